Context: an optimization exercise on an open-source flow, tuned for small area, a short achievable clock period and few clock cycles per item. The choices shown serve that exercise and are no tape-out recipe.
RTL that was checked went through simulation tests only; none was proved equivalent to the original.
Order is by start time. A run may have started before the one above it ended, and the first run may already hold edits.
Some runs may be left out. An edit can pass the tests and still lose a function that they never use.
For run 1, only the layout was checked, not whether the RTL still works.
Power figures rest on the tool's default switching activity, not on a simulated workload.

**flow/config.mk**
```make
export PLATFORM = sky130hd
export DESIGN_NAME = key_expansion_engine
export DESIGN_NICKNAME = key_expansion_engine
export VERILOG_FILES = /design/flow/design.v
export SDC_FILE = /design/flow/constraint.sdc
export NUM_CORES = 4
export LEC_CHECK = 0
export CAP_MARGIN = 20
export CORE_MARGIN = 2
export CORE_UTILIZATION = 40
export SLEW_MARGIN = 20
```
**flow/constraint.sdc**
```tcl
create_clock -name core_clock -period 18.0 [get_ports {clk}]
set_input_delay 3.6000 -clock core_clock [delete_from_list [all_inputs] [get_ports {clk}]]
set_output_delay 3.6000 -clock core_clock [all_outputs]
set_load 0.01 [all_outputs]
```
**flow/design.v**
```verilog
module key_expansion_engine (
    input  logic         clk,
    input  logic         rst,
    input  logic [127:0] key_in,
    input  logic         key_valid,
    output logic         key_ready,
    input  logic         abort,
    output logic [31:0]  rk_word,
    output logic [5:0]   rk_index,
    output logic [3:0]   rk_round,
    output logic         rk_valid,
    input  logic         rk_ready,
    output logic         rk_last,
    output logic         busy
);
    logic [31:0] s [4];
    logic [5:0]  idx;
    logic        busy_q;    
    logic        valid_q;   
    logic        ready_q;   
    logic        last_q;
    function automatic logic [7:0] sbox(input logic [7:0] a);
        logic U0, U1, U2, U3, U4, U5, U6, U7;
        logic T1, T2, T3, T4, T5, T6, T7, T8, T9, T10, T11, T12;
        logic T13, T14, T15, T16, T17, T18, T19, T20, T21, T22, T23, T24;
        logic T25, T26, T27;
        logic M1, M2, M3, M4, M5, M6, M7, M8, M9, M10, M11, M12;
        logic M13, M14, M15, M16, M17, M18, M19, M20, M21, M22, M23, M24;
        logic M25, M26, M27, M28, M29, M30, M31, M32, M33, M34, M35, M36;
        logic M37, M38, M39, M40, M41, M42, M43, M44, M45, M46, M47, M48;
        logic M49, M50, M51, M52, M53, M54, M55, M56, M57, M58, M59, M60;
        logic M61, M62, M63;
        logic L0, L1, L2, L3, L4, L5, L6, L7, L8, L9, L10, L11;
        logic L12, L13, L14, L15, L16, L17, L18, L19, L20, L21, L22, L23;
        logic L24, L25, L26, L27, L28, L29;
        logic S0, S1, S2, S3, S4, S5, S6, S7;
        {U0, U1, U2, U3, U4, U5, U6, U7} = a;
        T1 = U0 ^ U3;
        T2 = U0 ^ U5;
        T3 = U0 ^ U6;
        T4 = U3 ^ U5;
        T5 = U4 ^ U6;
        T6 = T1 ^ T5;
        T7 = U1 ^ U2;
        T8 = U7 ^ T6;
        T9 = U7 ^ T7;
        T10 = T6 ^ T7;
        T11 = U1 ^ U5;
        T12 = U2 ^ U5;
        T13 = T3 ^ T4;
        T14 = T6 ^ T11;
        T15 = T5 ^ T11;
        T16 = T5 ^ T12;
        T17 = T9 ^ T16;
        T18 = U3 ^ U7;
        T19 = T7 ^ T18;
        T20 = T1 ^ T19;
        T21 = U6 ^ U7;
        T22 = T7 ^ T21;
        T23 = T2 ^ T22;
        T24 = T2 ^ T10;
        T25 = T20 ^ T17;
        T26 = T3 ^ T16;
        T27 = T1 ^ T12;
        M1 = T13 & T6;
        M2 = T23 & T8;
        M3 = T14 ^ M1;
        M4 = T19 & U7;
        M5 = M4 ^ M1;
        M6 = T3 & T16;
        M7 = T22 & T9;
        M8 = T26 ^ M6;
        M9 = T20 & T17;
        M10 = M9 ^ M6;
        M11 = T1 & T15;
        M12 = T4 & T27;
        M13 = M12 ^ M11;
        M14 = T2 & T10;
        M15 = M14 ^ M11;
        M16 = M3 ^ M2;
        M17 = M5 ^ T24;
        M18 = M8 ^ M7;
        M19 = M10 ^ M15;
        M20 = M16 ^ M13;
        M21 = M17 ^ M15;
        M22 = M18 ^ M13;
        M23 = M19 ^ T25;
        M24 = M22 ^ M23;
        M25 = M22 & M20;
        M26 = M21 ^ M25;
        M27 = M20 ^ M21;
        M28 = M23 ^ M25;
        M29 = M28 & M27;
        M30 = M26 & M24;
        M31 = M20 & M23;
        M32 = M27 & M31;
        M33 = M27 ^ M25;
        M34 = M21 & M22;
        M35 = M24 & M34;
        M36 = M24 ^ M25;
        M37 = M21 ^ M29;
        M38 = M32 ^ M33;
        M39 = M23 ^ M30;
        M40 = M35 ^ M36;
        M41 = M38 ^ M40;
        M42 = M37 ^ M39;
        M43 = M37 ^ M38;
        M44 = M39 ^ M40;
        M45 = M42 ^ M41;
        M46 = M44 & T6;
        M47 = M40 & T8;
        M48 = M39 & U7;
        M49 = M43 & T16;
        M50 = M38 & T9;
        M51 = M37 & T17;
        M52 = M42 & T15;
        M53 = M45 & T27;
        M54 = M41 & T10;
        M55 = M44 & T13;
        M56 = M40 & T23;
        M57 = M39 & T19;
        M58 = M43 & T3;
        M59 = M38 & T22;
        M60 = M37 & T20;
        M61 = M42 & T1;
        M62 = M45 & T4;
        M63 = M41 & T2;
        L0 = M61 ^ M62;
        L1 = M50 ^ M56;
        L2 = M46 ^ M48;
        L3 = M47 ^ M55;
        L4 = M54 ^ M58;
        L5 = M49 ^ M61;
        L6 = M62 ^ L5;
        L7 = M46 ^ L3;
        L8 = M51 ^ M59;
        L9 = M52 ^ M53;
        L10 = M53 ^ L4;
        L11 = M60 ^ L2;
        L12 = M48 ^ M51;
        L13 = M50 ^ L0;
        L14 = M52 ^ M61;
        L15 = M55 ^ L1;
        L16 = M56 ^ L0;
        L17 = M57 ^ L1;
        L18 = M58 ^ L8;
        L19 = M63 ^ L4;
        L20 = L0 ^ L1;
        L21 = L1 ^ L7;
        L22 = L3 ^ L12;
        L23 = L18 ^ L2;
        L24 = L15 ^ L9;
        L25 = L6 ^ L10;
        L26 = L7 ^ L9;
        L27 = L8 ^ L10;
        L28 = L11 ^ L14;
        L29 = L11 ^ L17;
        S0 = L6 ^ L24;
        S1 = ~(L16 ^ L26);
        S2 = ~(L19 ^ L28);
        S3 = L6 ^ L21;
        S4 = L20 ^ L22;
        S5 = L25 ^ L29;
        S6 = ~(L13 ^ L27);
        S7 = ~(L6 ^ L23);
        sbox = {S0, S1, S2, S3, S4, S5, S6, S7};
    endfunction
    function automatic logic [7:0] rcon_of(input logic [3:0] r);
        case (r)
            4'd0:    rcon_of = 8'h01;
            4'd1:    rcon_of = 8'h02;
            4'd2:    rcon_of = 8'h04;
            4'd3:    rcon_of = 8'h08;
            4'd4:    rcon_of = 8'h10;
            4'd5:    rcon_of = 8'h20;
            4'd6:    rcon_of = 8'h40;
            4'd7:    rcon_of = 8'h80;
            4'd8:    rcon_of = 8'h1b;
            default: rcon_of = 8'h36;
        endcase
    endfunction
    logic [1:0]  j;
    logic [7:0]  sb_in, sb;
    logic [31:0] x0, x1, x2, x3;
    logic        clr;
    assign j = idx[1:0];
    always_comb begin
        case (j)
            2'd0:    sb_in = s[3][23:16];
            2'd1:    sb_in = s[2][15:8];
            2'd2:    sb_in = s[1][7:0];
            default: sb_in = s[0][31:24];
        endcase
        sb = sbox(sb_in);
    end
    assign x0 = s[1] ^ {24'h0, sb};
    assign x1 = x0 ^ s[2];
    assign x2 = x1 ^ s[3];
    assign x3 = x2 ^ s[0];
    assign clr  = rst | abort;
    always_ff @(posedge clk) begin
        if (!busy_q || rst) begin
            s[0] <= key_in[127:96];
            s[1] <= key_in[95:64];
            s[2] <= key_in[63:32];
            s[3] <= key_in[31:0];
        end else if (rk_ready) begin
            case (j)
                2'd0: begin
                    s[0] <= s[1];
                    s[1] <= s[2];
                    s[2] <= s[3];
                    s[3] <= s[0] ^ {sb ^ rcon_of(idx[5:2]), 24'h0};
                end
                2'd1: begin
                    s[0] <= s[1];
                    s[1] <= s[2];
                    s[2] <= s[3] ^ {8'h0, sb, 16'h0};
                    s[3] <= s[0];
                end
                2'd2: begin
                    s[0] <= s[1];
                    s[1] <= s[2] ^ {16'h0, sb, 8'h0};
                    s[2] <= s[3];
                    s[3] <= s[0];
                end
                default: begin
                    s[0] <= x0;
                    s[1] <= x1;
                    s[2] <= x2;
                    s[3] <= x3;
                end
            endcase
        end
    end
    always_ff @(posedge clk) begin
        if (clr) begin
            busy_q  <= 1'b0;
            valid_q <= 1'b0;
            ready_q <= 1'b1;
            idx     <= 6'd0;
            last_q  <= 1'b0;
        end else if (!busy_q) begin
            busy_q  <= key_valid;
            valid_q <= key_valid;
            ready_q <= !key_valid;
            idx     <= 6'd0;
            last_q  <= 1'b0;
        end else if (rk_ready) begin
            if (last_q) begin
                busy_q  <= 1'b0;
                valid_q <= 1'b0;
                ready_q <= 1'b1;
            end
            idx    <= idx + 6'd1;
            last_q <= (idx == 6'd42);
        end
    end
    assign key_ready = ready_q;
    assign busy      = valid_q;
    assign rk_valid  = valid_q;
    assign rk_word   = s[0];
    assign rk_index  = idx;
    assign rk_round  = idx[5:2];
    assign rk_last   = last_q;
endmodule
```
**flow/run.sh**
```bash
#!/bin/bash
# synth_recipe.tcl (not shown) runs the flow's synth.tcl, then flattens the netlist and writes it again
# the make line also repeats each setting of config.mk as NAME=value (left out here)
make -C /OpenROAD-flow-scripts/flow DESIGN_CONFIG=/design/flow/config.mk WORK_HOME=/design/flow/orfs CLKGATE_MAP_FILE= SYNTH_SCRIPT=/design/flow/synth_recipe.tcl finish
```
==> results.txt, run 1 <==
Initial Utilization: 40.8%
Worst-Skew Late Latency: 0.42 ns
largest area contributor in the netlist: edfxtp_1
Synth Warn #: 2
endpoints failing setup: 0
Startpoint Class: flop
top cells by count, synth: nand2_1, nor2_1, edfxtp_1, xor2_1, xnor2_1
CORE AREA: 0.0270 sq mm
Root Driver: clkbuf_16
Layout Area Growth over Synthesis: 23.4%
setup TNS: 0 ns
Routed wire per std cell: 21.5 microns
Setup Buffers After CTS: 0
CTS Hold Buffers Added: 0
initial antenna violation count: 0
Routed WL: 35.4 mm
DR iter-0 viols: 946
FF+latch count, synth: 146
mapped cell area: 0.0110 sq mm
Final Max Slew Viols: 0
nets: 1434
final hold violation count: 0
CTS Buffer Depth: 2
Routed Antenna Nets: 0
Num CTS Buffers: 17
DR pass1 iterations: 5
gp weighted congestion: 0.931
CP Cell Sequence: clkinv_1, ha_1, a222oi_1, a21oi_4, xnor2_1, xor2_1, nand2_1, nand2_1, inv_1, ha_1, xor2_1, xnor2_1, xnor3_1, nor2_1, o2111ai_2, o41ai_2, nor4_4, xnor3_2, xnor2_2, xnor2_1, a221oi_1, nor2_1
Slew HR: 34.4%
register clock-pin slew on the reported worst setup and hold paths: 0.07 ns
MaxCap Viol Count: 0
GRT Util Overall: 24.2%
n_diodes: 0
cell count after synthesis: 1161
status: timing/DRC/antenna clean
Final min period: 8.20 ns
first-pass GRT wire length: 53.4 mm
Critical Path RT: 18.17 ns
H-tree depth: 4
critical path class: reg2reg
most used cell, CP: xnor2_1
fraction of final layout cells sized beyond drive strength 1: 9.40%
chip height: 170 microns
Die X: 170 microns
syn_nets: 1300
clk_skew: 0.0108 ns
min-delay worst type: reg2reg
syn_area_per_cell: 9.49 sq um
Synth top area share: 34.9%
top cells by area, synth: edfxtp_1, xor2_1, xnor2_1
io pins: 179
vias in the first global route: 9155
Critical Path Max Stage Delay: 0.76 ns
vias: 9635
Congestion Overflow GR: 0
worst slack at placement: 9.89 ns
unrepaired setup endpoints after global routing: false
fin crit share: 45.5%
CTS sink cnt: 146
std cell rows: 60
asr flop ratio synth: 0%
FMAX: 122 MHz
most common cell in the netlist: nand2_1
critical path capture point type: flop
Final Worst Setup Slack: 9.80 ns
register area share after synthesis: 38.2%
dominant synthesized flop cell: edfxtp_1
Slew @ Worst Pin: 0.979 ns
CTS tree: built
slowest stage cell, crit path: xnor3_1
largest net degree at the start of global routing: 67
Post-synth EDFFs: 128
die area: 0.0289 sq mm
post-route DRC violation count: 0
half-perimeter wire length after placement: 25.4 mm
Cell variety after synth: 84
Crit Path Max Fanout: 19
Vias per Instance: 5.84
IO buf count: 178
worst path arrival time: 8.37 ns
post-CTS sizing: 0
==> kinds of logic after synthesis <==
family,Yosys count,share of synthesized area (%)
AO/OA/AOI/OAI,283,18.4
XOR/XNOR,199,20.5
adder cells (fa/ha/maj),6,0.681
buffers and inverters,93,3.67
flip-flops,146,38.2
multiplexers,10,1.01
AND/OR/NAND/NOR,424,17.5
==> registers in the layout (all words and copies together), names as in the netlist, named ones only <==
signal,count
last_q,1
busy_q,1
valid_q,1
ready_q,1
idx,6
s,128
==> cell usage in the layout, fill, tap and decap left out, drive strengths merged, types with 8 or more instances in the layout <==
master         instances
buf                   13
nor3                   9
a221oi                40
dfxtp                 18
nor2                 141
nand2b                11
a21oi                 60
xnor3                 26
xnor2                 78
o211ai                 8
or2                   18
nand2                160
xor2                  91
clkdlybuf4s50        178
or3                    8
o22ai                 11
a31oi                 43
edfxtp               128
nor2b                 10
clkbuf                20
nand4                 12
a22o                   8
o21ai                 52
nand3                 37
inv                   25
==> path summary, 6_finish.rpt <==
path                              start       to  slack (ns)  cells past startpoint
worst max-delay path             idx[1]  s[1][6]        9.80                     22
worst max register to register   idx[1]  s[1][6]        9.80                     22
worst min register to register  ready_q  ready_q        0.46                      2
worst min-delay path            ready_q  ready_q        0.46                      2
==> layer usage <==
| metal | global-route usage, % | share of wire [%] | routed length, microns | vias up |
|---|---|---|---|---|
| met2 | 38.7 | 46 | 16300 | 373 |
| li1 | - | - | - | 4497 |
| met1 | 34.3 | 46 | 16400 | 4706 |
| met5 | 0 | 0 | 0 | - |
| met3 | 3.12 | 5.4 | 1920 | 59 |
| met4 | 6.87 | 2.3 | 823 | 0 |
==> worst max-delay path, delay by kind of cell (launching register included) <==
family / cells / cell delay (ns)
AO/OA/AOI/OAI: 5 / 1.29
buffers and inverters: 2 / 0.49
flip-flops: 1 / 0.51
adder cells (fa/ha/maj): 2 / 0.85
XOR/XNOR: 8 / 3.65
AND/OR/NAND/NOR: 5 / 1.11
==> area by class of cell <==
type,instances,area [sq um]
Fill cell,2551,13400
Multi-Input combinational cell,922,6460
Sequential cell,146,4200
Timing Repair Buffer,191,1880
Clock buffer,20,468
Tap cell,341,427
Clock inverter,12,91.3
Inverter,17,63.8
==> metrics by stage <==
| stage | instance area, sq um | utilization [%] | hold slack [ns] | instances |
|---|---|---|---|---|
| final | 13600 | 50.3 | 0.464 | 1649 |
| after global routing | 13600 | 50.3 | 0.478 | 1649 |
| after CTS | 13600 | 50.3 | 0.465 | 1649 |
| after detailed placement | 13000 | 48.2 | 0.450 | 1617 |
| after global placement | 13000 | 48.2 | 0.452 | 1617 |
| after floorplan | 11000 | - | 0.478 | 1161 |
Power of run 1 is not shown: the default activity estimate is doubtful for this run.
==> run 2: changes to the inputs <==
--- a/flow/design.v
+++ b/flow/design.v
@@ -13,8 +13,9 @@
     output logic         rk_last,
     output logic         busy
 );
-    logic [31:0] s [4];
+    logic [31:0] s0, s1, s2, s3;
     logic [5:0]  idx;
+    logic [3:0]  ph;        
     logic        busy_q;    
     logic        valid_q;   
     logic        ready_q;   
@@ -179,72 +180,52 @@
             default: rcon_of = 8'h36;
         endcase
     endfunction
-    logic [1:0]  j;
     logic [7:0]  sb_in, sb;
-    logic [31:0] x0, x1, x2, x3;
-    logic        clr;
-    assign j = idx[1:0];
+    logic [31:0] p1, p2, p3;
     always_comb begin
-        case (j)
-            2'd0:    sb_in = s[3][23:16];
-            2'd1:    sb_in = s[2][15:8];
-            2'd2:    sb_in = s[1][7:0];
-            default: sb_in = s[0][31:24];
-        endcase
+        sb_in = ({8{ph[0]}} & s3[23:16])
+              | ({8{ph[1]}} & s2[15:8])
+              | ({8{ph[2]}} & s1[7:0])
+              | ({8{ph[3]}} & s0[31:24]);
         sb = sbox(sb_in);
     end
-    assign x0 = s[1] ^ {24'h0, sb};
-    assign x1 = x0 ^ s[2];
-    assign x2 = x1 ^ s[3];
-    assign x3 = x2 ^ s[0];
-    assign clr  = rst | abort;
+    assign p1 = s1 ^ s2;
+    assign p2 = p1 ^ s3;
+    assign p3 = p2 ^ s0;
     always_ff @(posedge clk) begin
-        if (!busy_q || rst) begin
-            s[0] <= key_in[127:96];
-            s[1] <= key_in[95:64];
-            s[2] <= key_in[63:32];
-            s[3] <= key_in[31:0];
+        if (!busy_q) begin
+            s0 <= key_in[127:96];
+            s1 <= key_in[95:64];
+            s2 <= key_in[63:32];
+            s3 <= key_in[31:0];
         end else if (rk_ready) begin
-            case (j)
-                2'd0: begin
-                    s[0] <= s[1];
-                    s[1] <= s[2];
-                    s[2] <= s[3];
-                    s[3] <= s[0] ^ {sb ^ rcon_of(idx[5:2]), 24'h0};
-                end
-                2'd1: begin
-                    s[0] <= s[1];
-                    s[1] <= s[2];
-                    s[2] <= s[3] ^ {8'h0, sb, 16'h0};
-                    s[3] <= s[0];
-                end
-                2'd2: begin
-                    s[0] <= s[1];
-                    s[1] <= s[2] ^ {16'h0, sb, 8'h0};
-                    s[2] <= s[3];
-                    s[3] <= s[0];
-                end
-                default: begin
-                    s[0] <= x0;
-                    s[1] <= x1;
-                    s[2] <= x2;
-                    s[3] <= x3;
-                end
-            endcase
+            if (ph[3]) begin
+                s0 <= s1 ^ {24'h0, sb};
+                s1 <= p1 ^ {24'h0, sb};
+                s2 <= p2 ^ {24'h0, sb};
+                s3 <= p3 ^ {24'h0, sb};
+            end else begin
+                s0 <= s1;
+                s1 <= ph[2] ? s2 ^ {16'h0, sb, 8'h0} : s2;
+                s2 <= ph[1] ? s3 ^ {8'h0, sb, 16'h0} : s3;
+                s3 <= ph[0] ? s0 ^ {sb ^ rcon_of(idx[5:2]), 24'h0} : s0;
+            end
         end
     end
     always_ff @(posedge clk) begin
-        if (clr) begin
+        if (rst || abort) begin
             busy_q  <= 1'b0;
             valid_q <= 1'b0;
             ready_q <= 1'b1;
             idx     <= 6'd0;
+            ph      <= 4'b0001;
             last_q  <= 1'b0;
         end else if (!busy_q) begin
             busy_q  <= key_valid;
             valid_q <= key_valid;
             ready_q <= !key_valid;
             idx     <= 6'd0;
+            ph      <= 4'b0001;
             last_q  <= 1'b0;
         end else if (rk_ready) begin
             if (last_q) begin
@@ -253,13 +234,14 @@
                 ready_q <= 1'b1;
             end
             idx    <= idx + 6'd1;
+            ph     <= {ph[2:0], ph[3]};
             last_q <= (idx == 6'd42);
         end
     end
     assign key_ready = ready_q;
     assign busy      = valid_q;
     assign rk_valid  = valid_q;
-    assign rk_word   = s[0];
+    assign rk_word   = s0;
     assign rk_index  = idx;
     assign rk_round  = idx[5:2];
     assign rk_last   = last_q;
--- a/flow/config.mk
+++ b/flow/config.mk
@@ -5,6 +5,7 @@
 export SDC_FILE = /design/flow/constraint.sdc
 export NUM_CORES = 4
 export LEC_CHECK = 0
+export ABC_AREA = 1
 export CAP_MARGIN = 20
 export CORE_MARGIN = 2
 export CORE_UTILIZATION = 40
==> results.txt, run 2 <==
std cell rows: 60
register area share after synthesis: 39.3%
Final min period: 5.76 ns
simple-gate share of the synthesized area: 37.2%
top cells by count, synth: nand2_1, edfxtp_1, nand3_1, inv_1, a21oi_1
Num CTS Buffers: 17
Final Util: 50.1%
n_diodes: 0
CTS tree: built
io pins: 179
Final Non-Filler Cells: 1979
Final Max Slew Viols: 0
compound-gate portion of the synthesized area: 7.62%
Routed WL: 31.7 mm
Routed Antenna Nets: 0
fin crit share: 32.0%
Startpoint Class: input port
half-perimeter wire length after placement: 23.3 mm
endpoints failing setup: 0
Worst-Skew Late Latency: 0.42 ns
Post-synth EDFFs: 128
Synth top area share: 35.3%
setup TNS: 0 ns
slowest stage cell, crit path: clkdlybuf4s50_1
vias: 9970
Setup Buffers After CTS: 0
status: timing/DRC/antenna clean
fraction of final layout cells sized beyond drive strength 1: 11.6%
DR pass1 iterations: 5
power density cells: 163 mW/mm^2
most common cell in the netlist: nand2_1
CORE AREA: 0.0269 sq mm
Root Driver: clkbuf_16
Critical Path RT: 18.05 ns
CTS Buffer Depth: 2
min-delay worst type: reg2reg
top cells by area, synth: edfxtp_1, nand2_1, nand3_1
Routed wire per std cell: 16.0 microns
mapped cell area: 0.0109 sq mm
MaxCap Viol Count: 0
CTS Hold Buffers Added: 0
FF+latch count, synth: 150
Slew @ Worst Pin: 1.06 ns
gp weighted congestion: 0.877
Final Cell Area: 0.0135 sq mm
post-place instance area: 0.0129 sq mm
commonest non-fill, non-tap cells in the layout: nand2_1, clkdlybuf4s50_1, edfxtp_1
H-tree depth: 4
syn_nets: 1614
most common cell after layout, fill and taps aside: nand2_1
GRT Util Overall: 22.0%
chip height: 169 microns
Leak Pwr: 5.90 nW
critical path capture point type: flop
IO buf count: 178
register clock-pin slew on the reported worst setup and hold paths: 0.07 ns
mux cell area share after synthesis: 0%
Synth Warn #: 1
unrepaired setup endpoints after global routing: false
largest net degree at the start of global routing: 93
Adder-Cell Fraction of Synth Area: 0.459%
critical path class: in2reg
syn_area_per_cell: 7.38 sq um
FMAX: 174 MHz
DR iter-0 viols: 815
post-CTS sizing: 0
asr flop ratio synth: 0%
post-route DRC violation count: 0
Slew HR: 29.5%
nets: 1762
Crit Path Max Fanout: 79
worst path arrival time: 5.81 ns
Max IR drop VDD: 0.120 mV
first-pass GRT wire length: 49.3 mm
delay-heaviest family, CP: buffers and inverters
vias in the first global route: 9163
CP Cell Sequence: clkdlybuf4s50_1, inv_1, nand2_8, buf_4
largest family of logic cells by synthesized area: simple AND/OR/NAND/NOR gates
crit path buf inv count: 3
clk_skew: 0.0140 ns
Cell variety after synth: 40
cell count after synthesis: 1477
Die X: 169 microns
xor and xnor area share after synthesis: 8.84%
Vias per Instance: 5.04
final hold violation count: 0
CTS sink cnt: 150
Congestion Overflow GR: 0
# placed instances: 1947
Critical Path Max Stage Delay: 0.68 ns
largest area contributor in the netlist: edfxtp_1
dominant synthesized flop cell: edfxtp_1
Initial Utilization: 40.6%
initial antenna violation count: 0
Layout Area Growth over Synthesis: 23.6%
die area: 0.0286 sq mm
==> run 2: kinds of logic after synthesis <==
family                     after synthesis
AOI/OAI and AO/OA                      161
and+or+nand+nor                        882
xor gates and xnor gates               104
buffers and inverters                  176
DFF                                    150
adders and majority gates                4
==> run 2: worst reg2reg max path: cells and delay by family (launching register included) <==
kind,cells,cell delay [ns]
buf+inv,4,0.34
simple gates,23,2.63
fa+ha+maj,1,0.32
xor+xnor,4,1.14
flops,1,0.86
==> run 2: worst paths after layout <==
kind	start	to	slack, ns	cells past startpoint
max	rk_ready	s1[17]	12.24	4
min	ready_q	ready_q	0.47	2
max reg2reg	ph[3]	s2[5]	12.45	32
min reg2reg	ready_q	ready_q	0.47	2
==> run 2: power by group <==
part | switching [mW] | total (mW) | internal, mW
clock | 0.155 | 0.346 | 0.191
combinational | 0.973 | 1.41 | 0.438
sequential | 0.0290 | 0.446 | 0.417
==> run 2: cell type report <==
type / count / area (sq um)
clock buffer: 18 / 429
clock inverter: 14 / 126
sequential: 150 / 4290
inverter: 122 / 465
tap: 341 / 427
timing repair buffer: 183 / 1820
fill: 2679 / 13400
multi-input combinational: 1151 / 5910
==> run 2: stage by stage <==
stage,total power [mW],hold slack (ns),setup WS [ns]
final,2.20,0.472,12.24
after CTS,2.21,0.477,11.88
after global routing,2.39,0.491,11.87
after global placement,1.83,0.440,11.47
after detailed placement,1.85,0.466,11.43
after floorplan,1.46,0.474,10.64
==> run 2: layer usage <==
metal | up-vias | GRT usage [%] | wire length, microns
met4 | 0 | 6.09 | 548
met5 | - | 0 | 0
li1 | 5068 | - | -
met3 | 24 | 3.13 | 1590
met2 | 265 | 35.6 | 14900
met1 | 4613 | 30.9 | 14700
Testbench counts for the RTL of run 2, summed over its fixed seeds: cycles 5,760, keys 128.
==> run 3: changes to the inputs <==
==> flow/flow/run.sh (new file) <==
#!/bin/bash
# Standard ORFS layout (standard.sh, standard synthesis), with two
# changes to how it is made: the port buffers are buf_2 cells, and the
# resizer's timing repair aims for extra setup slack so that it sizes the
# critical paths (the constraints and clock period are the design's).
set -euo pipefail
MARGIN=${MARGIN:-13}
bash standard.sh \
  SETUP_SLACK_MARGIN=$MARGIN \
  TNS_END_PERCENT=100 \
  "BUFFER_PORTS_ARGS=-buffer_cell sky130_fd_sc_hd__buf_2" \
  finish > make_finish.log 2>&1
==> flow/standard.sh (new file) <==
#!/bin/bash
# synth_recipe.tcl (not shown) runs the flow's synth.tcl, then flattens the netlist and writes it again
# the make line also repeats each setting of config.mk as NAME=value (left out here)
make -C /OpenROAD-flow-scripts/flow DESIGN_CONFIG=/design/flow/config.mk WORK_HOME=/design/flow/orfs CLKGATE_MAP_FILE= SYNTH_SCRIPT=/design/flow/synth_recipe.tcl "${@:-finish}"
removed: flow/run.sh
==> results.txt, run 3 <==
Synth top area share: 35.3%
R2R Path Start: ph[3]
top cells by count, synth: nand2_1, edfxtp_1, nand3_1, inv_1, a21oi_1
reg-to-reg slack, setup: 13.31 ns
worst slack at placement: 12.00 ns
setup TNS: 0 ns
CP Cell Sequence: buf_2, inv_1, nand2_8
worst hold stages: 2
Max IR drop VDD: 0.134 mV
Slew HR: 30.2%
FF+latch count, synth: 150
half-perimeter wire length after placement: 23.6 mm
most common cell in the netlist: nand2_1
DR pass1 iterations: 5
first-pass GRT wire length: 50.3 mm
register clock-pin slew on the reported worst setup and hold paths: 0.07 ns
Synth Warn #: 1
Levels on crit path: 3
nets: 1771
final hold violation count: 0
Startpoint Class: input port
chip height: 169 microns
hold path startpoint: ready_q
crit path capture: s1[6]
CTS tree: built
critical path class: in2reg
initial antenna violation count: 0
Vias per Instance: 5.10
MaxCap Viol Count: 0
FMAX: 203 MHz
worst reg2reg path endpoint: s3[30]
dominant synthesized flop cell: edfxtp_1
register area share after synthesis: 39.3%
delay-heaviest family, CP: simple AND/OR/NAND/NOR gates
min-delay worst type: reg2reg
vias in the first global route: 9310
Final Max Slew Viols: 0
Worst-Skew Late Latency: 0.43 ns
most common cell after layout, fill and taps aside: nand2_1
endpoints failing setup: 0
crit path buf inv count: 2
IO buf count: 178
mapped cell area: 0.0109 sq mm
largest area contributor in the netlist: edfxtp_1
std cell rows: 60
post-route DRC violation count: 0
critical path capture point type: flop
DR iter-0 viols: 914
Routed wire per std cell: 16.5 microns
Post-synth EDFFs: 128
Critical Path Max Stage Delay: 0.57 ns
R2R depth: 39
largest net degree at the start of global routing: 129
clk_skew: 0.0142 ns
Slew @ Worst Pin: 1.05 ns
power density cells: 175 mW/mm^2
vias: 10100
Cell variety after synth: 40
io pins: 179
Leak Pwr: 6.07 nW
Die X: 169 microns
Routed Antenna Nets: 0
commonest non-fill, non-tap cells in the layout: nand2_1, buf_2, edfxtp_1
Critical Path RT: 17.91 ns
top cells by area, synth: edfxtp_1, nand2_1, nand3_1
Num CTS Buffers: 17
asr flop ratio synth: 0%
Routed WL: 32.8 mm
Initial Utilization: 40.6%
Crit Path Max Fanout: 128
status: timing/DRC/antenna clean
fraction of final layout cells sized beyond drive strength 1: 24.3%
syn_nets: 1614
Layout Area Growth over Synthesis: 18.7%
die area: 0.0286 sq mm
Final min period: 4.93 ns
n_diodes: 0
Congestion Overflow GR: 0
CTS Buffer Depth: 2
GRT Util Overall: 22.7%
CTS sink cnt: 150
slowest stage cell, crit path: nand2_8
Root Driver: clkbuf_16
Final Worst Setup Slack: 13.07 ns
fin crit share: 27.4%
gp weighted congestion: 0.890
crit path launch: rk_ready
unrepaired setup endpoints after global routing: true
H-tree depth: 4
CORE AREA: 0.0269 sq mm
syn_area_per_cell: 7.38 sq um
cell count after synthesis: 1477
worst path arrival time: 4.84 ns
[run 3: cell counts after synthesis]
No cell type changed its count.
[run 3: layout make-up]
cell class	instances	area [sq um]
Tap cell	341	427
Timing Repair Buffer	192	1060
Sequential cell	150	4300
Clock buffer	19	443
Inverter	122	468
Multi-Input combinational cell	1151	6060
Fill cell	2725	13900
Clock inverter	13	173
[run 3: worst reg2reg max path: cells and delay by family, from the launching register on]
kind | cells | cell delay [ns]
XOR/XNOR | 2 | 0.37
adder cells (fa/ha/maj) | 1 | 0.32
buffers and inverters | 8 | 0.57
flip-flops | 1 | 0.40
AND/OR/NAND/NOR | 28 | 2.78
[run 3: routing by layer]
| layer | global-route usage, % | part of all wire, % | vias to the layer above |
|---|---|---|---|
| met4 | 6.61 | 1.4 | 0 |
| met3 | 3.53 | 5.5 | 29 |
| met5 | 0 | 0 | - |
| met2 | 36.5 | 47 | 281 |
| met1 | 31.6 | 46 | 4742 |
| li1 | - | - | 5084 |
[run 3: worst min-delay path by stage]
| stage | end | slack, ns |
|---|---|---|
| after floorplan | ready_q | 0.47 |
| after global placement | ready_q | 0.44 |
| after detailed placement | ready_q | 0.44 |
| after CTS | ready_q | 0.46 |
| after global routing | ready_q | 0.50 |
| final | ready_q | 0.45 |
[run 3: per-stage QoR]
stage          instances  cell area, sq um  total power [mW]  hold WS, ns  utilization [%]
6_report            1988             12900              2.26        0.450             48.1
5_1_grt             1988             12900              2.44        0.502             48.1
4_1_cts             1982             12700              2.19        0.455             47.4
3_5_place_dp        1946             12000              1.80        0.440             44.7
3_3_place_gp        1946             12000              1.79        0.437             44.7
2_1_floorplan       1477             10900              1.46        0.474                -
[run 3: power by group]
group          internal, mW  leakage (nW)  switching, mW
clock network         0.224         0.292          0.156
registers             0.416          1.53         0.0314
logic                 0.451          4.26          0.985
[run 3: kinds of logic after synthesis]
family                     count (synthesis)  share of synthesized area (%)
adders and majority gates                  4                          0.459
xor gates and xnor gates                 104                           8.84
DFF                                      150                           39.3
AOI/OAI and AO/OA                        161                           7.62
and+or+nand+nor                          882                           37.2
buffers and inverters                    176                           6.60
[run 3: timing repair]
| item | CTS | global route |
|---|---|---|
| endpoints found under the setup margin | 56 | 92 |
| hold buffers | 0 | 0 |
| gates cloned | 1 | 1 |
| resized for setup | 12 | 30 |
| setup buffers | 3 | 5 |
| pin swaps | 0 | 3 |
==> run 4: changes to the inputs <==
==> flow/flow/run.sh (replaced) <==
#!/bin/bash
# Standard ORFS layout (standard.sh: standard synthesis, floorplan,
# power grid, placement, CTS, routing), with two changes to how it is made:
# the port buffers are buf_2 cells, and the resizer's timing repair aims for
# extra setup slack so that it sizes the critical paths. The SDC (clock
# period, I/O delays, loads) is the design's, unchanged.
set -euo pipefail
bash standard.sh \
  SETUP_SLACK_MARGIN=13.3 \
  "BUFFER_PORTS_ARGS=-buffer_cell sky130_fd_sc_hd__buf_2" \
  finish > make_finish.log 2>&1
--- a/flow/config.mk
+++ b/flow/config.mk
@@ -10,3 +10,4 @@
 export CORE_MARGIN = 2
 export CORE_UTILIZATION = 40
 export SLEW_MARGIN = 20
+export TNS_END_PERCENT = 0
==> results.txt, run 4 <==
simple-gate share of the synthesized area: 37.2%
worst reg2reg path endpoint: s2[1]
dominant synthesized flop cell: edfxtp_1
critical path class: reg2out
gp weighted congestion: 0.898
Slew HR: 30.4%
Final Non-Filler Cells: 2011
Final Worst Setup Slack: 13.21 ns
vias in the first global route: 9481
CTS sink cnt: 150
Final Max Slew Viols: 0
xor and xnor area share after synthesis: 8.84%
slowest stage cell, crit path: edfxtp_1
area of the multi-input gates: 0.00624 sq mm
register area: 0.00430 sq mm
n_diodes: 0
first-pass GRT wire length: 51.2 mm
R2R Path Start: ph[1]
mux cell area share after synthesis: 0%
FILL cells: 2710
clk_skew: 0.0174 ns
hold path startpoint: ready_q
mapped cell area: 0.0109 sq mm
cell count after synthesis: 1477
worst hold stages: 2
Die X: 169 microns
commonest non-fill, non-tap cells in the layout: nand2_1, buf_2, edfxtp_1
Startpoint Class: flop
most common cell after layout, fill and taps aside: nand2_1
CTS Hold Buffers Added: 0
Hold Path End: ready_q
Max IR drop VDD: 0.110 mV
CORE AREA: 0.0269 sq mm
CTS tree: built
die area: 0.0286 sq mm
CTS Buffer Depth: 2
Adder-Cell Fraction of Synth Area: 0.459%
Layout Area Growth over Synthesis: 21.1%
FF+latch count, synth: 150
Routed wire per std cell: 16.6 microns
asr flop ratio synth: 0%
Crit Path Max Fanout: 4
compound-gate portion of the synthesized area: 7.62%
Vias per Instance: 5.13
Leak Pwr: 6.18 nW
largest family of logic cells by synthesized area: simple AND/OR/NAND/NOR gates
std cell rows: 60
largest area contributor in the netlist: edfxtp_1
nets: 1794
post-route DRC violation count: 0
top cells by count, synth: nand2_1, edfxtp_1, nand3_1, inv_1, a21oi_1
reg-to-reg slack, setup: 13.51 ns
Initial Utilization: 40.6%
GRT Util Overall: 22.9%
register clock-pin slew on the reported worst setup and hold paths: 0.07 ns
DR iter-0 viols: 999
Synth top area share: 35.3%
initial antenna violation count: 0
Num CTS Buffers: 17
Critical Path Max Stage Delay: 0.48 ns
syn_nets: 1614
register area share after synthesis: 39.3%
Root Driver: clkbuf_16
top cells by area, synth: edfxtp_1, nand2_1, nand3_1
critical path capture point type: output pin
most common cell in the netlist: nand2_1
Slew @ Worst Pin: 1.04 ns
final hold slack: 0.466 ns
worst path arrival time: 1.19 ns
fin crit share: 26.6%
syn_area_per_cell: 7.38 sq um
# placed instances: 1946
fraction of final layout cells sized beyond drive strength 1: 26.9%
chip height: 169 microns
setup TNS: 0 ns
Cell variety after synth: 40
Post-synth EDFFs: 128
post-place instance area: 0.0120 sq mm
FMAX: 209 MHz
power density cells: 178 mW/mm^2
Synth Warn #: 1
min-delay worst type: reg2reg
DR pass1 iterations: 5
most used cell, CP: buf_6
vias: 10300
Final Cell Area: 0.0132 sq mm
Routed WL: 33.3 mm
CP Cell Sequence: buf_6, buf_6
largest net degree at the start of global routing: 129
H-tree depth: 4
Congestion Overflow GR: 0
Critical Path RT: 14.40 ns
half-perimeter wire length after placement: 23.7 mm
MaxCap Viol Count: 0
endpoints failing setup: 0
final hold violation count: 0
io pins: 179
unrepaired setup endpoints after global routing: true
Worst-Skew Late Latency: 0.43 ns
Final Util: 49.1%
IO buf count: 178
worst slack at placement: 12.39 ns
Total Power: 2.34 mW
R2R depth: 33
status: timing/DRC/antenna clean
Final min period: 4.79 ns
Routed Antenna Nets: 0
[run 4: where the power goes]
| part | internal, mW | switching [mW] | total (mW) |
|---|---|---|---|
| Sequential | 0.416 | 0.0297 | 0.446 |
| Clock | 0.181 | 0.162 | 0.342 |
| Combinational | 0.514 | 1.04 | 1.56 |
| Total | 1.11 | 1.23 | 2.34 |
[run 4: layer usage]
layer / up-vias / global-route usage (%) / wire length (microns) / share of wire (%)
li1: 5125 / - / - / -
met2: 338 / 36.8 / 15800 / 47
met5: - / 0 / 0 / 0
met4: 0 / 6.21 / 677 / 2.0
met3: 34 / 2.78 / 1810 / 5.4
met1: 4812 / 32.7 / 15100 / 45
[run 4: worst max-delay path, delay by kind of cell (launching register included)]
| family | cells | cell delay [ns] |
|---|---|---|
| buffers and inverters | 2 | 0.28 |
| flip-flops | 1 | 0.48 |
[run 4: what timing repair did]
| action | 4_1_cts | 5_1_grt |
|---|---|---|
| resized for setup | 18 | 61 |
| setup buffers | 12 | 21 |
| pin swaps | 1 | 16 |
| hold endpoints to repair | 0 | 0 |
| endpoints found under the setup margin | 64 | 199 |
[run 4: cell families (layout without fill, tap and decap cells)]
logic type	count (synthesis)	count (layout)
fa+ha+maj	4	4
simple gates	882	882
compound gates	161	161
flops	150	150
xor+xnor	104	104
buf+inv	176	369
[run 4: area by class of cell]
type                    count  share of cell area (%)
clock buffers              18                    3.25
flip-flops and latches    150                    32.6
clock inverters            14                   0.901
inverters                 122                    3.58
well taps                 341                    3.23
repair buffers            215                    9.11
multi-input cells        1151                    47.3
[run 4: worst max path at each step]
stage | start | end | slack [ns] | cells past startpoint
2_1_floorplan | rk_ready | s0[0] | 13.19 | 4
3_3_place_gp | ph[3] | s3[29] | 12.50 | 35
3_5_place_dp | ph[3] | s3[29] | 12.39 | 35
4_1_cts | abort | flop | 13.27 | 12
5_1_grt | s2[14] | s2[16] | 13.16 | 32
6_report | s0[25] | rk_word[25] | 13.21 | 2
==> run 5: changes to the inputs <==
--- a/flow/design.v
+++ b/flow/design.v
@@ -167,21 +167,11 @@
         sbox = {S0, S1, S2, S3, S4, S5, S6, S7};
     endfunction
     function automatic logic [7:0] rcon_of(input logic [3:0] r);
-        case (r)
-            4'd0:    rcon_of = 8'h01;
-            4'd1:    rcon_of = 8'h02;
-            4'd2:    rcon_of = 8'h04;
-            4'd3:    rcon_of = 8'h08;
-            4'd4:    rcon_of = 8'h10;
-            4'd5:    rcon_of = 8'h20;
-            4'd6:    rcon_of = 8'h40;
-            4'd7:    rcon_of = 8'h80;
-            4'd8:    rcon_of = 8'h1b;
-            default: rcon_of = 8'h36;
-        endcase
+        if (r[3]) rcon_of = r[0] ? 8'h36 : 8'h1b;
+        else      rcon_of = 8'h01 << r[2:0];
     endfunction
     logic [7:0]  sb_in, sb;
-    logic [31:0] p1, p2, p3;
+    logic [31:0] f;
     always_comb begin
         sb_in = ({8{ph[0]}} & s3[23:16])
               | ({8{ph[1]}} & s2[15:8])
@@ -189,9 +179,10 @@
               | ({8{ph[3]}} & s0[31:24]);
         sb = sbox(sb_in);
     end
-    assign p1 = s1 ^ s2;
-    assign p2 = p1 ^ s3;
-    assign p3 = p2 ^ s0;
+    assign f = {{8{ph[0]}} & (sb ^ rcon_of(idx[5:2])),
+                {8{ph[1]}} & sb,
+                {8{ph[2]}} & sb,
+                {8{ph[3]}} & sb};
     always_ff @(posedge clk) begin
         if (!busy_q) begin
             s0 <= key_in[127:96];
@@ -199,17 +190,10 @@
             s2 <= key_in[63:32];
             s3 <= key_in[31:0];
         end else if (rk_ready) begin
-            if (ph[3]) begin
-                s0 <= s1 ^ {24'h0, sb};
-                s1 <= p1 ^ {24'h0, sb};
-                s2 <= p2 ^ {24'h0, sb};
-                s3 <= p3 ^ {24'h0, sb};
-            end else begin
-                s0 <= s1;
-                s1 <= ph[2] ? s2 ^ {16'h0, sb, 8'h0} : s2;
-                s2 <= ph[1] ? s3 ^ {8'h0, sb, 16'h0} : s3;
-                s3 <= ph[0] ? s0 ^ {sb ^ rcon_of(idx[5:2]), 24'h0} : s0;
-            end
+            s0 <= s1 ^ {24'h0, f[7:0]};
+            s1 <= s2 ^ {16'h0, f[15:0]};
+            s2 <= s3 ^ {8'h0, f[23:0]};
+            s3 <= s0 ^ ({32{!ph[0]}} & s3) ^ f;
         end
     end
     always_ff @(posedge clk) begin
==> flow/flow/run.sh (replaced) <==
#!/bin/bash
# Standard ORFS layout (standard.sh: standard synthesis, floorplan,
# power grid, placement, CTS, routing), with two changes to how it is made:
# the port buffers are buf_1 cells (the resizer upsizes them where timing
# needs it), and the resizer's timing repair aims for extra setup slack so
# that it sizes the critical paths. The SDC (clock period, I/O delays, loads)
# is the design's, unchanged.
set -euo pipefail
bash standard.sh \
  SETUP_SLACK_MARGIN=13.5 \
  "BUFFER_PORTS_ARGS=-buffer_cell sky130_fd_sc_hd__buf_1" \
  finish > make_finish.log 2>&1
--- a/flow/config.mk
+++ b/flow/config.mk
@@ -9,5 +9,6 @@
 export CAP_MARGIN = 20
 export CORE_MARGIN = 2
 export CORE_UTILIZATION = 40
+export CTS_BUF_LIST = sky130_fd_sc_hd__clkbuf_8
 export SLEW_MARGIN = 20
 export TNS_END_PERCENT = 0
==> results.txt, run 5 <==
status: timing/DRC/antenna clean
CTS Hold Buffers Added: 0
mapped cell area: 0.00979 sq mm
commonest non-fill, non-tap cells in the layout: nand2_1, buf_1, edfxtp_1
gp weighted congestion: 0.869
combinational share of power: 67.8%
vias in the first global route: 8149
nets: 1629
delay-heaviest family, CP: flip-flops
Root Driver: clkbuf_8
CTS sink cnt: 142
top cells by count, synth: nand2_1, edfxtp_1, xor2_1, inv_1, nand3_1
MaxCap Viol Count: 0
clock share of power: 12.6%
FMAX: 212 MHz
Layout Area Growth over Synthesis: 20.5%
compound-gate portion of the synthesized area: 4.63%
die area: 0.0257 sq mm
Critical Path Max Stage Delay: 0.45 ns
register area: 0.00415 sq mm
cell count after synthesis: 1314
fraction of final layout cells sized beyond drive strength 1: 14.8%
Congestion Overflow GR: 0
FILL cells: 2421
register area share after synthesis: 42.1%
GR peak layer: met2
Final Max Slew Viols: 0
Routed Antenna Nets: 0
fin crit share: 26.3%
met1 Track Usage GR: 31.7%
final hold violation count: 0
largest net degree at the start of global routing: 88
initial antenna violation count: 0
largest family of logic cells by synthesized area: simple AND/OR/NAND/NOR gates
largest area contributor in the netlist: edfxtp_1
Adder-Cell Fraction of Synth Area: 0.511%
Int Power: 1.01 mW
critical path class: reg2out
syn_area_per_cell: 7.45 sq um
io pins: 179
top cells by area, synth: edfxtp_1, nand2_1, xor2_1
# placed instances: 1772
DR iter-0 viols: 752
IO buf count: 178
most common cell after layout, fill and taps aside: nand2_1
Slew @ Worst Pin: 0.925 ns
Routed wire per std cell: 15.6 microns
FF+latch count, synth: 142
Cell variety after synth: 39
mux cell area share after synthesis: 0%
Worst-Skew Late Latency: 0.47 ns
simple-gate share of the synthesized area: 37.1%
Reg power frac: 19.5%
CTS tree: built
Synth top area share: 39.3%
Startpoint Class: flop
Crit Path Max Fanout: 3
Critical Path RT: 14.40 ns
Num CTS Buffers: 17
dominant synthesized flop cell: edfxtp_1
endpoints failing setup: 0
Final Util: 48.8%
Max IR drop VDD: 0.147 mV
slowest stage cell, crit path: edfxtp_1
worst path arrival time: 1.13 ns
crit path buf inv count: 1
Leak Pwr: 5.19 nW
half-perimeter wire length after placement: 19.5 mm
sw frac: 53.2%
post-route DRC violation count: 0
Routed WL: 28.6 mm
n_diodes: 0
most common cell in the netlist: nand2_1
first-pass GRT wire length: 43.4 mm
CP Cell Sequence: buf_1
unrepaired setup endpoints after global routing: true
xor and xnor area share after synthesis: 10.0%
DR pass1 iterations: 5
area of the multi-input gates: 0.00555 sq mm
H-tree depth: 4
met3 Use GR: 3.15%
Die X: 160 microns
min-delay worst type: reg2reg
register clock-pin slew on the reported worst setup and hold paths: 0.08 ns
Post-synth EDFFs: 128
vias: 9046
switching power: 1.14 mW
CTS Buffer Depth: 2
met2 Use GR: 32.8%
std cell rows: 57
power density cells: 182 mW/mm^2
Initial Utilization: 40.5%
Vias per Instance: 4.95
asr flop ratio synth: 0%
Total Power: 2.15 mW
Final Non-Filler Cells: 1829
chip height: 160 microns
syn_nets: 1451
clk_skew: 0.0275 ns
Synth Warn #: 1
Final min period: 4.73 ns
critical path capture point type: output pin
CORE AREA: 0.0242 sq mm
Slew HR: 38.4%
GRT Util Overall: 21.5%
setup TNS: 0 ns
[run 5: cell type report]
class,instances,share of cell area (%)
clock buffer,17,1.98
multi-input combinational,1043,47.1
inverter,83,2.76
sequential,142,35.2
clock inverter,15,1.44
timing repair buffer,205,8.11
tap,324,3.44
[run 5: kinds of logic after synthesis]
group                    after synthesis
XOR/XNOR                             110
buffers and inverters                132
flip-flops                           142
adder cells (fa/ha/maj)                4
AND/OR/NAND/NOR                      844
AO/OA/AOI/OAI                         82
[run 5: stage by stage]
step	hold WS (ns)	area (sq um)	setup slack (ns)
floorplan	0.491	9800	13.34
global placement	0.457	10700	12.51
detailed placement	0.458	10700	12.48
CTS	0.494	11300	13.27
global route	0.512	11800	13.17
finish	0.487	11800	13.27
[run 5: power groups by stage]
stage	Combinational, mW	Sequential (mW)	Clock, mW
global placement	1.20	0.427	0
global route	1.61	0.424	0.288
floorplan	0.943	0.423	0
finish	1.46	0.420	0.272
detailed placement	1.22	0.427	0
CTS	1.25	0.420	0.274
[run 5: repair_timing]
item | in CTS | in global routing
setup buffers | 5 | 15
gates resized for setup | 23 | 91
endpoints found under the setup margin | 254 | 255
hold endpoints to repair | 0 | 0
pin swaps | 3 | 29
gates cloned | 4 | 1
[run 5: worst paths after layout]
| kind | startpoint | end | slack [ns] | depth (start not counted) |
|---|---|---|---|---|
| worst max-delay path | s0[25] | rk_word[25] | 13.27 | 1 |
| worst min-delay path | ready_q | ready_q | 0.49 | 2 |
| worst max register to register | ph[2] | s3[17] | 13.52 | 31 |
| worst min register to register | ready_q | ready_q | 0.49 | 2 |
[run 5: per-layer routing]
layer	vias to the layer above	share of wire, %	wire length (microns)
met2	304	44	12700
met4	0	2.4	672
met1	4159	47	13600
met5	-	0	0
li1	4554	-	-
met3	29	5.8	1660
Testbench counts for the RTL of run 5, summed over its fixed seeds: cycles 5,760, keys 128.
==> run 6: changes to the inputs <==
--- a/flow/design.v
+++ b/flow/design.v
@@ -15,7 +15,6 @@
 );
     logic [31:0] s0, s1, s2, s3;
     logic [5:0]  idx;
-    logic [3:0]  ph;        
     logic        busy_q;    
     logic        valid_q;   
     logic        ready_q;   
@@ -170,15 +169,23 @@
         if (r[3]) rcon_of = r[0] ? 8'h36 : 8'h1b;
         else      rcon_of = 8'h01 << r[2:0];
     endfunction
-    logic [7:0]  sb_in, sb;
+    logic [3:0]  ph;        
+    logic [7:0]  sb_q, sb;
+    always_comb begin
+        ph = 4'b0000;
+        ph[idx[1:0]] = 1'b1;
+    end
     logic [31:0] f;
-    always_comb begin
-        sb_in = ({8{ph[0]}} & s3[23:16])
-              | ({8{ph[1]}} & s2[15:8])
-              | ({8{ph[2]}} & s1[7:0])
-              | ({8{ph[3]}} & s0[31:24]);
-        sb = sbox(sb_in);
-    end
+    always_ff @(posedge clk) begin
+        if (!busy_q)
+            sb_q <= key_in[23:16];
+        else if (rk_ready)
+            sb_q <= ({8{ph[0]}} & s3[15:8])
+                  | ({8{ph[1]}} & s2[7:0])
+                  | ({8{ph[2]}} & s1[31:24])
+                  | ({8{ph[3]}} & (s0[23:16] ^ s3[23:16]));
+    end
+    assign sb = sbox(sb_q);
     assign f = {{8{ph[0]}} & (sb ^ rcon_of(idx[5:2])),
                 {8{ph[1]}} & sb,
                 {8{ph[2]}} & sb,
@@ -202,14 +209,12 @@
             valid_q <= 1'b0;
             ready_q <= 1'b1;
             idx     <= 6'd0;
-            ph      <= 4'b0001;
             last_q  <= 1'b0;
         end else if (!busy_q) begin
             busy_q  <= key_valid;
             valid_q <= key_valid;
             ready_q <= !key_valid;
             idx     <= 6'd0;
-            ph      <= 4'b0001;
             last_q  <= 1'b0;
         end else if (rk_ready) begin
             if (last_q) begin
@@ -218,7 +223,6 @@
                 ready_q <= 1'b1;
             end
             idx    <= idx + 6'd1;
-            ph     <= {ph[2:0], ph[3]};
             last_q <= (idx == 6'd42);
         end
     end
==> results.txt, run 6 <==
status: timing/DRC/antenna clean
commonest non-fill, non-tap cells in the layout: nand2_1, buf_1, edfxtp_1
post-route DRC violation count: 0
Worst-Skew Late Latency: 0.47 ns
CTS sink cnt: 146
Num CTS Buffers: 17
FMAX: 215 MHz
Slew HR: 37.1%
Startpoint Class: flop
Layout Area Growth over Synthesis: 16.5%
Critical Path RT: 14.40 ns
Max IR drop VDD: 0.117 mV
met2 Use GR: 33.7%
register area: 0.00430 sq mm
first-pass GRT wire length: 42.8 mm
final hold violation count: 0
area of the multi-input gates: 0.00517 sq mm
Final min period: 4.66 ns
Synth top area share: 41.2%
FF+latch count, synth: 146
DR iter-0 viols: 651
critical path class: reg2out
Leak Pwr: 5.12 nW
crit path buf inv count: 1
cell count after synthesis: 1328
vias: 9054
MaxCap Viol Count: 0
fraction of final layout cells sized beyond drive strength 1: 10.9%
GR peak layer: met2
half-perimeter wire length after placement: 20.2 mm
power density cells: 167 mW/mm^2
asr flop ratio synth: 0%
vias in the first global route: 8193
register area share after synthesis: 43.2%
gp weighted congestion: 0.899
setup TNS: 0 ns
mapped cell area: 0.00992 sq mm
unrepaired setup endpoints after global routing: true
final hold slack: 0.475 ns
Die X: 162 microns
top cells by area, synth: edfxtp_1, nand2_1, nand3_1
Initial Utilization: 40.8%
endpoints failing setup: 0
most common cell after layout, fill and taps aside: nand2_1
met3 Use GR: 3.03%
Routed Antenna Nets: 0
Post-synth EDFFs: 136
reg-to-reg slack, setup: 13.72 ns
CTS Hold Buffers Added: 0
worst path arrival time: 1.06 ns
CORE AREA: 0.0243 sq mm
n_diodes: 0
slowest stage cell, crit path: edfxtp_1
Final Util: 47.5%
critical path capture point type: output pin
largest net degree at the start of global routing: 99
Final Max Slew Viols: 0
Routed wire per std cell: 15.1 microns
Routed WL: 27.8 mm
nets: 1646
GRT Util Overall: 21.1%
Final Cell Area: 0.0116 sq mm
CTS tree: built
CP Cell Sequence: buf_1
Vias per Instance: 4.91
clk_skew: 0.0162 ns
Critical Path Max Stage Delay: 0.44 ns
Congestion Overflow GR: 0
met1 Track Usage GR: 30.4%
Synth Warn #: 1
die area: 0.0261 sq mm
post-place instance area: 0.0109 sq mm
register clock-pin slew on the reported worst setup and hold paths: 0.10 ns
delay-heaviest family, CP: flip-flops
largest area contributor in the netlist: edfxtp_1
std cell rows: 57
chip height: 162 microns
fin crit share: 25.9%
Root Driver: clkbuf_8
IO buf count: 178
DR pass1 iterations: 5
dominant synthesized flop cell: edfxtp_1
Cell variety after synth: 37
Crit Path Max Fanout: 2
syn_area_per_cell: 7.47 sq um
initial antenna violation count: 0
syn_nets: 1468
H-tree depth: 4
io pins: 179
most common cell in the netlist: nand2_1
top cells by count, synth: nand2_1, edfxtp_1, inv_1, nand3_1, nor2_1
Slew @ Worst Pin: 0.943 ns
FILL cells: 2459
min-delay worst type: reg2reg
CTS Buffer Depth: 2
run 6: cells by family (layout without fill, tap and decap cells):
kind of cell | Yosys count | after routing | share of synthesized area [%]
buffers and inverters | 158 | 347 | 6.27
AOI/OAI and AO/OA | 114 | 114 | 6.29
and+or+nand+nor | 820 | 822 | 35.7
adders and majority gates | 7 | 7 | 0.883
xor gates and xnor gates | 83 | 83 | 7.67
DFF | 146 | 146 | 43.2
run 6: worst register-to-register path, cell delays in order (launching register included):
cell	delay (ns)
edfxtp_1	0.46
inv_1	0.14
nand2_1	0.09
nand3_1	0.15
nand2_2	0.13
xor2_2	0.20
ha_1	0.31
xor2_1	0.19
inv_1	0.06
nand2_1	0.07
nand2_2	0.10
xnor2_2	0.24
nand3_1	0.11
nand2_1	0.10
nand2_2	0.11
nand2_1	0.09
nand3_1	0.09
nand2_1	0.15
nand3_1	0.11
nand2_1	0.09
nand3_1	0.14
nand2_2	0.14
inv_2	0.05
nand2_1	0.07
nand2_1	0.16
nand2_1	0.20
xor2_1	0.20
o21ai_1	0.07
run 6: through the flow:
stage / instances / setup WS (ns) / power [mW]
CTS: 1826 / 13.31 / 1.81
global placement: 1785 / 12.36 / 1.53
floorplan: 1328 / 13.31 / 1.28
detailed placement: 1785 / 12.34 / 1.55
global route: 1843 / 13.29 / 2.09
finish: 1843 / 13.34 / 1.93
run 6: path summary, 6_finish.rpt:
path	start	endpoint	cells past startpoint
setup / recovery	s0[4]	rk_word[4]	1
hold / removal	ready_q	ready_q	2
hold reg to reg	ready_q	ready_q	2
setup reg to reg	sb_q[6]	s2[12]	27
run 6: final cells by class:
cell class / count / share of cell area, %
Inverter: 107 / 3.57
Clock inverter: 15 / 1.07
Clock buffer: 17 / 2.02
Timing Repair Buffer: 208 / 7.86
Multi-Input combinational cell: 1026 / 44.7
Tap cell: 324 / 3.51
Sequential cell: 146 / 37.2
run 6: report_power, final:
group / internal [mW] / switching (mW)
clock: 0.0991 / 0.153
combinational: 0.390 / 0.857
sequential: 0.411 / 0.0223
total: 0.901 / 1.03
run 6: routing by layer:
metal	routed length, microns	part of all wire, %	vias to the layer above
met2	12700	46	250
met5	0	0	-
met1	13200	48	4121
met4	289	1.0	0
met3	1520	5.5	20
li1	-	-	4663
run 6: timing repair:
item | CTS | global route
resized for setup | 12 | 23
pin swaps | 0 | 2
setup buffers | 8 | 16
endpoints found under the setup margin | 127 | 179
endpoints found under the hold margin | 0 | 0
cloned | 1 | 1
Testbench counts for the RTL of run 6, summed over its fixed seeds: cycles 5,760, keys 128.
==> run 7: changes to the inputs <==
--- a/flow/config.mk
+++ b/flow/config.mk
@@ -8,7 +8,7 @@
 export ABC_AREA = 1
 export CAP_MARGIN = 20
 export CORE_MARGIN = 2
-export CORE_UTILIZATION = 40
+export CORE_UTILIZATION = 65
 export CTS_BUF_LIST = sky130_fd_sc_hd__clkbuf_8
 export SLEW_MARGIN = 20
 export TNS_END_PERCENT = 0
==> results.txt, run 7 <==
min-delay worst type: reg2reg
Hold Path End: ready_q
largest net degree at the start of global routing: 115
reg-to-reg slack, setup: 13.51 ns
Max IR drop VDD: 0.157 mV
CTS Buffer Depth: 2
endpoints failing setup: 0
Final Cell Area: 0.0113 sq mm
crit path buf inv count: 1
Slew HR: 26.7%
worst slack at placement: 12.79 ns
R2R Path Start: sb_q[5]
FF+latch count, synth: 146
largest area contributor in the netlist: edfxtp_1
Leak Pwr: 5.06 nW
post-place instance area: 0.0107 sq mm
Vias per Instance: 5.52
Synth top area share: 41.2%
setup TNS: 0 ns
Slew @ Worst Pin: 1.10 ns
dominant synthesized flop cell: edfxtp_1
mapped cell area: 0.00992 sq mm
Cell variety after synth: 37
worst reg2reg path endpoint: s1[4]
delay-heaviest family, CP: flip-flops
first-pass GRT wire length: 40.5 mm
final hold slack: 0.466 ns
# placed instances: 1647
status: timing/DRC/antenna clean
unrepaired setup endpoints after global routing: true
Final Max Slew Viols: 0
critical path capture point type: output pin
Startpoint Class: flop
most common cell in the netlist: nand2_1
cell count after synthesis: 1328
commonest non-fill, non-tap cells in the layout: nand2_1, buf_1, edfxtp_1
CTS sink cnt: 146
area of the multi-input gates: 0.00512 sq mm
Crit Path Max Fanout: 6
hold path startpoint: ready_q
FMAX: 214 MHz
asr flop ratio synth: 0%
die area: 0.0163 sq mm
initial antenna violation count: 0
Critical Path RT: 14.40 ns
worst path arrival time: 1.07 ns
CORE AREA: 0.0150 sq mm
syn_area_per_cell: 7.47 sq um
MaxCap Viol Count: 0
power density cells: 161 mW/mm^2
Num CTS Buffers: 17
Final min period: 4.67 ns
Post-synth EDFFs: 136
post-route DRC violation count: 0
io pins: 179
chip height: 128 microns
Critical Path Max Stage Delay: 0.43 ns
H-tree depth: 4
register area: 0.00429 sq mm
Routed Antenna Nets: 0
GRT Util Overall: 32.3%
final hold violation count: 0
Final Non-Filler Cells: 1696
CTS tree: built
DR pass1 iterations: 5
fin crit share: 26.0%
DR iter-0 viols: 858
std cell rows: 45
top cells by area, synth: edfxtp_1, nand2_1, nand3_1
register area share after synthesis: 43.2%
syn_nets: 1468
critical path class: reg2out
Layout Area Growth over Synthesis: 13.5%
top cells by count, synth: nand2_1, edfxtp_1, inv_1, nand3_1, nor2_1
IO buf count: 178
vias in the first global route: 8164
Worst-Skew Late Latency: 0.47 ns
Synth Warn #: 1
Routed WL: 26.2 mm
FILL cells: 1239
n_diodes: 0
slowest stage cell, crit path: dfxtp_1
Routed wire per std cell: 15.4 microns
most common cell after layout, fill and taps aside: nand2_1
register clock-pin slew on the reported worst setup and hold paths: 0.08 ns
R2R depth: 24
Congestion Overflow GR: 0
Root Driver: clkbuf_8
Initial Utilization: 66.0%
Final Worst Setup Slack: 13.33 ns
half-perimeter wire length after placement: 18.3 mm
worst hold stages: 2
vias: 9362
gp weighted congestion: 0.945
nets: 1635
clk_skew: 0.00866 ns
CP Cell Sequence: buf_1
Die X: 128 microns
fraction of final layout cells sized beyond drive strength 1: 9.48%
run 7: cell counts after synthesis:
Identical to the previous run, type by type.
run 7: final cells by class:
cell class / count / share of cell area, %
clock buffers: 18 / 2.20
clock inverters: 14 / 1.23
inverters: 107 / 3.67
multi-input cells: 1025 / 45.4
flip-flops and latches: 146 / 38.1
well taps: 188 / 2.09
repair buffers: 198 / 7.26
run 7: worst max-delay path by stage:
stage              from           to  depth (start not counted)
6_report         idx[1]  rk_index[1]                          1
5_1_grt         sb_q[5]        s0[2]                         29
4_1_cts          s0[17]  rk_word[17]                          1
3_5_place_dp   rk_ready       s0[11]                          3
3_3_place_gp   rk_ready       s0[11]                          3
2_1_floorplan  rk_ready        s0[0]                          3
run 7: logic make-up after synthesis:
group / count (synthesis) / share of synthesized area [%]
simple gates: 820 / 35.7
flops: 146 / 43.2
fa+ha+maj: 7 / 0.883
compound gates: 114 / 6.29
xor+xnor: 83 / 7.67
buf+inv: 158 / 6.27
run 7: power by group:
group | internal (mW) | switching [mW] | leakage [nW]
Combinational | 0.336 | 0.787 | 3.34
Clock | 0.126 | 0.134 | 0.200
Sequential | 0.412 | 0.0232 | 1.52
Total | 0.874 | 0.944 | 5.06
run 7: repair_timing:
action                                  CTS  global route
pin swaps                                 1             1
resized for setup                         4            14
hold endpoints to repair                  0             0
endpoints found under the setup margin  197           194
hold buffers                              0             0
setup buffers                             6            10
gates cloned                              1             0
run 7: stage by stage:
stage / total power, mW / utilization [%]
after CTS: 1.77 / 73.9
after global placement: 1.49 / 71.0
after floorplan: 1.28 / -
after global routing: 1.96 / 74.9
after detailed placement: 1.51 / 71.0
final: 1.82 / 74.9
run 7: worst register-to-register path, cell delays in order (launching register included):
cell      delay (ns)
edfxtp_1        0.48
buf_4           0.18
nand2_1         0.05
nand2_1         0.10
nand2_1         0.10
nand2_1         0.15
xor2_2          0.20
ha_1            0.32
xor2_1          0.19
nand3_1         0.11
nand2_2         0.16
xor2_4          0.23
nand3_1         0.15
nand3_1         0.15
nand2_1         0.10
nor2_1          0.17
nand2_1         0.11
nand2_2         0.15
xor2_1          0.29
inv_1           0.10
nand2_1         0.09
nand2_1         0.15
nand2_2         0.16
xor2_1          0.24
o21ai_1         0.09
run 7: per-layer routing:
| layer | track usage (%) | routed length [microns] | up-vias | share of wire, % |
|---|---|---|---|---|
| met2 | 50.7 | 12300 | 409 | 47 |
| met5 | 0 | 0 | - | 0 |
| li1 | - | - | 4631 | - |
| met3 | 6.11 | 2030 | 57 | 7.8 |
| met1 | 45.2 | 11100 | 4265 | 42 |
| met4 | 11.4 | 713 | 0 | 2.7 |
==> run 8: changes to the inputs <==
--- a/flow/design.v
+++ b/flow/design.v
@@ -19,6 +19,79 @@
     logic        valid_q;   
     logic        ready_q;   
     logic        last_q;
+    function automatic logic [7:0] rcon_of(input logic [3:0] r);
+        if (r[3]) rcon_of = r[0] ? 8'h36 : 8'h1b;
+        else      rcon_of = 8'h01 << r[2:0];
+    endfunction
+    logic [3:0]  ph;        
+    logic [7:0]  sb_q, sb;
+    always_comb begin
+        ph = 4'b0000;
+        ph[idx[1:0]] = 1'b1;
+    end
+    logic [31:0] f;
+    always_ff @(posedge clk) begin
+        if (!busy_q)
+            sb_q <= key_in[23:16];
+        else if (rk_ready)
+            sb_q <= ({8{ph[0]}} & s3[15:8])
+                  | ({8{ph[1]}} & s2[7:0])
+                  | ({8{ph[2]}} & s1[31:24])
+                  | ({8{ph[3]}} & (s0[23:16] ^ s3[23:16]));
+    end
+    kexp_sbox u_sbox (.a(sb_q), .y(sb));
+    assign f = {{8{ph[0]}} & (sb ^ rcon_of(idx[5:2])),
+                {8{ph[1]}} & sb,
+                {8{ph[2]}} & sb,
+                {8{ph[3]}} & sb};
+    always_ff @(posedge clk) begin
+        if (!busy_q) begin
+            s0 <= key_in[127:96];
+            s1 <= key_in[95:64];
+            s2 <= key_in[63:32];
+            s3 <= key_in[31:0];
+        end else if (rk_ready) begin
+            s0 <= s1 ^ {24'h0, f[7:0]};
+            s1 <= s2 ^ {16'h0, f[15:0]};
+            s2 <= s3 ^ {8'h0, f[23:0]};
+            s3 <= s0 ^ ({32{!ph[0]}} & s3) ^ f;
+        end
+    end
+    always_ff @(posedge clk) begin
+        if (rst || abort) begin
+            busy_q  <= 1'b0;
+            valid_q <= 1'b0;
+            ready_q <= 1'b1;
+            idx     <= 6'd0;
+            last_q  <= 1'b0;
+        end else if (!busy_q) begin
+            busy_q  <= key_valid;
+            valid_q <= key_valid;
+            ready_q <= !key_valid;
+            idx     <= 6'd0;
+            last_q  <= 1'b0;
+        end else if (rk_ready) begin
+            if (last_q) begin
+                busy_q  <= 1'b0;
+                valid_q <= 1'b0;
+                ready_q <= 1'b1;
+            end
+            idx    <= idx + 6'd1;
+            last_q <= (idx == 6'd42);
+        end
+    end
+    assign key_ready = ready_q;
+    assign busy      = valid_q;
+    assign rk_valid  = valid_q;
+    assign rk_word   = s0;
+    assign rk_index  = idx;
+    assign rk_round  = idx[5:2];
+    assign rk_last   = last_q;
+endmodule
+module kexp_sbox (
+    input  logic [7:0] a,
+    output logic [7:0] y
+);
     function automatic logic [7:0] sbox(input logic [7:0] a);
         logic U0, U1, U2, U3, U4, U5, U6, U7;
         logic T1, T2, T3, T4, T5, T6, T7, T8, T9, T10, T11, T12;
@@ -165,72 +238,5 @@
         S7 = ~(L6 ^ L23);
         sbox = {S0, S1, S2, S3, S4, S5, S6, S7};
     endfunction
-    function automatic logic [7:0] rcon_of(input logic [3:0] r);
-        if (r[3]) rcon_of = r[0] ? 8'h36 : 8'h1b;
-        else      rcon_of = 8'h01 << r[2:0];
-    endfunction
-    logic [3:0]  ph;        
-    logic [7:0]  sb_q, sb;
-    always_comb begin
-        ph = 4'b0000;
-        ph[idx[1:0]] = 1'b1;
-    end
-    logic [31:0] f;
-    always_ff @(posedge clk) begin
-        if (!busy_q)
-            sb_q <= key_in[23:16];
-        else if (rk_ready)
-            sb_q <= ({8{ph[0]}} & s3[15:8])
-                  | ({8{ph[1]}} & s2[7:0])
-                  | ({8{ph[2]}} & s1[31:24])
-                  | ({8{ph[3]}} & (s0[23:16] ^ s3[23:16]));
-    end
-    assign sb = sbox(sb_q);
-    assign f = {{8{ph[0]}} & (sb ^ rcon_of(idx[5:2])),
-                {8{ph[1]}} & sb,
-                {8{ph[2]}} & sb,
-                {8{ph[3]}} & sb};
-    always_ff @(posedge clk) begin
-        if (!busy_q) begin
-            s0 <= key_in[127:96];
-            s1 <= key_in[95:64];
-            s2 <= key_in[63:32];
-            s3 <= key_in[31:0];
-        end else if (rk_ready) begin
-            s0 <= s1 ^ {24'h0, f[7:0]};
-            s1 <= s2 ^ {16'h0, f[15:0]};
-            s2 <= s3 ^ {8'h0, f[23:0]};
-            s3 <= s0 ^ ({32{!ph[0]}} & s3) ^ f;
-        end
-    end
-    always_ff @(posedge clk) begin
-        if (rst || abort) begin
-            busy_q  <= 1'b0;
-            valid_q <= 1'b0;
-            ready_q <= 1'b1;
-            idx     <= 6'd0;
-            last_q  <= 1'b0;
-        end else if (!busy_q) begin
-            busy_q  <= key_valid;
-            valid_q <= key_valid;
-            ready_q <= !key_valid;
-            idx     <= 6'd0;
-            last_q  <= 1'b0;
-        end else if (rk_ready) begin
-            if (last_q) begin
-                busy_q  <= 1'b0;
-                valid_q <= 1'b0;
-                ready_q <= 1'b1;
-            end
-            idx    <= idx + 6'd1;
-            last_q <= (idx == 6'd42);
-        end
-    end
-    assign key_ready = ready_q;
-    assign busy      = valid_q;
-    assign rk_valid  = valid_q;
-    assign rk_word   = s0;
-    assign rk_index  = idx;
-    assign rk_round  = idx[5:2];
-    assign rk_last   = last_q;
+    assign y = sbox(a);
 endmodule
==> flow/flow/run.sh (replaced) <==
#!/bin/bash
# Standard ORFS layout (standard.sh: standard synthesis, floorplan,
# power grid, placement, CTS, routing) with these changes to how it is made:
#  - synthesis keeps the S-box module (kexp_sbox) apart until technology
#    mapping, and ABC maps it with the platform's script and the rest of the
#    design with flow/abc_top.script (area-oriented); synth_recipe.tcl then
#    flattens and renames as usual, so the registers are the standard ones;
#  - the port buffers are buf_1 cells (the resizer upsizes them where timing
#    needs it);
#  - the resizer's timing repair aims for extra setup slack so that it sizes
#    the critical paths.
# The SDC (clock period, I/O delays, loads) is the design's, unchanged.
set -euo pipefail
work=$(pwd)
rm -rf "$work/scripts"
cp -r "$FLOW_HOME/scripts" "$work/scripts"
chmod -R u+w "$work/scripts"
python3 flow/patch_synth.py "$work/scripts/synth.tcl" > patch_synth.log 2>&1
cp flow/abc_top.script "$work/scripts/abc_top.script"
bash standard.sh \
  SCRIPTS_DIR="$work/scripts" \
  SYNTH_KEEP_MODULES=kexp_sbox \
  ABC_TOP_SCRIPT="$work/scripts/abc_top.script" \
  SETUP_SLACK_MARGIN=13.5 \
  "BUFFER_PORTS_ARGS=-buffer_cell sky130_fd_sc_hd__buf_1" \
  finish > make_finish.log 2>&1
==> flow/flow/abc_top.script (new file) <==
strash
dch
map -a
topo
stime -c
buffer -c
upsize -c
dnsize -c
==> flow/flow/patch_synth.py (new file) <==
#!/usr/bin/env python3
# Patches a copy of ORFS's scripts/synth.tcl so that, when the design has a
# module kexp_sbox (kept as its own module with SYNTH_KEEP_MODULES), ABC maps
# that module and the top module in two separate runs: the S-box with the
# platform's script (ABC_AREA's), the top module with ABC_TOP_SCRIPT.
# Everything else in the synthesis is unchanged; the design is flattened
# afterwards by synth_recipe.tcl as in the standard synthesis.
import sys
path = sys.argv[1]
s = open(path).read()
old_pre = 'source $::env(SCRIPTS_DIR)/synth_preamble.tcl\n'
new_pre = old_pre + '''proc get_modules_kexp { } {
  return [tee -q -s result.string select -list-mod kexp_sbox]
}
'''
old_abc = '  log_cmd abc {*}$abc_args\n} else {\n'
new_abc = '''  if { [llength [get_modules_kexp]] > 0 } {
    set top_args $abc_args
    if { [env_var_exists_and_non_empty ABC_TOP_SCRIPT] } {
      set top_args [lreplace $abc_args 1 1 $::env(ABC_TOP_SCRIPT)]
    }
    log_cmd abc {*}$abc_args kexp_sbox
    log_cmd abc {*}$top_args $::env(DESIGN_NAME)
  } else {
    log_cmd abc {*}$abc_args
  }
} else {
'''
assert s.count(old_pre) == 1 and s.count(old_abc) == 1, 'synth.tcl is not the expected version'
s = s.replace(old_pre, new_pre).replace(old_abc, new_abc)
open(path, 'w').write(s)
print('patched', path)
==> results.txt, run 8 <==
gp weighted congestion: 0.907
Critical Path Max Stage Delay: 0.49 ns
FMAX: 212 MHz
asr flop ratio synth: 0%
dominant synthesized flop cell: edfxtp_1
Routed wire per std cell: 16.1 microns
status: timing/DRC/antenna clean
DR pass1 iterations: 5
CTS Buffer Depth: 2
vias: 8474
post-route DRC violation count: 0
crit path buf inv count: 1
Post-synth EDFFs: 136
FF+latch count, synth: 146
largest net degree at the start of global routing: 114
GR peak layer: met2
DR iter-0 viols: 852
std cell rows: 44
CTS tree: built
Routed WL: 24.5 mm
Worst-Skew Late Latency: 0.46 ns
endpoints failing setup: 0
unrepaired setup endpoints after global routing: true
cell count after synthesis: 1165
Crit Path Max Fanout: 3
worst path arrival time: 1.11 ns
critical path capture point type: output pin
CTS sink cnt: 146
Critical Path RT: 14.40 ns
met3 Use GR: 5.33%
most common cell in the netlist: nand2_1
Total Power: 1.95 mW
half-perimeter wire length after placement: 16.9 mm
Final Worst Setup Slack: 13.29 ns
R2R depth: 27
reg-to-reg slack, setup: 13.46 ns
Int Power: 0.978 mW
met1 Track Usage GR: 42.7%
slowest stage cell, crit path: edfxtp_1
critical path class: reg2out
min-delay worst type: reg2reg
Slew HR: 35.4%
sw frac: 49.7%
top cells by count, synth: nand2_1, edfxtp_1, o21ai_0, xor2_1, inv_1
Synth top area share: 43.1%
Num CTS Buffers: 17
vias in the first global route: 7654
switching power: 0.968 mW
die area: 0.0156 sq mm
CORE AREA: 0.0144 sq mm
chip height: 125 microns
register area share after synthesis: 45.2%
fin crit share: 26.2%
n_diodes: 0
nets: 1468
most common cell after layout, fill and taps aside: nand2_1
Die X: 125 microns
Vias per Instance: 5.56
Final Max Slew Viols: 0
Initial Utilization: 65.9%
Startpoint Class: flop
Final Non-Filler Cells: 1524
syn_area_per_cell: 8.13 sq um
Final min period: 4.71 ns
Slew @ Worst Pin: 0.970 ns
FILL cells: 1119
io pins: 179
Cell variety after synth: 46
clk_skew: 0.0159 ns
largest area contributor in the netlist: edfxtp_1
Leak Pwr: 4.69 nW
setup TNS: 0 ns
Root Driver: clkbuf_8
combinational share of power: 63.7%
R2R Path Start: sb_q[5]
Layout Area Growth over Synthesis: 15.4%
hold path startpoint: ready_q
register area: 0.00429 sq mm
Routed Antenna Nets: 0
worst slack at placement: 12.75 ns
fraction of final layout cells sized beyond drive strength 1: 11.3%
Reg power frac: 22.6%
register clock-pin slew on the reported worst setup and hold paths: 0.09 ns
H-tree depth: 4
initial antenna violation count: 0
CP Cell Sequence: buf_1
commonest non-fill, non-tap cells in the layout: nand2_1, buf_1, edfxtp_1
crit path launch: s0[16]
first-pass GRT wire length: 38.0 mm
worst hold stages: 2
delay-heaviest family, CP: flip-flops
mapped cell area: 0.00947 sq mm
MaxCap Viol Count: 0
Congestion Overflow GR: 0
IO buf count: 178
met2 Use GR: 48.6%
worst reg2reg path endpoint: s2[16]
syn_nets: 1306
final hold violation count: 0
power density cells: 178 mW/mm^2
top cells by area, synth: edfxtp_1, nand2_1, xor2_1
# placed instances: 1481
clock share of power: 13.7%
area of the multi-input gates: 0.00493 sq mm
Synth Warn #: 2
GRT Util Overall: 31.0%
Hold Path End: ready_q
Max IR drop VDD: 0.172 mV
[run 8: cell count changes in the layout (fill, tap and decap cells not counted), sizes merged, moves of 6 or more]
cell and change:
nand2 -109, a31oi -26, nor2 -30, a221oi +6, a21oi +6, buf -8, nand4 -11, nand3b -10
inv -30, or2 -11, xor2 +48, a22o +6, o21ai +41, nand3 -37
[run 8: worst max path at each step]
stage	depth (start not counted)	end
floorplan	2	s0[0]
global placement	3	s0[3]
detailed placement	3	s0[3]
CTS	1	rk_index[1]
global route	30	s3[25]
finish	1	rk_word[16]
[run 8: cell type report]
cell class	instances	area share, %
clock buffers	17	2.14
clock inverters	15	1.58
inverters	75	2.78
multi-input cells	897	45.1
flip-flops and latches	146	39.3
well taps	184	2.11
repair buffers	190	7.05
[run 8: cell families after synthesis]
group / share of synthesized area [%]
buf+inv: 5.61
xor+xnor: 12.0
flops: 45.2
fa+ha+maj: 1.06
simple gates: 27.2
compound gates: 8.96
[run 8: repair_timing]
| item | CTS | global route |
|---|---|---|
| hold buffers | 0 | 0 |
| gates resized for setup | 7 | 41 |
| gates cloned | 1 | 0 |
| setup endpoints to repair | 232 | 194 |
| setup buffers | 2 | 8 |
| pin swaps | 0 | 6 |
[run 8: per-module statistics from Yosys, one instance, submodules excluded]
module	cell area, sq um	times used	flops+latches	cells inside
kexp_sbox	1820	1	0	370
key_expansion_engine	7650	1	146	795
[run 8: per-layer routing]
metal,up-vias,routed length [microns]
li1,4119,-
met1,3920,10400
met2,381,11300
met3,54,1940
met4,0,939
met5,-,0
[run 8: metrics by stage]
stage | hold WS, ns | utilization, % | instance area (sq um)
2_1_floorplan | 0.473 | - | 9500
3_3_place_gp | 0.436 | 70.8 | 10200
3_5_place_dp | 0.452 | 70.8 | 10200
4_1_cts | 0.468 | 74.1 | 10600
5_1_grt | 0.502 | 76.1 | 10900
6_report | 0.467 | 76.1 | 10900
[run 8: power groups by stage]
stage / sequential [mW] / combinational [mW] / clock [mW]
final: 0.440 / 1.24 / 0.268
after global routing: 0.443 / 1.34 / 0.282
after CTS: 0.439 / 1.06 / 0.268
after detailed placement: 0.446 / 0.985 / 0
after global placement: 0.445 / 0.969 / 0
after floorplan: 0.440 / 0.711 / 0
Testbench counts for the RTL of run 8, summed over its fixed seeds: cycles 5,760, keys 128.

port drivers added, routing unchanged:
The flow's constraints put no driver on any port. The routed layouts listed below were extracted and timed again, unchanged, in two steps.
Step 1: set_driving_cell puts a clkbuf_16 on clk and a buf_2 on each other input, an assumption about the parent block.
Step 2, shift: input delay + t, output delay - t, t = (earliest + latest rising clock arrival at the registers) / 2. This alone moves slack from input paths to output paths.
Slacks: ideal ports / drivers / drivers and shift; pairs: ideal ports / drivers.
| run | t, ns | slack for setup (ns) | worst slew at a driven data input, ns |
|---|---|---|---|
| run 1 | 0.466 | 9.803 / 9.803 / 9.803 | 0.06 |
| run 2 | 0.467 | 12.239 / 12.267 / 11.800 | 0.06 |
| run 3 | 0.477 | 13.071 / 13.102 / 12.625 | 0.05 |
| run 4 | 0.475 | 13.211 / 13.162 / 12.848 | 0.05 |
| run 5 | 0.496 | 13.274 / 13.231 / 12.829 | 0.05 |
| run 6 | 0.500 | 13.338 / 13.296 / 12.944 | 0.07 |
| run 7 | 0.503 | 13.327 / 13.288 / 13.098 | 0.06 |
| run 8 | 0.491 | 13.289 / 13.249 / 13.064 | 0.07 |
After both steps setup and hold are still met in every run listed. For run 3, which loses most, drivers alone change the setup slack by +0.031 ns; drivers and shift together by -0.446 ns.
